Source: an optimization exercise on an open RTL-to-GDS flow (aim: small area). Production flows keep margins and buffers that such runs may drop. Function was checked by simulation only, so behaviour that the tests miss may differ from the original. The runs stand in the order in which they began. Some may have run side by side, so a run need not build on the results above it, and the first need not be the original design. Some runs may be left out. An edit can pass the tests and still lose a function that they never use. Power and IR drop assume default switching activity.

==> design.v <==
package bp_pkg;
  localparam logic [1:0] NPC_SEQ = 2'b00;
  localparam logic [1:0] NPC_BR  = 2'b01;
  localparam logic [1:0] NPC_J   = 2'b10;
  localparam logic [1:0] NPC_JR  = 2'b11;
  localparam logic [1:0] CTR_WNT = 2'b01;
  localparam logic [1:0] CTR_WT  = 2'b10;
  localparam int unsigned TAG_MAX_W = 28;
  typedef struct packed {
    logic                 valid;
    logic [TAG_MAX_W-1:0] tag;
    logic [1:0]           op;
    logic [31:0]          target;
    logic [1:0]           ctr;
  } btb_entry_t;
  localparam btb_entry_t BTB_RESET = {1'b0, {TAG_MAX_W{1'b0}}, NPC_SEQ, 32'h0, CTR_WNT};
  function automatic logic [1:0] ctr_step(input logic [1:0] ctr, input logic taken);
    ctr_step = ctr;
    if (taken && ctr != 2'b11) begin
      ctr_step = ctr + 2'b01;
    end else if (!taken && ctr != 2'b00) begin
      ctr_step = ctr - 2'b01;
    end
  endfunction
endpackage
module bp_ras #(
  parameter int unsigned Depth = 4
) (
  input  logic                   clk,
  input  logic                   rst,
  input  logic                   push_i,
  input  logic                   pop_i,
  input  logic [31:0]            push_data_i,
  output logic [31:0]            top_o,
  output logic [$clog2(Depth):0] count_o
);
  localparam int unsigned PtrW = $clog2(Depth);
  localparam int unsigned CntW = $clog2(Depth) + 1;
  logic [31:0]     stack_q [Depth];
  logic [PtrW-1:0] top_q, top_d;
  logic [CntW-1:0] cnt_q, cnt_d;
  always_comb begin
    top_d = top_q;
    cnt_d = cnt_q;
    if (pop_i && cnt_q != '0) begin
      top_d = top_q - PtrW'(1);
      cnt_d = cnt_q - CntW'(1);
    end
    if (push_i) begin
      top_d = top_d + PtrW'(1);
      if (cnt_d != CntW'(Depth)) begin
        cnt_d = cnt_d + CntW'(1);
      end
    end
  end
  always_ff @(posedge clk or posedge rst) begin
    if (rst) begin
      top_q <= '0;
      cnt_q <= '0;
      for (int i = 0; i < int'(Depth); i++) begin
        stack_q[i] <= '0;
      end
    end else begin
      top_q <= top_d;
      cnt_q <= cnt_d;
      if (push_i) begin
        stack_q[top_d] <= push_data_i;
      end
    end
  end
  assign top_o   = stack_q[top_q];
  assign count_o = cnt_q;
endmodule
import bp_pkg::*;
module branch_predictor #(
  parameter int unsigned ENTRIES   = 32,
  parameter int unsigned RAS_DEPTH = 8
) (
  input  logic        clk,
  input  logic        rst,
  input  logic        req,
  input  logic [31:0] PC_PF,
  input  logic        flush,
  input  logic        upd_valid,
  input  logic [31:0] upd_pc,
  input  logic [1:0]  upd_op,
  input  logic        upd_taken,
  input  logic [31:0] upd_target,
  input  logic        upd_call,
  output logic        pred_valid,
  output logic        pred_hit,
  output logic        pred_taken,
  output logic [31:0] target_addr_final
);
  localparam int unsigned IdxW = $clog2(ENTRIES);
  logic                 btb_valid_q  [ENTRIES];
  logic [TAG_MAX_W-1:0] btb_tag_q    [ENTRIES];
  logic [1:0]           btb_op_q     [ENTRIES];
  logic [31:0]          btb_target_q [ENTRIES];
  logic [1:0]           btb_ctr_q    [ENTRIES];
  logic                 pred_valid_q, pred_hit_q, pred_taken_q;
  logic [31:0]          target_q;
  logic [IdxW-1:0]      lk_idx, up_idx;
  logic [TAG_MAX_W-1:0] lk_tag, up_tag;
  logic                 lk_hit, lk_taken, up_hit, upd_en;
  logic [31:0]          lk_target, lk_jump_target;
  logic [1:0]           up_ctr;
  logic                 lk_valid, up_valid;
  logic [TAG_MAX_W-1:0] lk_etag, up_etag;
  logic [1:0]           lk_op, lk_ctr, up_ctr_old;
  logic [31:0]          lk_etarget;
  logic [31:0]          ras_top;
  logic                 ras_nonempty;
  assign lk_idx = PC_PF[IdxW+1:2];
  assign lk_tag = TAG_MAX_W'(PC_PF[31:IdxW+2]);
  assign up_idx = upd_pc[IdxW+1:2];
  assign up_tag = TAG_MAX_W'(upd_pc[31:IdxW+2]);
  assign lk_valid   = btb_valid_q[lk_idx];
  assign lk_etag    = btb_tag_q[lk_idx];
  assign lk_op      = btb_op_q[lk_idx];
  assign lk_etarget = btb_target_q[lk_idx];
  assign lk_ctr     = btb_ctr_q[lk_idx];
  assign lk_hit = lk_valid && (lk_etag == lk_tag);
  always_comb begin
    lk_taken = 1'b0;
    if (lk_hit) begin
      case (lk_op)
        NPC_BR:        lk_taken = lk_ctr[1];
        NPC_J, NPC_JR: lk_taken = 1'b1;
        default:       lk_taken = 1'b0;
      endcase
    end
  end
  always_comb begin
    lk_jump_target = lk_etarget;
    if (lk_op == NPC_JR && ras_nonempty) begin
      lk_jump_target = ras_top;
    end
    lk_target = lk_taken ? lk_jump_target : (PC_PF + 32'd4);
  end
  always_ff @(posedge clk or posedge rst) begin
    if (rst) begin
      pred_valid_q <= 1'b0;
      pred_hit_q   <= 1'b0;
      pred_taken_q <= 1'b0;
      target_q     <= '0;
    end else begin
      if (flush) begin
        pred_valid_q <= 1'b0;
      end else if (req) begin
        pred_valid_q <= 1'b1;
      end
      if (req) begin
        pred_hit_q   <= lk_hit;
        pred_taken_q <= lk_taken;
        target_q     <= lk_target;
      end
    end
  end
  assign pred_valid        = pred_valid_q;
  assign pred_hit          = pred_hit_q;
  assign pred_taken        = pred_taken_q;
  assign target_addr_final = target_q;
  assign upd_en = upd_valid && (upd_op != NPC_SEQ);
  assign up_valid   = btb_valid_q[up_idx];
  assign up_etag    = btb_tag_q[up_idx];
  assign up_ctr_old = btb_ctr_q[up_idx];
  assign up_hit = up_valid && (up_etag == up_tag);
  always_comb begin
    if (!up_hit) begin
      up_ctr = upd_taken ? CTR_WT : CTR_WNT;
    end else if (upd_op == NPC_BR) begin
      up_ctr = up_ctr_old;
      if (upd_taken && up_ctr_old != 2'b11) begin
        up_ctr = up_ctr_old + 2'b01;
      end else if (!upd_taken && up_ctr_old != 2'b00) begin
        up_ctr = up_ctr_old - 2'b01;
      end
    end else begin
      up_ctr = up_ctr_old;
    end
  end
  always_ff @(posedge clk or posedge rst) begin
    if (rst) begin
      for (int i = 0; i < int'(ENTRIES); i++) begin
        btb_valid_q[i]  <= 1'b0;
        btb_tag_q[i]    <= '0;
        btb_op_q[i]     <= NPC_SEQ;
        btb_target_q[i] <= '0;
        btb_ctr_q[i]    <= CTR_WNT;
      end
    end else if (upd_en) begin
      btb_valid_q[up_idx]  <= 1'b1;
      btb_tag_q[up_idx]    <= up_tag;
      btb_op_q[up_idx]     <= upd_op;
      btb_target_q[up_idx] <= upd_target;
      btb_ctr_q[up_idx]    <= up_ctr;
    end
  end
  logic                      ras_push, ras_pop;
  logic [31:0]               ras_push_data;
  logic [$clog2(RAS_DEPTH):0] ras_count;
  assign ras_push      = upd_en && upd_call;
  assign ras_pop       = upd_en && (upd_op == NPC_JR);
  assign ras_push_data = upd_pc + 32'd8;   
  bp_ras #(
    .Depth (RAS_DEPTH)
  ) u_ras (
    .clk         (clk),
    .rst         (rst),
    .push_i      (ras_push),
    .pop_i       (ras_pop),
    .push_data_i (ras_push_data),
    .top_o       (ras_top),
    .count_o     (ras_count)
  );
  assign ras_nonempty = (ras_count != '0);
endmodule
==> run.sh <==
#!/bin/bash
# synth_recipe.tcl (not shown) runs the flow's synth.tcl, then flattens the netlist and writes it again
# the make line also repeats each setting of config.mk as NAME=value (left out here)
make -C /OpenROAD-flow-scripts/flow DESIGN_CONFIG=/design/flow/config.mk WORK_HOME=/design/flow/orfs CLKGATE_MAP_FILE= SYNTH_SCRIPT=/design/flow/synth_recipe.tcl finish
==> config.mk <==
export PLATFORM = sky130hd
export DESIGN_NAME = branch_predictor
export DESIGN_NICKNAME = branch_predictor
export VERILOG_FILES = /design/flow/design.v
export SDC_FILE = /design/flow/constraint.sdc
export NUM_CORES = 4
export LEC_CHECK = 0
export CAP_MARGIN = 20
export CORE_MARGIN = 2
export CORE_UTILIZATION = 35
export PLACE_DENSITY = 0.5
export SLEW_MARGIN = 20
==> constraint.sdc <==
create_clock -name core_clock -period 6.5 [get_ports {clk}]
set_input_delay 1.3000 -clock core_clock [delete_from_list [all_inputs] [get_ports {clk}]]
set_output_delay 1.3000 -clock core_clock [all_outputs]
set_load 0.01 [all_outputs]
==> flow_summary.yaml, run 1 <==
cts:
  clockRootBuffer: "clkbuf_16"
  clk_pin_slew_ps: 60
  cts_max_level: 5
  cts_hold_buf: 0
  clk_latency_ps: 950
  clock_sinks: 2282
  cts_resized: 0
  numCtsBuffers: 273
  tritoncts: "built"
  clock_path_buffers: 4
  postCtsSetupBuffers: 0
global_route:
  antenna_found_initial: 67
  grt_overflow_total: 0
  grt_pass1_vias: 89800
  grt_max_degree: 164
  grt_usage_pct: 38.7
  grt_pass1_wl_um: 833000
layout:
  final_core_util_pct: 41.9
  stdcell_count: 14100
  final_area_mm2: 0.129
  fin_nets: 9916
  n_fill_cell: 29200
  area_delta_synth_final_pct: 19.2
  layout_common_cells: "2249 x dfrtp_1, 1681 x mux2_2, 1047 x nand2_1, 664 x buf_4, 500 x a22oi_1"
  layout-drive-gt1-share_pct: 31.9
  final_common_cell: "dfrtp_1"
floorplanning:
  fp.coreArea_mm2: 0.308
  die_y_um: 560
  rows: 204
  die-width_um: 560
  ios: 140
  start_util_pct: 35.1
  fp.dieArea_mm2: 0.314
timing:
  post-route-min-period_ps: 6240
  fin_skew_ps: 65.5
  worst_pin_slew_ps: 1320
  rsz0062_at_grt: "false"
  slew_viol_final: 0
  slew_headroom_pct: 11.2
  post-route-period-util_pct: 96.0
  max_freq_mhz: 160
  hold_violations: 0
  setup_viol: 0
  whs_ps: 472
synth:
  synth_top_area_cell: "dfrtp_1"
  syn_avg_cell_area_um2: 11.4
  yosysWarnings: 8
  ys_seq_area_share_pct: 52.7
  synth_top_area_share_pct: 52.0
  synthesis.area_mm2: 0.108
  synth_edf_count: 0
  ys.flop_type: "dfrtp_1"
  ys_types: 90
  synth_area_leaders: "dfrtp_1 52%, mux2_2 17%, nand2_1 3.7%, a22oi_1 3.5%, clkbuf_1 2.7%"
  synth_seq_cells: 2282
  async_flop_share_pct: 100
  synthCells: 9505
routing:
  drtIter0Drc: 13200
  via_per_inst: 6.57
  routedWlPerCell_um: 44.1
  ant_nets: 0
  wl_um: 624000
  dr.pass1.iters: 9
  drcViolationCount: 0
  vias: 92900
setup_path:
  cp-startpoint: "PC_PF[3]"
  r2r_setup_slack_ps: 1770
  criticalPathCategory: "in -> reg"
  worstSetupStartpointType: "input port"
  path_cells: "clkdlybuf4s50_1 -> ha_1 -> and3_1 -> ha_4 -> buf_4 -> buf_4 -> buf_4 -> a222oi_1 -> nand4_1 -> nor4_1 -> buf_4 -> o311ai_1 -> nor3_1 -> buf_4 -> nand4_1 -> buf_12 -> buf_4 -> o41ai_1 -> o2bb2ai_1"
  path_max_fanout: 14
  critPathArrivalTime_ps: 7020
  required_ps: 7280
  reg2reg_from: "btb_tag_q[0][5]"
  critical-path-max-stage-delay_ps: 670
  cp-end-kind: "register"
  ff2ff_path_depth: 12
  cpMaxStageDelayCell: "clkdlybuf4s50_1"
  r2r_end: "target_q[12]"
  critical_path.endpoint: "target_q[12]"
  worst_path_most_repeated_cell: "buf_4"
worst_hold_path:
  hp-class: "reg -> reg"
power:
  p_switching_w: 0.0143
  ir_worst_vdd_uv: 232
  swShare_pct: 32.4
  power_frac_clock_pct: 35.8
  leakage_nw: 58.0
  p_per_area_mw_per_mm2: 342
  combPwrFrac_pct: 19.4
  internal_power_w: 0.0299
  p_seq_share_pct: 44.9
place:
  gp_congestion: 1.06
  hpwl_um: 414000
  post_dp_cell_area_mm2: 0.120
  portBuffers: 139
  dp_cells: 13600
status:
  status: "finished clean"
run:
  maxCapViolCount: 0
==> metrics by stage <==
stage	power [W]	setup TNS, ps	worst slack (ps)
after CTS	0.0440	0	503
after detailed placement	0.0283	-11160	-430
final	0.0442	0	262
after global placement	0.0280	-14010	-505
after floorplan	0.0240	-	-26480
after global routing	0.0457	0	230
==> layout make-up <==
type | instances | area (µm²) | area share [%]
Timing Repair Buffer | 966 | 9500 | 7.36
Inverter | 67 | 255 | 0.198
Sequential cell | 2282 | 57100 | 44.3
Tap cell | 4120 | 5150 | 3.99
Clock buffer | 397 | 7920 | 6.13
Antenna cell | 23 | 57.6 | 0.0446
Multi-Input combinational cell | 6203 | 48000 | 37.2
Clock inverter | 86 | 1120 | 0.866
==> cells by family after synthesis <==
group,synth area share [%]
AO/OA/AOI/OAI,13.7
XOR/XNOR,0.703
AND/OR/NAND/NOR,10.2
flip-flops,52.7
multiplexers,18.7
buffers and inverters,3.70
adder cells (fa/ha/maj),0.208
==> worst max-delay path: cells and delay by family <==
family / cells / cell delay [ps]
buffers and inverters: 8 / 2260
AO/OA/AOI/OAI: 4 / 1180
adder cells (fa/ha/maj): 2 / 550
AND/OR/NAND/NOR: 5 / 1680
==> worst min path at each step <==
stage	slack (ps)	start	endpoint	depth (start not counted)
floorplan	440	btb_valid_q[16]	btb_valid_q[16]	2
detailed placement	460	btb_target_q[0][9]	btb_target_q[0][9]	2
CTS	470	btb_target_q[0][26]	btb_target_q[0][26]	2
global route	490	btb_target_q[0][19]	btb_target_q[0][19]	2
finish	470	btb_target_q[0][12]	btb_target_q[0][12]	2
global placement	450	btb_target_q[0][7]	btb_target_q[0][7]	2
==> state kept, by name (all words and copies together) (netlist names), 4 cells and up <==
register / count
target_q: 32
u_ras.cnt_q: 4
btb_ctr_q: 64
btb_valid_q: 32
btb_tag_q: 800
btb_target_q: 1024
u_ras.stack_q: 256
btb_op_q: 64
==> metal layers <==
metal | GRT usage, % | vias to the layer above | wire [µm]
met5 | 0 | - | 304
met4 | 25.0 | 46 | 48600
met3 | 10.2 | 1855 | 60100
met2 | 56.6 | 5990 | 264000
met1 | 50.6 | 49100 | 250000
li1 | - | 35900 | -
==> synth_stat cells, drive strengths merged (25+ instances only) <==
cell type and number:
a2111oi 79, a21oi 196, a221oi 227, a222oi 99, a22o 214, a22oi 500, a31oi 90, a32oi 33
and3 231, buf 167, clkbuf 786, dfrtp 2250, dfstp 32, inv 65, mux2 1681, mux2i 123
nand2 1056, nand3 203, nand3b 27, nand4 150, nor2 317, nor2b 25, nor3 49, nor4 38
o21ai 242, o22ai 73, o2bb2ai 33, o31a 26, o41ai 29, or2 35, or4 47, xnor2 47
xor2 40
==> power by group through the flow <==
stage / registers [W] / logic [W] / clock network [W]
2_1_floorplan: 0.0190 / 0.00506 / 0
5_1_grt: 0.0201 / 0.00909 / 0.0165
3_3_place_gp: 0.0199 / 0.00820 / 0
6_report: 0.0198 / 0.00856 / 0.0158
3_5_place_dp: 0.0199 / 0.00836 / 0
4_1_cts: 0.0197 / 0.00839 / 0.0159
==> inputs of run 2 (changes only) <==
--- a/design.v
+++ b/design.v
@@ -58,19 +58,40 @@
       top_q <= '0;
       cnt_q <= '0;
-      for (int i = 0; i < int'(Depth); i++) begin
-        stack_q[i] <= '0;
-      end
     end else begin
       top_q <= top_d;
       cnt_q <= cnt_d;
-      if (push_i) begin
-        stack_q[top_d] <= push_data_i;
-      end
-    end
-  end
-  assign top_o   = stack_q[top_q];
+    end
+  end
+  always_ff @(posedge clk) begin
+    for (int i = 0; i < int'(Depth); i++) begin
+      if (push_i && top_d == PtrW'(i)) begin
+        stack_q[i] <= push_data_i;
+      end
+    end
+  end
+  always_comb begin
+    top_o = '0;
+    for (int i = 0; i < int'(Depth); i++) begin
+      top_o = top_o | (stack_q[i] & {32{top_q == PtrW'(i)}});
+    end
+  end
   assign count_o = cnt_q;
 endmodule
 import bp_pkg::*;
+module bp_sel_or #(
+  parameter int unsigned N = 32,
+  parameter int unsigned W = 8
+) (
+  input  logic [N-1:0]   sel_i,
+  input  logic [N*W-1:0] data_i,
+  output logic [W-1:0]   data_o
+);
+  always_comb begin
+    data_o = '0;
+    for (int e = 0; e < int'(N); e++) begin
+      data_o = data_o | (data_i[e*W +: W] & {W{sel_i[e]}});
+    end
+  end
+endmodule
 module branch_predictor #(
   parameter int unsigned ENTRIES   = 32,
@@ -94,42 +115,53 @@
 );
   localparam int unsigned IdxW = $clog2(ENTRIES);
-  logic                 btb_valid_q  [ENTRIES];
-  logic [TAG_MAX_W-1:0] btb_tag_q    [ENTRIES];
-  logic [1:0]           btb_op_q     [ENTRIES];
-  logic [31:0]          btb_target_q [ENTRIES];
-  logic [1:0]           btb_ctr_q    [ENTRIES];
-  logic                 pred_valid_q, pred_hit_q, pred_taken_q;
-  logic [31:0]          target_q;
-  logic [IdxW-1:0]      lk_idx, up_idx;
-  logic [TAG_MAX_W-1:0] lk_tag, up_tag;
-  logic                 lk_hit, lk_taken, up_hit, upd_en;
-  logic [31:0]          lk_target, lk_jump_target;
-  logic [1:0]           up_ctr;
-  logic                 lk_valid, up_valid;
-  logic [TAG_MAX_W-1:0] lk_etag, up_etag;
-  logic [1:0]           lk_op, lk_ctr, up_ctr_old;
-  logic [31:0]          lk_etarget;
-  logic [31:0]          ras_top;
-  logic                 ras_nonempty;
+  localparam int unsigned TagW = 32 - IdxW - 2;
+  logic [1:0]      btb_op_q     [ENTRIES];
+  logic [TagW-1:0] btb_tag_q    [ENTRIES];
+  logic [31:0]     btb_target_q [ENTRIES];
+  logic [1:0]      btb_ctr_q    [ENTRIES];
+  logic            pred_valid_q, pred_hit_q, pred_taken_q;
+  logic [31:0]     target_q;
+  logic [IdxW-1:0] lk_idx, up_idx;
+  logic [TagW-1:0] lk_tag, up_tag;
+  logic [ENTRIES-1:0] lk_sel, up_sel;
+  logic [1:0]      lk_op, up_op;
+  logic            lk_ctr1;
+  logic [1:0]      up_ctr_old, up_ctr;
+  logic [TagW-1:0] lk_etag, up_etag;
+  logic [31:0]     lk_etarget, lk_jump_target, lk_target;
+  logic            lk_hit, lk_taken, up_hit, upd_en;
+  logic [31:0]     ras_top;
+  logic            ras_nonempty;
   assign lk_idx = PC_PF[IdxW+1:2];
-  assign lk_tag = TAG_MAX_W'(PC_PF[31:IdxW+2]);
+  assign lk_tag = PC_PF[31:IdxW+2];
   assign up_idx = upd_pc[IdxW+1:2];
-  assign up_tag = TAG_MAX_W'(upd_pc[31:IdxW+2]);
-  assign lk_valid   = btb_valid_q[lk_idx];
-  assign lk_etag    = btb_tag_q[lk_idx];
-  assign lk_op      = btb_op_q[lk_idx];
-  assign lk_etarget = btb_target_q[lk_idx];
-  assign lk_ctr     = btb_ctr_q[lk_idx];
-  assign lk_hit = lk_valid && (lk_etag == lk_tag);
-  always_comb begin
-    lk_taken = 1'b0;
-    if (lk_hit) begin
-      case (lk_op)
-        NPC_BR:        lk_taken = lk_ctr[1];
-        NPC_J, NPC_JR: lk_taken = 1'b1;
-        default:       lk_taken = 1'b0;
-      endcase
-    end
-  end
+  assign up_tag = upd_pc[31:IdxW+2];
+  always_comb begin
+    for (int e = 0; e < int'(ENTRIES); e++) begin
+      lk_sel[e] = (lk_idx == IdxW'(e));
+      up_sel[e] = (up_idx == IdxW'(e));
+    end
+  end
+  logic [ENTRIES*(2+1+TagW+32)-1:0] lk_rd_data;
+  logic [ENTRIES*(2+2+TagW)-1:0]    up_rd_data;
+  always_comb begin
+    for (int e = 0; e < int'(ENTRIES); e++) begin
+      lk_rd_data[e*(2+1+TagW+32) +: (2+1+TagW+32)] =
+        {btb_op_q[e], btb_ctr_q[e][1], btb_tag_q[e], btb_target_q[e]};
+      up_rd_data[e*(2+2+TagW) +: (2+2+TagW)] = {btb_op_q[e], btb_ctr_q[e], btb_tag_q[e]};
+    end
+  end
+  bp_sel_or #(.N(ENTRIES), .W(2+1+TagW+32)) u_lk_rd (
+    .sel_i  (lk_sel),
+    .data_i (lk_rd_data),
+    .data_o ({lk_op, lk_ctr1, lk_etag, lk_etarget})
+  );
+  bp_sel_or #(.N(ENTRIES), .W(2+2+TagW)) u_up_rd (
+    .sel_i  (up_sel),
+    .data_i (up_rd_data),
+    .data_o ({up_op, up_ctr_old, up_etag})
+  );
+  assign lk_hit   = (lk_op != NPC_SEQ) && (lk_etag == lk_tag);
+  assign lk_taken = lk_hit && (lk_op[1] || lk_ctr1);
   always_comb begin
     lk_jump_target = lk_etarget;
@@ -163,8 +195,5 @@
   assign target_addr_final = target_q;
   assign upd_en = upd_valid && (upd_op != NPC_SEQ);
-  assign up_valid   = btb_valid_q[up_idx];
-  assign up_etag    = btb_tag_q[up_idx];
-  assign up_ctr_old = btb_ctr_q[up_idx];
-  assign up_hit = up_valid && (up_etag == up_tag);
+  assign up_hit = (up_op != NPC_SEQ) && (up_etag == up_tag);
   always_comb begin
     if (!up_hit) begin
@@ -183,21 +212,26 @@
   always_ff @(posedge clk or posedge rst) begin
     if (rst) begin
-      for (int i = 0; i < int'(ENTRIES); i++) begin
-        btb_valid_q[i]  <= 1'b0;
-        btb_tag_q[i]    <= '0;
-        btb_op_q[i]     <= NPC_SEQ;
-        btb_target_q[i] <= '0;
-        btb_ctr_q[i]    <= CTR_WNT;
-      end
-    end else if (upd_en) begin
-      btb_valid_q[up_idx]  <= 1'b1;
-      btb_tag_q[up_idx]    <= up_tag;
-      btb_op_q[up_idx]     <= upd_op;
-      btb_target_q[up_idx] <= upd_target;
-      btb_ctr_q[up_idx]    <= up_ctr;
-    end
-  end
-  logic                      ras_push, ras_pop;
-  logic [31:0]               ras_push_data;
+      for (int e = 0; e < int'(ENTRIES); e++) begin
+        btb_op_q[e] <= NPC_SEQ;
+      end
+    end else begin
+      for (int e = 0; e < int'(ENTRIES); e++) begin
+        if (upd_en && up_sel[e]) begin
+          btb_op_q[e] <= upd_op;
+        end
+      end
+    end
+  end
+  always_ff @(posedge clk) begin
+    for (int e = 0; e < int'(ENTRIES); e++) begin
+      if (upd_en && up_sel[e]) begin
+        btb_tag_q[e]    <= up_tag;
+        btb_target_q[e] <= upd_target;
+        btb_ctr_q[e]    <= up_ctr;
+      end
+    end
+  end
+  logic                       ras_push, ras_pop;
+  logic [31:0]                ras_push_data;
   logic [$clog2(RAS_DEPTH):0] ras_count;
   assign ras_push      = upd_en && upd_call;
==> flow/run.sh (new file) <==
#!/bin/bash
set -euo pipefail
export CTS_ARGS="-sink_clustering_enable -repair_clock_nets -dont_use_dummy_load -sink_clustering_size 16 -sink_clustering_max_diameter 50 -buf_list {sky130_fd_sc_hd__clkbuf_4 sky130_fd_sc_hd__clkbuf_8}"
export BUFFER_PORTS_ARGS="-buffer_cell sky130_fd_sc_hd__buf_4"
bash standard.sh > flow.log 2>&1
==> standard.sh (new file) <==
#!/bin/bash
# synth_recipe.tcl (not shown) runs the flow's synth.tcl, then flattens the netlist and writes it again
# the make line also repeats each setting of config.mk as NAME=value (left out here)
make -C /OpenROAD-flow-scripts/flow DESIGN_CONFIG=/design/flow/config.mk WORK_HOME=/design/flow/orfs CLKGATE_MAP_FILE= SYNTH_SCRIPT=/design/flow/synth_recipe.tcl "${@:-finish}"
--- a/config.mk
+++ b/config.mk
@@ -8,5 +8,7 @@
 export CAP_MARGIN = 20
 export CORE_MARGIN = 2
-export CORE_UTILIZATION = 35
-export PLACE_DENSITY = 0.5
+export CORE_UTILIZATION = 45
+export PLACE_DENSITY = 0.55
 export SLEW_MARGIN = 20
+export SYNTH_HIERARCHICAL = 1
+export SYNTH_MINIMUM_KEEP_SIZE = 0
removed: run.sh
==> run 2 against run 1 <==
  * Sequential cell count is 32 lower
  * Area after synthesis down 17%
  * Maximum frequency up 10%
  * Register-to-register slack improved by 160 ps
  * Global-route usage fell by 6.7 points
  * Die area fell by 35%
  * Utilization up 7.2 points
  * First-iteration DRC count down 30%
  * Still clean
  * Critical endpoint is now btb_ctr_q[25][0]
  * Critical path depth fell by 4
  * Sequential share of layout area rose by 24 points
  * Via count shrank 37%
  * Worst setup slack better by 580 ps
  * Largest cell class unchanged
==> flow_summary.yaml, run 2 <==
floorplanning:
  fp.dieArea_mm2: 0.204
  start_util_pct: 45.1
  fp.coreArea_mm2: 0.199
  die-width_um: 451
  ios: 140
  rows: 164
  die_y_um: 451
global_route:
  antenna_found_initial: 43
  grt_pass1_vias: 56100
  grt_max_degree: 62
  grt_usage_pct: 32.0
  grt_overflow_total: 0
  grt_pass1_wl_um: 453000
power:
  ir_worst_vdd_uv: 215
  total_power_w: 0.0269
  p_switching_w: 0.00695
  leakage_nw: 29.9
  p_per_area_mw_per_mm2: 275
  swShare_pct: 25.9
  combPwrFrac_pct: 11.7
  power_frac_clock_pct: 27.0
  internal_power_w: 0.0199
  p_seq_share_pct: 61.4
synth:
  async_flop_share_pct: 4.71
  ys_seq_area_share_pct: 74.5
  synth_top_area_share_pct: 71.6
  syn_avg_cell_area_um2: 16.4
  synth_most_common_cell: "edfxtp_1"
  synthCells: 5502
  synthesis.area_mm2: 0.0900
  synth_seq_cells: 2250
  yosysWarnings: 15
  synth_edf_count: 2144
  synthTopCellsByCount: "2144 x edfxtp_1, 1470 x a22oi_1, 385 x nand4_1"
  ys_types: 88
  synth_area_leaders: "edfxtp_1 72%, a22oi_1 12%, dfrtp_1 2.9%, nand4_1 2.7%, buf_6 1.3%"
  ys.flop_type: "edfxtp_1"
  synth_top_area_cell: "edfxtp_1"
routing:
  via_per_inst: 7.02
  routedWlPerCell_um: 39.5
  dr.pass1.iters: 7
  ant_nets: 0
  wl_um: 331000
  drcViolationCount: 0
  vias: 58900
  drtIter0Drc: 9281
setup_path:
  critPathArrivalTime_ps: 6300
  r2r_setup_slack_ps: 1930
  r2r_end: "btb_ctr_q[25][0]"
  critical-path-max-stage-delay_ps: 680
  cpMaxStageDelayCell: "a2111oi_0"
  cp-startpoint: "upd_pc[3]"
  required_ps: 7140
  ff2ff_path_depth: 9
  path_max_fanout: 32
  criticalPathCategory: "in -> reg"
  reg2reg_from: "btb_tag_q[6][1]"
  critical_path.endpoint: "btb_ctr_q[25][0]"
  cp-end-kind: "register"
  worst_path_most_repeated_cell: "buf_4"
  path_cells: "buf_4 -> inv_1 -> nand2_1 -> buf_4 -> nor2_4 -> buf_12 -> a22oi_1 -> nand4_1 -> or4_1 -> xnor2_1 -> buf_4 -> nand4_1 -> or4_1 -> a2111oi_0 -> o22ai_4"
  worstSetupStartpointType: "input port"
status:
  status: "finished clean"
timing:
  post-route-period-util_pct: 87.0
  slew_viol_final: 0
  hold_violations: 0
  rsz0062_at_grt: "false"
  slew_headroom_pct: 17.1
  max_freq_mhz: 177
  worst_pin_slew_ps: 1240
  setup_viol: 0
  fin_skew_ps: 106
  post-route-min-period_ps: 5660
worst_hold_path:
  hp-class: "in -> async"
place:
  portBuffers: 139
  hpwl_um: 207000
  dp_cells: 8160
  gp_congestion: 0.963
layout:
  area_delta_synth_final_pct: 8.79
  n_fill_cell: 16600
  fin_nets: 5832
  final_core_util_pct: 49.1
  largest_reg_flops: 1024
  largest-register: "btb_target_q"
  layout-drive-gt1-share_pct: 14.9
  layout_common_cells: "2144 x edfxtp_1, 1470 x a22oi_1, 385 x nand4_1, 381 x buf_4, 201 x clkbuf_8"
  top_regs: "btb_target_q (1024), btb_tag_q (800), u_ras.stack_q (256)"
  final_common_cell: "edfxtp_1"
  stdcell_count: 8395
cts:
  numCtsBuffers: 201
  clk_pin_slew_ps: 60
  clockRootBuffer: "clkbuf_8"
  clk_latency_ps: 1020
  cts_max_level: 4
  postCtsSetupBuffers: 0
  clock_sinks: 2250
  cts_hold_buf: 0
  tritoncts: "built"
  clock_path_buffers: 3
  cts_resized: 0
run:
  maxCapViolCount: 0
-- run 2: critical path, delay by kind of cell --
family                    cells  cell delay [ps]
and+or+nand+nor               6             1880
AOI/OAI and AO/OA             3             1270
buffers and inverters         5             1100
xor gates and xnor gates      1              670
-- run 2: worst min path at each step --
stage	from	endpoint	slack, ps	depth (start not counted)
after floorplan	btb_op_q[23][0]	btb_op_q[23][0]	490	1
after global placement	pred_valid_q	pred_valid_q	490	2
after detailed placement	pred_valid_q	pred_valid_q	510	2
after CTS	rst	u_ras.cnt_q[2]	210	2
after global routing	rst	u_ras.cnt_q[3]	280	2
final	rst	u_ras.cnt_q[2]	300	2
-- run 2: layer usage --
metal	global-route usage (%)	vias to the layer above	part of all wire (%)
met5	0	-	0.020
met4	15.8	10	5.4
met3	8.90	892	12
met2	48.8	4313	45
met1	42.2	30300	38
li1	-	23400	-
-- run 2: final cells by class --
class / instances / area, µm² / share of cell area, %
sequential: 2250 / 67000 / 68.5
multi-input combinational: 2784 / 20800 / 21.3
timing repair buffer: 419 / 3630 / 3.71
tap: 2656 / 3320 / 3.40
clock buffer: 201 / 2770 / 2.83
inverter: 53 / 221 / 0.226
antenna: 32 / 80.1 / 0.0818
-- run 2: cells by family after synthesis --
group                      share of synthesized area [%]
AOI/OAI and AO/OA                                   14.3
xor gates and xnor gates                            1.10
adders and majority gates                          0.250
buffers and inverters                               3.14
DFF                                                 74.5
muxes                                               1.08
and+or+nand+nor                                     5.57
-- run 2: stage by stage --
step	hold WS, ps	setup slack, ps	cell area (µm²)	TNS [ps]
after floorplan	489	-38.1	90000	-2080
after global placement	487	72.2	95000	0
after detailed placement	506	-81.9	95000	-2550
after CTS	210	1000	97700	0
after global routing	284	852	97800	0
final	297	843	97900	0
-- run 2: power groups by stage --
stage | Combinational, W | Sequential (W) | Clock, W
finish | 0.00314 | 0.0165 | 0.00725
global route | 0.00330 | 0.0165 | 0.00783
CTS | 0.00309 | 0.0165 | 0.00732
detailed placement | 0.00308 | 0.0168 | 0
global placement | 0.00304 | 0.0168 | 0
floorplan | 0.00170 | 0.0167 | 0
==> inputs of run 3 (changes only) <==
==> flow/run.sh (replaced) <==
#!/bin/bash
set -euo pipefail
export CTS_ARGS="-sink_clustering_enable -repair_clock_nets -dont_use_dummy_load -sink_clustering_size 12 -sink_clustering_max_diameter 40 -buf_list {sky130_fd_sc_hd__clkbuf_4 sky130_fd_sc_hd__clkbuf_8}"
export BUFFER_PORTS_ARGS="-buffer_cell sky130_fd_sc_hd__buf_4"
bash standard.sh > flow.log 2>&1
==> run 3 against run 2 <==
  * Maximum frequency decreased by 2.3%
  * Synthesized cell count unchanged
  * Sequential share of layout area decreased by 1.2 points
  * Power increased by 8.3%
  * Via count increased by 0.58%
  * Area after synthesis unchanged
  * Global-route usage increased by 0.26 points
  * Utilization increased by 0.90 points
  * Worst setup slack got worse by 130 ps
  * Final cell count increased by 1.5%
  * Highest routed layer unchanged
==> flow_summary.yaml, run 3 <==
routing:
  ant_nets: 0
  routedWlPerCell_um: 39.2
  via_per_inst: 6.96
  dr.pass1.iters: 8
  drcViolationCount: 0
  drtIter0Drc: 9121
  vias: 59300
  met1_length_um: 125000
  route.met3.wl_um: 39900
  wl_met2_um: 151000
  wl_um: 334000
  top_layer_used: "met5"
synth:
  synth_area_leaders: "edfxtp_1 72%, a22oi_1 12%, dfrtp_1 2.9%, nand4_1 2.7%, buf_6 1.3%"
  ys_types: 88
  synth_edf_count: 2144
  synth_top_area_cell: "edfxtp_1"
  synth_top_area_share_pct: 71.6
  synthesis.area_mm2: 0.0900
  synthTopCellsByCount: "2144 x edfxtp_1, 1470 x a22oi_1, 385 x nand4_1"
  ys_seq_area_share_pct: 74.5
  syn_avg_cell_area_um2: 16.4
  synth_seq_cells: 2250
  async_flop_share_pct: 4.71
  ys.flop_type: "edfxtp_1"
  synth_most_common_cell: "edfxtp_1"
  synthCells: 5502
  yosysWarnings: 15
cts:
  cts_max_level: 5
  clock_path_buffers: 4
  clk_latency_ps: 1100
  clk_pin_slew_ps: 50
  tritoncts: "built"
  cts_resized: 0
  postCtsSetupBuffers: 0
  clockRootBuffer: "clkbuf_8"
  clock_sinks: 2250
  cts_hold_buf: 0
  numCtsBuffers: 331
floorplanning:
  rows: 164
  die_y_um: 451
  start_util_pct: 45.1
  fp.coreArea_mm2: 0.199
  fp.dieArea_mm2: 0.204
  ios: 140
  die-width_um: 451
global_route:
  grt_overflow_total: 0
  antenna_found_initial: 50
  grt_max_degree: 62
  grt_pass1_wl_um: 457000
  grt_usage_pct: 32.2
  grt_pass1_vias: 57300
power:
  ir_worst_vdd_uv: 223
  power_frac_clock_pct: 32.5
  combPwrFrac_pct: 10.8
  p_per_area_mw_per_mm2: 292
  internal_power_w: 0.0217
  p_switching_w: 0.00742
  leakage_nw: 30.9
  p_seq_share_pct: 56.7
  swShare_pct: 25.5
layout:
  layout_common_cells: "2144 x edfxtp_1, 1470 x a22oi_1, 385 x nand4_1, 381 x buf_4, 331 x clkbuf_8"
  top_regs: "btb_target_q (1024), btb_tag_q (800), u_ras.stack_q (256)"
  largest-register: "btb_target_q"
  final_core_util_pct: 50.0
  fin_nets: 5962
  n_fill_cell: 16500
  area_delta_synth_final_pct: 10.8
  largest_reg_flops: 1024
  final_area_mm2: 0.0996
  final_common_cell: "edfxtp_1"
  layout-drive-gt1-share_pct: 16.8
timing:
  fin_skew_ps: 112
  slew_viol_final: 0
  setup_viol: 0
  max_freq_mhz: 173
  post-route-period-util_pct: 89.1
  hold_violations: 0
  slew_headroom_pct: 19.3
  post-route-min-period_ps: 5790
  worst_pin_slew_ps: 1210
  rsz0062_at_grt: "false"
run:
  maxCapViolCount: 0
worst_hold_path:
  hp-class: "in -> async"
setup_path:
  critical-path-max-stage-delay_ps: 790
  ff2ff_path_depth: 9
  critPathArrivalTime_ps: 6480
  cpMaxStageDelayCell: "xnor2_1"
  path_cells: "buf_4 -> inv_1 -> nand2_1 -> nor2_4 -> buf_4 -> a22oi_1 -> nand4_1 -> or4_1 -> xnor2_1 -> buf_4 -> nand4_1 -> or4_1 -> a2111oi_0 -> o22ai_4"
  cp-end-kind: "register"
  worst_path_most_repeated_cell: "buf_4"
  criticalPathCategory: "in -> reg"
  required_ps: 7180
  path_max_fanout: 32
  worstSetupStartpointType: "input port"
place:
  gp_congestion: 0.963
  post_dp_cell_area_mm2: 0.0950
  hpwl_um: 207000
  portBuffers: 139
status:
  status: "finished clean"
[run 3: changes by cell type in the layout (fill, tap and decap cells not counted)]
cell,before,now
clkbuf_8,201,331
diode_2,32,30
[run 3: kinds of logic (layout without fill, tap and decap cells)]
logic type	Yosys count	after routing	synth area share (%)
buf+inv	468	803	3.14
compound gates	1720	1720	14.3
xor+xnor	108	108	1.10
flops	2250	2250	74.5
simple gates	852	852	5.57
mux	86	86	1.08
other cells	0	30	0
fa+ha+maj	18	18	0.250
[run 3: layout make-up]
class	instances	area [µm²]	area share (%)
flip-flops and latches	2250	67000	67.3
multi-input cells	2784	20800	20.9
clock buffers	331	4560	4.57
repair buffers	419	3630	3.64
well taps	2656	3320	3.33
inverters	53	221	0.222
diodes	30	75.1	0.0753
[run 3: final timing paths]
| check | to | start | slack [ps] |
|---|---|---|---|
| max reg2reg | btb_ctr_q[25][0] | btb_tag_q[6][1] | 1740 |
| min reg2reg | pred_valid_q | pred_valid_q | 520 |
| min in group core_clock | pred_valid_q | flush | 390 |
| max | btb_ctr_q[25][0] | upd_pc[3] | 710 |
| min | u_ras.cnt_q[2] | rst | 220 |
| max in group asynchronous | btb_op_q[16][0] | rst | 4860 |
[run 3: power groups by stage]
stage | sequential (W) | clock [W] | combinational, W
after CTS | 0.0165 | 0.00956 | 0.00309
final | 0.0165 | 0.00946 | 0.00315
after global routing | 0.0166 | 0.0101 | 0.00331
after global placement | 0.0168 | 0 | 0.00304
after detailed placement | 0.0168 | 0 | 0.00308
after floorplan | 0.0167 | 0 | 0.00170
[run 3: per-stage QoR]
stage | std cells | hold WS (ps) | power (W) | TNS, ps | setup WS, ps
2_1_floorplan | 5502 | 489 | 0.0184 | -2080 | -38.1
3_3_place_gp | 8160 | 487 | 0.0199 | 0 | 72.2
3_5_place_dp | 8160 | 506 | 0.0199 | -2550 | -81.9
4_1_cts | 8491 | 152 | 0.0292 | 0 | 1030
5_1_grt | 8517 | 224 | 0.0300 | 0 | 801
6_report | 8523 | 215 | 0.0291 | 0 | 708
[run 3: critical path, delay by kind of cell]
| kind | cells | cell delay, ps |
|---|---|---|
| buffers and inverters | 4 | 890 |
| and+or+nand+nor | 6 | 2170 |
| AOI/OAI and AO/OA | 3 | 1250 |
| xor gates and xnor gates | 1 | 790 |
[run 3: layer usage]
metal	vias up	GRT usage (%)
met5	-	0
met4	22	16.4
met3	948	9.79
met2	4329	48.9
met1	30300	42.0
li1	23700	-
==> inputs of run 4 (changes only) <==
--- a/design.v
+++ b/design.v
@@ -79,4 +79,11 @@
 endmodule
 import bp_pkg::*;
+module bp_aoi3 (
+  input  logic [2:0] s_i,
+  input  logic [2:0] d_i,
+  output logic       y_o
+);
+  assign y_o = ~|(s_i & d_i);
+endmodule
 module bp_sel_or #(
   parameter int unsigned N = 32,
@@ -87,9 +94,25 @@
   output logic [W-1:0]   data_o
 );
-  always_comb begin
-    data_o = '0;
-    for (int e = 0; e < int'(N); e++) begin
-      data_o = data_o | (data_i[e*W +: W] & {W{sel_i[e]}});
-    end
+  localparam int unsigned G = (N + 2) / 3;
+  logic [3*G-1:0] sel_pad;
+  logic [G-1:0]   grp_n [W];
+  assign sel_pad = (3*G)'(sel_i);
+  for (genvar b = 0; b < int'(W); b++) begin : g_bit
+    logic [3*G-1:0] col;
+    for (genvar e = 0; e < int'(3*G); e++) begin : g_col
+      if (e < int'(N)) begin : g_d
+        assign col[e] = data_i[e*W + b];
+      end else begin : g_z
+        assign col[e] = 1'b0;
+      end
+    end
+    for (genvar g = 0; g < int'(G); g++) begin : g_grp
+      bp_aoi3 u_aoi (
+        .s_i (sel_pad[3*g +: 3]),
+        .d_i (col[3*g +: 3]),
+        .y_o (grp_n[b][g])
+      );
+    end
+    assign data_o[b] = ~&grp_n[b];
   end
 endmodule
==> flow/run.sh (replaced) <==
#!/bin/bash
set -euo pipefail
export CTS_ARGS="-sink_clustering_enable -repair_clock_nets -dont_use_dummy_load -sink_clustering_size 14 -sink_clustering_max_diameter 45 -buf_list {sky130_fd_sc_hd__clkbuf_4 sky130_fd_sc_hd__clkbuf_8}"
export BUFFER_PORTS_ARGS="-buffer_cell sky130_fd_sc_hd__buf_4"
bash standard.sh > flow.log 2>&1
==> run 4 against run 3 <==
  * Global-route usage increased by 0.96 points
  * Critical path type unchanged
  * Synthesized cell count shrank 17%
  * Design area down 2.2%
  * Critical path depth increased by 4
  * Sequential power about the same
  * Hold slack improved by 80 ps
  * Power shrank 2.8%
  * Die area shrank 4.7%
  * Largest cell class unchanged
==> flow_summary.yaml, run 4 <==
cts:
  clock_sinks: 2250
  cts_resized: 0
  clk_latency_ps: 1060
  cts_max_level: 5
  cts_hold_buf: 0
  clock_path_buffers: 4
  clockRootBuffer: "clkbuf_8"
  postCtsSetupBuffers: 0
  numCtsBuffers: 274
  tritoncts: "built"
  clk_pin_slew_ps: 50
setup_path:
  worstSetupStartpointType: "input port"
  critical-path-max-stage-delay_ps: 560
  path_cells: "buf_4 -> inv_2 -> nor2_1 -> nand2_1 -> inv_1 -> buf_4 -> buf_4 -> a222oi_1 -> nand4_1 -> or3_1 -> xnor2_1 -> nand4_1 -> nor3_1 -> nand4_1 -> buf_4 -> o21ba_1 -> a211o_1 -> buf_12"
  worst_path_most_repeated_cell: "buf_4"
  path_delay_family: "buffers and inverters"
  required_ps: 7220
  path_max_fanout: 32
  critPathArrivalTime_ps: 6040
  crit_buf_inv: 7
  cp-end-kind: "register"
  cpMaxStageDelayCell: "inv_1"
  criticalPathCategory: "in -> reg"
layout:
  final_core_util_pct: 51.4
  largest_reg_flops: 1024
  largest-register: "btb_target_q"
  n_fill_cell: 15400
  area_delta_synth_final_pct: 13.7
  layout-drive-gt1-share_pct: 16.7
  final_common_cell: "edfxtp_1"
  fin_nets: 5475
  seqCellArea_mm2: 0.0670
  layout_common_cells: "2144 x edfxtp_1, 980 x a222oi_1, 375 x buf_4, 274 x clkbuf_8, 204 x nand4_1"
  top_regs: "btb_target_q (1024), btb_tag_q (800), u_ras.stack_q (256)"
  multi_input_area_mm2: 0.0195
status:
  status: "finished clean"
timing:
  fin_ws_ps: 1180
  post-route-period-util_pct: 81.8
  slew_viol_final: 0
  max_freq_mhz: 188
  worst_pin_slew_ps: 1260
  whs_ps: 295
  post-route-min-period_ps: 5320
  slew_headroom_pct: 15.2
  fin_skew_ps: 90.0
  rsz0062_at_grt: "false"
  setup_viol: 0
  hold_violations: 0
synth:
  ys_seq_area_share_pct: 78.2
  async_flop_share_pct: 4.71
  synth_top_area_cell: "edfxtp_1"
  syn_avg_cell_area_um2: 18.8
  synthesis.area_mm2: 0.0857
  synth_seq_cells: 2250
  synthCells: 4552
  synthTopCellsByCount: "2144 x edfxtp_1, 980 x a222oi_1, 204 x nand4_1"
  synth_most_common_cell: "edfxtp_1"
  synth_edf_count: 2144
  synth_area_leaders: "edfxtp_1 75%, a222oi_1 11%, dfrtp_1 3.1%, nand4_1 1.5%, mux2_2 1.0%"
  yosysWarnings: 17
  ys.flop_type: "edfxtp_1"
  ys_types: 64
  synth_top_area_share_pct: 75.1
power:
  p_seq_share_pct: 58.2
  p_switching_w: 0.00734
  ir_worst_vdd_uv: 189
  internal_power_w: 0.0210
  leakage_nw: 30.8
  swShare_pct: 25.9
  power_frac_clock_pct: 30.1
  combPwrFrac_pct: 11.7
  p_per_area_mw_per_mm2: 291
  total_power_w: 0.0283
routing:
  dr.pass1.iters: 14
  drcViolationCount: 0
  top_layer_used: "met5"
  via_per_inst: 7.35
  routedWlPerCell_um: 41.6
  met1_length_um: 121000
  ant_nets: 0
  drtIter0Drc: 13700
  wl_um: 328000
  wl_met2_um: 142000
  route.met3.wl_um: 44800
  vias: 57900
global_route:
  grt_pass1_wl_um: 444000
  grt_usage_pct: 33.2
  antenna_found_initial: 21
  grt_max_degree: 62
  grt_overflow_total: 0
  grt_pass1_vias: 54800
worst_hold_path:
  hp-class: "in -> async"
floorplanning:
  die_y_um: 440
  rows: 160
  die-width_um: 440
  fp.dieArea_mm2: 0.194
  start_util_pct: 45.2
  fp.coreArea_mm2: 0.190
  ios: 140
place:
  dp_worst_setup_slack_ps: 363
  portBuffers: 139
  hpwl_um: 199000
  gp_congestion: 0.979
run:
  maxCapViolCount: 0
## run 4: changes by cell type after synthesis, moves of 18 or more
cell / delta
nand4_1: -181
clkbuf_1: -101
buf_2: -114
a222oi_1: +975
or3_1: +78
or4_1: -92
mux2_1: +18
a22oi_1: -1419
mux2i_1: +61
nand3_1: +71
buf_6: -103
## run 4: path summary, 6_finish.rpt
check / depth (start not counted) / to / slack [ps] / startpoint
worst max-delay path: 18 / btb_ctr_q[9][0] / 1180 / upd_pc[3]
worst min-delay path: 2 / u_ras.cnt_q[3] / 300 / rst
worst max register to register: 11 / target_q[18] / 2160 / btb_tag_q[0][23]
worst min register to register: 2 / pred_valid_q / 510 / pred_valid_q
max in group asynchronous: 3 / target_q[29] / 4750 / rst
min in group core_clock: 2 / pred_valid_q / 420 / flush
## run 4: per-stage QoR
stage,cells,area [µm²],TNS (ps)
floorplan,4728,86400,-41110
global placement,7582,93500,0
detailed placement,7582,93500,0
CTS,7856,97300,0
global route,7870,97400,0
finish,7876,97400,0
## run 4: kinds of logic after synthesis
group | Yosys count | share of synthesized area, %
compound gates | 1196 | 13.2
xor+xnor | 105 | 1.11
fa+ha+maj | 18 | 0.263
mux | 175 | 2.21
simple gates | 689 | 4.41
flops | 2250 | 78.2
buf+inv | 117 | 0.559
other cells | 2 | 0.00876
## run 4: Yosys stat by module (local to each module, per instance), a selection
module | times used | flip-flops and latches | cell area, µm² | cells
bp_aoi3 | 979 | 0 | 10.0 | 1
branch_predictor | 1 | 1987 | 63500 | 2630
## run 4: metal layers
layer,global-route usage [%],vias to the layer above
met5,0,-
met4,17.2,10
met3,9.51,924
met2,48.7,4898
met1,45.1,29600
li1,-,22400
## run 4: area by class of cell
type	count	share of cell area, %
inverter	44	0.182
multi-input combinational	2361	20.1
antenna	15	0.0385
sequential	2250	68.8
clock buffer	274	3.87
timing repair buffer	421	3.83
tap	2511	3.22
## run 4: power by group through the flow
stage | clock network [W] | registers [W] | logic, W
CTS | 0.00862 | 0.0165 | 0.00322
floorplan | 0 | 0.0167 | 0.00165
global route | 0.00915 | 0.0165 | 0.00346
global placement | 0 | 0.0168 | 0.00320
finish | 0.00854 | 0.0165 | 0.00331
detailed placement | 0 | 0.0168 | 0.00321
==> inputs of run 5 (changes only) <==
--- a/design.v
+++ b/design.v
@@ -70,10 +70,17 @@
     end
   end
-  always_comb begin
-    top_o = '0;
+  logic [Depth-1:0]       top_sel;
+  logic [Depth*32-1:0]    stack_flat;
+  always_comb begin
     for (int i = 0; i < int'(Depth); i++) begin
-      top_o = top_o | (stack_q[i] & {32{top_q == PtrW'(i)}});
-    end
-  end
+      top_sel[i]              = (top_q == PtrW'(i));
+      stack_flat[i*32 +: 32]  = stack_q[i];
+    end
+  end
+  bp_sel_or #(.N(Depth), .W(32)) u_top_rd (
+    .sel_i  (top_sel),
+    .data_i (stack_flat),
+    .data_o (top_o)
+  );
   assign count_o = cnt_q;
 endmodule
==> flow/run.sh (replaced) <==
#!/bin/bash
set -euo pipefail
export CTS_ARGS="-sink_clustering_enable -repair_clock_nets -dont_use_dummy_load -sink_clustering_size 16 -sink_clustering_max_diameter 50 -buf_list {sky130_fd_sc_hd__clkbuf_4 sky130_fd_sc_hd__clkbuf_8}"
export BUFFER_PORTS_ARGS="-buffer_cell sky130_fd_sc_hd__buf_4"
bash standard.sh > flow.log 2>&1
==> run 5 against run 4 <==
  * Clock skew increased by 39 ps
  * Sequential cell count stayed put
  * Count of clock-buffer cells in the layout shrank 83
  * Critical path type unchanged
  * Highest routed layer unchanged
==> flow_summary.yaml, run 5 <==
place:
  hpwl_um: 190000
  gp_congestion: 0.943
  portBuffers: 139
  dp_cells: 7509
setup_path:
  criticalPathCategory: "in -> reg"
  cp-end-kind: "register"
  critPathArrivalTime_ps: 6080
  critical-path-max-stage-delay_ps: 590
  reg2reg_from: "btb_tag_q[0][6]"
  cpMaxStageDelayCell: "inv_1"
  r2r_setup_slack_ps: 2080
  path_max_fanout: 20
  critical_path.endpoint: "btb_ctr_q[24][0]"
  cp-startpoint: "upd_pc[3]"
  worstSetupStartpointType: "input port"
  ff2ff_path_depth: 12
  required_ps: 7200
  path_cells: "buf_4 -> inv_1 -> nand2_1 -> nor2_1 -> nand3_1 -> inv_1 -> buf_4 -> a222oi_1 -> nand4_1 -> or3_1 -> xor2_1 -> nor4_1 -> nand4_1 -> o21ba_2 -> a211o_1 -> buf_4"
  r2r_end: "target_q[1]"
  worst_path_most_repeated_cell: "buf_4"
cts:
  cts_hold_buf: 0
  postCtsSetupBuffers: 0
  clock_path_buffers: 3
  clock_sinks: 2250
  cts_resized: 0
  tritoncts: "built"
  clk_pin_slew_ps: 90
  clk_latency_ps: 1010
  clockRootBuffer: "clkbuf_8"
  cts_max_level: 4
  numCtsBuffers: 191
synth:
  ys_types: 56
  synthesis.area_mm2: 0.0851
  synth_area_leaders: "edfxtp_1 76%, a222oi_1 13%, dfrtp_1 3.1%, nand4_1 1.4%, mux2_2 1.0%"
  synthTopCellsByCount: "2144 x edfxtp_1, 1076 x a222oi_1, 192 x nand4_1"
  synth_seq_cells: 2250
  ys_seq_area_share_pct: 78.8
  yosysWarnings: 19
  ys.flop_type: "edfxtp_1"
  synthCells: 4434
  async_flop_share_pct: 4.71
  syn_avg_cell_area_um2: 19.2
  synth_top_area_share_pct: 75.7
  synth_edf_count: 2144
  synth_top_area_cell: "edfxtp_1"
  synth_most_common_cell: "edfxtp_1"
timing:
  post-route-period-util_pct: 82.8
  setup_tns_ps: 0
  hold_violations: 0
  rsz0062_at_grt: "false"
  max_freq_mhz: 186
  worst_pin_slew_ps: 1280
  slew_headroom_pct: 14.6
  setup_viol: 0
  fin_skew_ps: 129
  post-route-min-period_ps: 5380
  slew_viol_final: 0
floorplanning:
  die_y_um: 439
  start_util_pct: 45.3
  die-width_um: 439
  rows: 159
  ios: 140
  fp.dieArea_mm2: 0.193
  fp.coreArea_mm2: 0.188
routing:
  ant_nets: 0
  via_per_inst: 7.30
  wl_um: 315000
  drtIter0Drc: 13400
  drcViolationCount: 0
  vias: 56300
  dr.pass1.iters: 22
  routedWlPerCell_um: 40.9
power:
  combPwrFrac_pct: 11.6
  internal_power_w: 0.0197
  ir_worst_vdd_uv: 191
  p_seq_share_pct: 61.9
  p_switching_w: 0.00689
  total_power_w: 0.0266
  power_frac_clock_pct: 26.5
  swShare_pct: 25.9
  leakage_nw: 30.0
  p_per_area_mw_per_mm2: 278
global_route:
  grt_pass1_wl_um: 429000
  grt_pass1_vias: 53700
  grt_overflow_total: 0
  antenna_found_initial: 18
  grt_usage_pct: 32.1
  grt_max_degree: 63
layout:
  fin_nets: 5331
  stdcell_count: 7710
  final_common_cell: "edfxtp_1"
  area_delta_synth_final_pct: 12.7
  final_core_util_pct: 51.0
  layout_common_cells: "2144 x edfxtp_1, 1076 x a222oi_1, 333 x buf_4, 242 x conb_1, 192 x nand4_1"
  n_fill_cell: 15400
  largest_reg_flops: 1024
  seqCellArea_mm2: 0.0670
  layout-drive-gt1-share_pct: 14.8
  top_regs: "btb_target_q (1024), btb_tag_q (800), u_ras.stack_q (256)"
  largest-register: "btb_target_q"
  multi_input_area_mm2: 0.0194
worst_hold_path:
  hp-class: "in -> async"
status:
  status: "finished clean"
run:
  maxCapViolCount: 0
## run 5: cell types whose count changed in the layout (fill, tap and decap cells not counted), sizes merged, moves of 37 or more
cell,before,now
conb,178,242
a22oi,52,1
clkbuf,275,191
nand3,116,153
a221oi,46,0
buf,420,381
a222oi,980,1076
## run 5: power groups by stage
stage	Sequential, W	Combinational, W	Clock, W
after detailed placement	0.0168	0.00301	0
after floorplan	0.0167	0.00135	0
after global routing	0.0165	0.00323	0.00760
final	0.0165	0.00310	0.00705
after global placement	0.0168	0.00299	0
after CTS	0.0165	0.00301	0.00713
## run 5: worst max-delay path: cells and delay by family
family          cells  cell delay, ps
simple gates        7            2150
compound gates      3             870
xor+xnor            1             180
buf+inv             5            1540
## run 5: through the flow
stage          hold slack [ps]  instance area (µm²)  setup slack [ps]
6_report                   407                95800              1120
5_1_grt                    385                95800              1040
4_1_cts                    326                95700              1370
3_5_place_dp               496                93100               338
3_3_place_gp               488                92900               337
2_1_floorplan              492                86000              15.3
## run 5: logic make-up (layout without fill, tap and decap cells)
kind of cell | Yosys count | after routing | share of synthesized area, %
AOI/OAI and AO/OA | 1139 | 1139 | 13.1
xor gates and xnor gates | 109 | 109 | 1.15
adders and majority gates | 16 | 16 | 0.235
buffers and inverters | 79 | 614 | 0.388
DFF | 2250 | 2250 | 78.8
muxes | 139 | 139 | 1.75
other | 3 | 249 | 0.0132
and+or+nand+nor | 699 | 699 | 4.53
## run 5: layout make-up
class	count	area share (%)
well taps	2495	3.26
flip-flops and latches	2250	70.0
diodes	7	0.0183
multi-input cells	2344	20.2
repair buffers	381	3.65
inverters	42	0.183
clock buffers	191	2.74
## run 5: how the worst min path moves through the flow
stage                               start         endpoint  slack [ps]
final                                 rst   u_ras.cnt_q[2]         410
after global routing                  rst   u_ras.cnt_q[3]         380
after CTS                             rst   u_ras.top_q[2]         330
after detailed placement     pred_valid_q     pred_valid_q         500
after global placement       pred_valid_q     pred_valid_q         490
after floorplan           btb_op_q[23][1]  btb_op_q[23][1]         490
## run 5: modules after synthesis, one instance, submodules excluded, excerpt
module,area (µm²),flops+latches,times used
branch_predictor,63500,1987,1
bp_aoi3,10.0,0,1075
## run 5: per-layer routing
metal	vias to the layer above	global-route usage (%)	part of all wire, %	wire length (µm)
li1	22000	-	-	-
met1	29200	43.6	37	116000
met2	4368	48.4	45	141000
met3	696	7.82	13	41300
met4	8	15.6	5.3	16800
met5	-	0.447	0.049	155
==> inputs of run 6 (changes only) <==
--- a/config.mk
+++ b/config.mk
@@ -8,6 +8,6 @@
 export CAP_MARGIN = 20
 export CORE_MARGIN = 2
-export CORE_UTILIZATION = 45
-export PLACE_DENSITY = 0.55
+export CORE_UTILIZATION = 55
+export PLACE_DENSITY = 0.65
 export SLEW_MARGIN = 20
 export SYNTH_HIERARCHICAL = 1
==> run 6 against run 5 <==
  * Hold slack worse by 53 ps
  * Wire length shrank 3.1%
  * First-iteration DRC count grew 4.9%
  * Combinational power down 8.4%
  * Power decreased by 1.8%
  * Clock skew grew 2.1 ps
  * Utilization up 11 points
  * Global-route usage rose by 6.0 points
  * Area after synthesis unchanged
  * Clock power decreased by 3.3%
  * Non-clock buffer count is 36 higher
  * Critical endpoint is now btb_ctr_q[5][0]
  * Largest power group unchanged
==> flow_summary.yaml, run 6 <==
layout:
  area_delta_synth_final_pct: 12.3
  layout_common_cells: "2144 x edfxtp_1, 1076 x a222oi_1, 364 x buf_4, 242 x conb_1, 192 x nand4_1"
  final_core_util_pct: 62.1
  layout-drive-gt1-share_pct: 15.3
  final_common_cell: "edfxtp_1"
  largest_reg_flops: 1024
  final_area_mm2: 0.0955
  stdcell_count: 7290
  largest-register: "btb_target_q"
  fin_nets: 5360
  top_regs: "btb_target_q (1024), btb_tag_q (800), u_ras.stack_q (256)"
floorplanning:
  fp.coreArea_mm2: 0.154
  die_y_um: 397
  ios: 140
  rows: 144
  die-width_um: 397
  fp.dieArea_mm2: 0.158
  start_util_pct: 55.3
timing:
  hold_violations: 0
  setup_tns_ps: 0
  slew_viol_final: 0
  post-route-min-period_ps: 5820
  slew_headroom_pct: 13.7
  post-route-period-util_pct: 89.5
  worst_pin_slew_ps: 1290
  max_freq_mhz: 172
  setup_viol: 0
  fin_skew_ps: 131
  rsz0062_at_grt: "false"
  whs_ps: 354
setup_path:
  r2r_setup_slack_ps: 2120
  path_delay_family: "simple AND/OR/NAND/NOR gates"
  cpMaxStageDelayCell: "xnor2_1"
  path_cells: "buf_4 -> inv_1 -> nand2_1 -> nor2_1 -> nand2_1 -> inv_1 -> buf_12 -> a222oi_1 -> nand4_1 -> or3_1 -> xnor2_1 -> nand4_1 -> nor3_1 -> nand4_1 -> o21ba_2 -> a211o_1 -> buf_4"
  critical-path-max-stage-delay_ps: 630
  worst-path-stages: 17
  r2r_end: "target_q[1]"
  crit_buf_inv: 5
  required_ps: 7160
  criticalPathCategory: "in -> reg"
  path_max_fanout: 13
  worstSetupStartpointType: "input port"
  ff2ff_path_depth: 10
  critPathArrivalTime_ps: 6470
  cp-end-kind: "register"
  critical_path.endpoint: "btb_ctr_q[5][0]"
  reg2reg_from: "btb_tag_q[3][18]"
  worst_path_most_repeated_cell: "nand4_1"
  cp-startpoint: "upd_pc[3]"
synth:
  synthesis.area_mm2: 0.0851
  synthTopCellsByCount: "2144 x edfxtp_1, 1076 x a222oi_1, 192 x nand4_1"
  ys.flop_type: "edfxtp_1"
  synthCells: 4434
  synth_top_area_share_pct: 75.7
  syn_avg_cell_area_um2: 19.2
  ys_types: 56
  yosysWarnings: 19
  synth_area_leaders: "edfxtp_1 76%, a222oi_1 13%, dfrtp_1 3.1%, nand4_1 1.4%, mux2_2 1.0%"
  synth_edf_count: 2144
  ys_seq_area_share_pct: 78.8
  async_flop_share_pct: 4.71
  synth_top_area_cell: "edfxtp_1"
  synth_seq_cells: 2250
  synth_most_common_cell: "edfxtp_1"
power:
  p_per_area_mw_per_mm2: 274
  swShare_pct: 24.8
  ir_worst_vdd_uv: 238
  p_switching_w: 0.00648
  p_seq_share_pct: 63.0
  internal_power_w: 0.0196
  power_frac_clock_pct: 26.1
  combPwrFrac_pct: 10.9
  leakage_nw: 30.1
place:
  hpwl_um: 190000
  dp_cells: 7088
  gp_congestion: 0.965
  post_dp_cell_area_mm2: 0.0928
  portBuffers: 139
routing:
  ant_nets: 0
  drcViolationCount: 0
  routedWlPerCell_um: 41.9
  via_per_inst: 7.86
  route.met3.wl_um: 49800
  wl_um: 305000
  dr.pass1.iters: 17
  top_layer_used: "met5"
  wl_met2_um: 132000
  drtIter0Drc: 14000
  vias: 57300
  met1_length_um: 105000
cts:
  clk_latency_ps: 1010
  cts_resized: 0
  clock_path_buffers: 3
  postCtsSetupBuffers: 0
  cts_max_level: 4
  clk_pin_slew_ps: 90
  cts_hold_buf: 0
  clockRootBuffer: "clkbuf_8"
  numCtsBuffers: 184
  clock_sinks: 2250
  tritoncts: "built"
run:
  maxCapViolCount: 0
global_route:
  antenna_found_initial: 17
  grt_usage_pct: 38.0
  grt_pass1_wl_um: 416000
  grt_pass1_vias: 54300
  grt_overflow_total: 0
  grt_max_degree: 65
worst_hold_path:
  hp-class: "in -> async"
status:
  status: "finished clean"
run 6: per-module statistics from Yosys, one instance, submodules excluded, a selection:
module / cell area, µm² / cells inside / flops+latches / copies in the design
branch_predictor: 63500 / 2623 / 1987 / 1
bp_aoi3: 10.0 / 1 / 0 / 1075
run 6: metrics by stage:
step	total power, W	setup WS, ps
after floorplan	0.0181	15.3
after CTS	0.0260	976
after detailed placement	0.0195	73.3
after global placement	0.0195	87.4
after global routing	0.0267	733
final	0.0261	684
run 6: area by class of cell:
cell class	instances	area, µm²
Antenna cell	9	22.5
Tap cell	2044	2560
Multi-Input combinational cell	2344	19300
Timing Repair Buffer	417	3830
Fill cell	11100	58400
Inverter	42	175
Sequential cell	2250	67000
Clock buffer	184	2530
run 6: power groups by stage:
| stage | Sequential (W) | Clock, W | Combinational (W) |
|---|---|---|---|
| floorplan | 0.0167 | 0 | 0.00135 |
| global placement | 0.0168 | 0 | 0.00270 |
| detailed placement | 0.0168 | 0 | 0.00273 |
| CTS | 0.0165 | 0.00685 | 0.00274 |
| global route | 0.0165 | 0.00731 | 0.00294 |
| finish | 0.0165 | 0.00682 | 0.00284 |
run 6: worst min path at each step:
stage                            endpoint  slack (ps)  depth (start not counted)
final                      u_ras.cnt_q[3]         350                          2
after global routing       u_ras.cnt_q[0]         340                          2
after CTS                  u_ras.cnt_q[0]         290                          2
after detailed placement     pred_valid_q         490                          2
after global placement       pred_valid_q         500                          2
after floorplan           btb_op_q[23][1]         490                          2
run 6: worst register-to-register path, cell delays in order, from the launching register on:
cell	delay, ps
edfxtp_1	390
a222oi_1	610
nand4_1	280
or3_1	440
xor2_1	170
nor4_1	690
nand4_1	280
nor4_4	390
buf_12	330
mux2_2	390
mux2_2	260
run 6: logic make-up (layout without fill, tap and decap cells):
group,after synthesis,in the layout,synth area share [%]
other,3,251,0.0132
multiplexers,139,139,1.75
AO/OA/AOI/OAI,1139,1139,13.1
adder cells (fa/ha/maj),16,16,0.235
XOR/XNOR,109,109,1.15
buffers and inverters,79,643,0.388
AND/OR/NAND/NOR,699,699,4.53
flip-flops,2250,2250,78.8
run 6: per-layer routing:
metal,global-route usage (%),vias up
met5,0.151,-
met2,55.1,5476
li1,-,22100
met1,52.0,28700
met4,19.8,18
met3,12.1,1049
==> inputs of run 7 (changes only) <==
==> flow/run.sh (replaced) <==
#!/bin/bash
set -euo pipefail
export CTS_ARGS="-sink_clustering_enable -repair_clock_nets -dont_use_dummy_load -sink_clustering_size 18 -sink_clustering_max_diameter 50 -buf_list {sky130_fd_sc_hd__clkbuf_4 sky130_fd_sc_hd__clkbuf_8}"
export BUFFER_PORTS_ARGS="-buffer_cell sky130_fd_sc_hd__buf_4"
bash standard.sh > flow.log 2>&1
--- a/config.mk
+++ b/config.mk
@@ -6,9 +6,9 @@
 export NUM_CORES = 4
 export LEC_CHECK = 0
-export CAP_MARGIN = 20
+export CAP_MARGIN = 10
 export CORE_MARGIN = 2
-export CORE_UTILIZATION = 55
-export PLACE_DENSITY = 0.65
-export SLEW_MARGIN = 20
+export CORE_UTILIZATION = 45
+export PLACE_DENSITY = 0.55
+export SLEW_MARGIN = 10
 export SYNTH_HIERARCHICAL = 1
 export SYNTH_MINIMUM_KEEP_SIZE = 0
==> run 7 against run 6 <==
  * Highest routed layer unchanged
  * Sequential power is essentially flat
  * Count of clock-buffer cells in the layout is 16 higher
  * Still clean on timing, DRC and antenna
  * Clock power rose by 5.3%
==> flow_summary.yaml, run 7 <==
cts:
  clk_pin_slew_ps: 80
  numCtsBuffers: 200
  cts_resized: 0
  clock_path_buffers: 3
  clockRootBuffer: "clkbuf_8"
  clk_latency_ps: 1000
  cts_max_level: 4
  tritoncts: "built"
  postCtsSetupBuffers: 0
  cts_hold_buf: 0
  clock_sinks: 2250
floorplanning:
  fp.dieArea_mm2: 0.193
  ios: 140
  rows: 159
  fp.coreArea_mm2: 0.188
  die-width_um: 439
  start_util_pct: 45.3
  die_y_um: 439
routing:
  drcViolationCount: 0
  dr.pass1.iters: 22
  wl_um: 316000
  vias: 56300
  drtIter0Drc: 13100
  ant_nets: 0
  routedWlPerCell_um: 40.9
  via_per_inst: 7.31
timing:
  hold_violations: 0
  fin_skew_ps: 135
  worst_pin_slew_ps: 1360
  slew_headroom_pct: 9.26
  max_freq_mhz: 183
  rsz0062_at_grt: "false"
  setup_viol: 0
  post-route-period-util_pct: 84.0
  slew_viol_final: 0
  post-route-min-period_ps: 5460
  fin_ws_ps: 1040
  setup_tns_ps: 0
setup_path:
  crit_buf_inv: 5
  ff2ff_path_depth: 12
  path_max_fanout: 20
  path_cells: "buf_4 -> inv_1 -> nand2_1 -> nor2_1 -> nand3_1 -> inv_1 -> buf_4 -> a222oi_1 -> nand4_1 -> or3_1 -> xor2_1 -> nor4_1 -> nand4_1 -> o21ba_2 -> a211o_1 -> buf_4"
  critical-path-max-stage-delay_ps: 630
  worstSetupStartpointType: "input port"
  critPathArrivalTime_ps: 6110
  cp-end-kind: "register"
  criticalPathCategory: "in -> reg"
  path_delay_family: "simple AND/OR/NAND/NOR gates"
  cpMaxStageDelayCell: "inv_1"
  required_ps: 7150
  worst_path_most_repeated_cell: "buf_4"
  worst-path-stages: 16
synth:
  synth_top_area_share_pct: 75.7
  synthCells: 4434
  synthesis.area_mm2: 0.0851
  ys_seq_area_share_pct: 78.8
  ys_types: 56
  synth_seq_cells: 2250
  synthTopCellsByCount: "2144 x edfxtp_1, 1076 x a222oi_1, 192 x nand4_1"
  ys.flop_type: "edfxtp_1"
  synth_most_common_cell: "edfxtp_1"
  synth_area_leaders: "edfxtp_1 76%, a222oi_1 13%, dfrtp_1 3.1%, nand4_1 1.4%, mux2_2 1.0%"
  synth_edf_count: 2144
  yosysWarnings: 19
  async_flop_share_pct: 4.71
  syn_avg_cell_area_um2: 19.2
  synth_top_area_cell: "edfxtp_1"
layout:
  top_regs: "btb_target_q (1024), btb_tag_q (800), u_ras.stack_q (256)"
  layout-drive-gt1-share_pct: 14.7
  final_common_cell: "edfxtp_1"
  layout_common_cells: "2144 x edfxtp_1, 1076 x a222oi_1, 333 x buf_4, 242 x conb_1, 200 x clkbuf_8"
  largest-register: "btb_target_q"
  area_delta_synth_final_pct: 12.5
  seqCellArea_mm2: 0.0670
  multi_input_area_mm2: 0.0194
  largest_reg_flops: 1024
  n_fill_cell: 15400
  fin_nets: 5327
global_route:
  antenna_found_initial: 16
  grt_overflow_total: 0
  grt_pass1_wl_um: 429000
  met1_usage_pct: 43.9
  grt_pass1_vias: 53500
  grtUsageMet2_pct: 48.4
  grt_max_degree: 63
  grtUsageMet3_pct: 7.74
  grt_usage_pct: 32.1
  busiest_layer: "met2"
run:
  maxCapViolCount: 0
power:
  ir_worst_vdd_uv: 195
  leakage_nw: 29.9
  p_per_area_mw_per_mm2: 280
status:
  status: "finished clean"
place:
  dp_worst_setup_slack_ps: 291
  hpwl_um: 189000
  portBuffers: 139
  gp_congestion: 0.943
worst_hold_path:
  hp-class: "in -> async"
[run 7: per-stage QoR]
step           cells  total power, W  util [%]  hold slack [ps]  instance area, µm²
2_1_floorplan   4673          0.0181         -              492               86000
3_3_place_gp    7498          0.0198      49.4              488               92900
3_5_place_dp    7499          0.0198      49.5              496               92900
4_1_cts         7699          0.0267      50.9              287               95600
5_1_grt         7707          0.0275      50.9              330               95700
6_report        7710          0.0267      50.9              366               95700
[run 7: metal layers]
layer | share of wire [%] | up-vias | wire length, µm
li1 | - | 22000 | -
met1 | 37 | 29100 | 117000
met2 | 45 | 4509 | 141000
met3 | 13 | 716 | 41800
met4 | 5.2 | 14 | 16500
met5 | 0.030 | - | 95
[run 7: per-module statistics from Yosys, one instance, submodules excluded, excerpt]
module / cells inside / copies in the design / flip-flops and latches
bp_aoi3: 1 / 1075 / 0
branch_predictor: 2623 / 1 / 1987
[run 7: worst paths after layout]
check / start / to / slack (ps)
max in group asynchronous: rst / target_q[0] / 4740
worst max register to register: btb_tag_q[0][6] / target_q[0] / 1960
worst min register to register: pred_valid_q / pred_valid_q / 510
worst max-delay path: upd_pc[3] / btb_ctr_q[25][0] / 1040
worst min-delay path: rst / u_ras.cnt_q[1] / 370
min in group core_clock: flush / pred_valid_q / 490
[run 7: kinds of logic (layout without fill, tap and decap cells)]
group                      after synthesis  count (layout)  share of synthesized area [%]
adders and majority gates               16              16                          0.235
muxes                                  139             139                           1.75
and+or+nand+nor                        699             699                           4.53
buffers and inverters                   79             610                          0.388
AOI/OAI and AO/OA                     1139            1139                           13.1
DFF                                   2250            2250                           78.8
other                                    3             253                         0.0132
xor gates and xnor gates               109             109                           1.15
[run 7: cell type report]
| cell class | instances | share of cell area [%] |
|---|---|---|
| Tap cell | 2495 | 3.26 |
| Multi-Input combinational cell | 2344 | 20.2 |
| Inverter | 42 | 0.183 |
| Clock buffer | 200 | 2.88 |
| Timing Repair Buffer | 368 | 3.34 |
| Antenna cell | 11 | 0.0288 |
| Sequential cell | 2250 | 70.1 |
[run 7: power by group]
part	switching (W)	leakage [nW]	internal [W]	total [W]
Combinational	0.00225	7.85	0.000852	0.00310
Clock	0.00446	1.44	0.00272	0.00718
Sequential	0.000205	20.6	0.0163	0.0165
==> inputs of run 8 (changes only) <==
==> flow/run.sh (replaced) <==
#!/bin/bash
set -euo pipefail
export CTS_ARGS="-sink_clustering_enable -repair_clock_nets -dont_use_dummy_load -sink_clustering_size 16 -sink_clustering_max_diameter 50 -buf_list {sky130_fd_sc_hd__clkbuf_4 sky130_fd_sc_hd__clkbuf_8}"
export BUFFER_PORTS_ARGS="-buffer_cell sky130_fd_sc_hd__buf_4"
export RECOVER_POWER=100
bash standard.sh > flow.log 2>&1
--- a/config.mk
+++ b/config.mk
@@ -6,9 +6,9 @@
 export NUM_CORES = 4
 export LEC_CHECK = 0
-export CAP_MARGIN = 10
+export CAP_MARGIN = 20
 export CORE_MARGIN = 2
 export CORE_UTILIZATION = 45
 export PLACE_DENSITY = 0.55
-export SLEW_MARGIN = 10
+export SLEW_MARGIN = 20
 export SYNTH_HIERARCHICAL = 1
 export SYNTH_MINIMUM_KEEP_SIZE = 0
==> run 8 against run 7 <==
  * Final cell count about the same
  * Largest cell class unchanged
  * Non-clock buffer count rose by 13
  * Maximum frequency down 8.1%
  * Now fails the layout checks on max-capacitance violations, max-slew violations
  * Utilization down 0.44 points
  * Highest routed layer unchanged
==> flow_summary.yaml, run 8 <==
place:
  hpwl_um: 190000
  dp_cells: 7509
  portBuffers: 139
  gp_congestion: 0.943
synth:
  yosysWarnings: 19
  synth_top_area_cell: "edfxtp_1"
  syn_avg_cell_area_um2: 19.2
  synth_most_common_cell: "edfxtp_1"
  ys_seq_area_share_pct: 78.8
  synth_seq_cells: 2250
  synthesis.area_mm2: 0.0851
  synth_top_area_share_pct: 75.7
  synth_edf_count: 2144
  ys.flop_type: "edfxtp_1"
  ys_types: 56
  synth_area_leaders: "edfxtp_1 76%, a222oi_1 13%, dfrtp_1 3.1%, nand4_1 1.4%, mux2_2 1.0%"
  async_flop_share_pct: 4.71
  synthCells: 4434
  synthTopCellsByCount: "2144 x edfxtp_1, 1076 x a222oi_1, 192 x nand4_1"
setup_path:
  cp-end-kind: "register"
  path_max_fanout: 21
  criticalPathCategory: "in -> reg"
  worstSetupStartpointType: "input port"
  required_ps: 7350
  critPathArrivalTime_ps: 6800
timing:
  post-route-min-period_ps: 5940
  max_freq_mhz: 168
  slew_headroom_pct: -141
  post-route-period-util_pct: 91.4
  setup_viol: 0
  slew_viol_final: 2457
  fin_skew_ps: 127
  worst_pin_slew_ps: 3610
  rsz0062_at_grt: "false"
  hold_violations: 0
  setup_tns_ps: 0
layout:
  layout-drive-gt1-share_pct: 11.4
  largest-register: "btb_target_q"
  area_delta_synth_final_pct: 11.5
  top_regs: "btb_target_q (1024), btb_tag_q (800), u_ras.stack_q (256)"
  final_common_cell: "edfxtp_1"
  n_fill_cell: 15600
  stdcell_count: 7712
  layout_common_cells: "2144 x edfxtp_1, 1076 x a222oi_1, 242 x conb_1, 192 x nand4_1, 191 x clkbuf_8"
  fin_nets: 5331
  largest_reg_flops: 1024
floorplanning:
  ios: 140
  rows: 159
  fp.dieArea_mm2: 0.193
  die_y_um: 439
  fp.coreArea_mm2: 0.188
  die-width_um: 439
  start_util_pct: 45.3
power:
  total_power_w: 0.0266
  p_switching_w: 0.00687
  power_frac_clock_pct: 26.6
  internal_power_w: 0.0197
  leakage_nw: 29.3
  p_seq_share_pct: 62.1
  p_per_area_mw_per_mm2: 280
  ir_worst_vdd_uv: 191
  combPwrFrac_pct: 11.4
  swShare_pct: 25.9
status:
  violations: "max-capacitance violations, max-slew violations"
  status: "failed layout checks"
routing:
  drcViolationCount: 0
  drtIter0Drc: 13200
  vias: 56200
  dr.pass1.iters: 22
  via_per_inst: 7.28
  ant_nets: 0
  routedWlPerCell_um: 40.9
  wl_um: 315000
cts:
  cts_hold_buf: 0
  cts_max_level: 4
  clock_path_buffers: 3
  clockRootBuffer: "clkbuf_8"
  clk_pin_slew_ps: 50
  clk_latency_ps: 1010
  tritoncts: "built"
  clock_sinks: 2250
  cts_resized: 0
  postCtsSetupBuffers: 0
  numCtsBuffers: 191
global_route:
  antenna_found_initial: 19
  grt_pass1_vias: 53700
  grt_usage_pct: 32.1
  grt_max_degree: 63
  grt_pass1_wl_um: 429000
  grt_overflow_total: 0
run:
  maxCapViolCount: 79
worst_hold_path:
  hp-class: "in -> async"
==> run 8: cell counts after synthesis <==
No cell type changed its count.
==> run 8: area by class of cell <==
class	instances	area (µm²)	area share, %
tap	2495	3120	3.29
inverter	42	161	0.170
clock buffer	191	2630	2.77
antenna	9	22.5	0.0237
sequential	2250	67000	70.7
timing repair buffer	381	2760	2.91
multi-input combinational	2344	19100	20.1
==> run 8: kinds of logic after synthesis <==
group,count (synthesis),synth area share (%)
AO/OA/AOI/OAI,1139,13.1
XOR/XNOR,109,1.15
adder cells (fa/ha/maj),16,0.235
buffers and inverters,79,0.388
flip-flops,2250,78.8
multiplexers,139,1.75
other,3,0.0132
AND/OR/NAND/NOR,699,4.53
==> run 8: layer usage <==
layer	global-route usage [%]	share of wire, %
met4	15.6	5.7
met5	0.447	0.049
met3	7.82	13
met1	43.6	37
met2	48.4	44
==> run 8: modules after synthesis (local to each module, per instance), a selection <==
module / cells inside / copies in the design / flops+latches
branch_predictor: 2623 / 1 / 1987
bp_aoi3: 1 / 1075 / 0
==> run 8: critical path, cell delays in order <==
cell and delay (ps):
buf_4 160, inv_1 90, ha_1 190, nand2_1 250, nor3_4 290, clkbuf_1 1350, a222oi_1 370, nand4_1 340
or3_1 430, xor2_1 120, nor4_1 560, nand2_1 210, nor4_4 220, buf_12 210, mux2_2 350, mux2_2 260
==> run 8: path summary, 6_finish.rpt <==
kind | startpoint | end | slack, ps | depth (start not counted)
worst max-delay path | PC_PF[2] | target_q[1] | 560 | 16
worst min register to register | pred_valid_q | pred_valid_q | 510 | 2
worst max register to register | u_ras.cnt_q[0] | u_ras.stack_q[6][23] | 1130 | 11
min in group core_clock | flush | pred_valid_q | 480 | 2
max in group asynchronous | rst | pred_hit_q | 1690 | 3
worst min-delay path | rst | u_ras.cnt_q[2] | 430 | 2
==> run 8: power groups by stage <==
stage / Clock, W / Combinational [W] / Sequential (W)
final: 0.00705 / 0.00302 / 0.0165
after global routing: 0.00760 / 0.00315 / 0.0165
after CTS: 0.00713 / 0.00301 / 0.0165
after detailed placement: 0 / 0.00301 / 0.0168
after global placement: 0 / 0.00299 / 0.0168
after floorplan: 0 / 0.00135 / 0.0167
==> run 8: metrics by stage <==
step | setup slack, ps | cell area (µm²) | hold WS [ps] | util (%)
2_1_floorplan | 15.3 | 86000 | 492 | -
5_1_grt | 544 | 94800 | 411 | 50.5
4_1_cts | 1370 | 95700 | 326 | 51.0
3_5_place_dp | 338 | 93100 | 496 | 49.6
6_report | 557 | 94800 | 427 | 50.5
3_3_place_gp | 337 | 92900 | 488 | 49.4

[static timing again, ports no longer ideal]
How much do the figures lean on ideal ports? The routed layouts below were timed once more, with nothing changed but the port constraints. Step 1 assumes that a clkbuf_16 drives the clock port and a buf_2 every other input. Step 2 adds t to the input delays and takes it off the output delays; t is the mean of the earliest and latest rising clock arrival at the registers after step 1. Input paths then give back, and output paths get back, about the clock's delay inside the block. Slacks: ideal ports / drivers / drivers and shift; pairs: ideal ports / drivers.
run	shift t [ns]	setup slack, ns	worst register clock-pin slew, ns
run 1	1.034	0.262 / 0.351 / -0.682	0.07 / 0.07
run 2	1.042	0.843 / 0.876 / -0.166	0.11 / 0.11
run 3	1.137	0.708 / 0.746 / -0.391	0.08 / 0.08
run 4	1.114	1.185 / 1.250 / 0.137	0.10 / 0.10
run 5	1.032	1.120 / 1.165 / 0.133	0.11 / 0.11
run 6	1.037	0.684 / 0.676 / -0.361	0.11 / 0.11
run 7	1.022	1.040 / 1.084 / 0.062	0.11 / 0.11
run 8	1.038	0.557 / 0.580 / -0.458	0.11 / 0.11
The setup slack of run 3, which loses most, moves by +0.038 ns with the drivers and by -1.099 ns with both steps.
